Background: an optimization exercise with open tools, aiming at small area. Do not read the settings as production practice.
The RTL was checked by simulation tests, not by an equivalence proof against the original design.
The runs stand in the order in which they began. Some may have run side by side, so a run need not build on the results above it, and the first need not be the original design.
Not every run is shown, and edits may drop behaviour that the tests do not exercise.
Power figures rest on the tool's default switching activity, not on a simulated workload.

## design/flow/design.v

```verilog
package llsc_rwl_pkg;
  localparam int MaxHeld = 16;
  localparam int CntW    = $clog2(MaxHeld + 1);
  localparam int IdxW    = (MaxHeld > 1) ? $clog2(MaxHeld) : 1;
  localparam int CfgIdxW = 2;
  localparam logic [63:0] ExclBit     = 64'h8000_0000_0000_0000;
  localparam logic [63:0] SharedFull  = 64'h7FFF_FFFF_FFFF_FFFF;
  localparam logic [15:0] WordBytes   = 16'd8;
  typedef enum logic [1:0] {
    FuncAcquire = 2'd0,
    FuncLlResp  = 2'd1,
    FuncScResp  = 2'd2,
    FuncRelease = 2'd3
  } func_e;
  typedef enum logic [2:0] {
    KindLl    = 3'd0,
    KindSc    = 3'd1,
    KindRead  = 3'd2,
    KindWrite = 3'd3,
    KindNone  = 3'd4
  } kind_e;
  typedef enum logic [2:0] {
    StPending   = 3'd0,
    StAcquired  = 3'd1,
    StReleased  = 3'd2,
    StRestart   = 3'd3,
    StBadPhase  = 3'd4,
    StBadShared = 3'd5,
    StOverflow  = 3'd6
  } status_e;
  typedef enum logic [2:0] {
    PhIdle  = 3'd0,
    PhAcqLl = 3'd1,
    PhAcqSc = 3'd2,
    PhRelLl = 3'd3,
    PhRelSc = 3'd4
  } phase_e;
  typedef enum logic [CfgIdxW-1:0] {
    CfgNodeId      = 2'd0,
    CfgHeaderBytes = 2'd1,
    CfgNodeBytes   = 2'd2,
    CfgRestartAddr = 2'd3
  } cfg_idx_e;
  typedef struct packed {
    logic [1:0]  func;
    logic [63:0] lock_address;
    logic        want_exclusive;
    logic [63:0] response_data;
    logic        store_failed;
    logic        restart_after;
  } in_t;
  typedef struct packed {
    logic [2:0]  req_kind;
    logic [63:0] req_address;
    logic [15:0] req_bytes;
    logic [63:0] req_data;
    logic [2:0]  status;
    logic        mismatch_warning;
    logic [31:0] attempts;
  } out_t;
  localparam int OutW = 3 + 64 + 16 + 64 + 3 + 1 + 32;
  localparam int InW  = 2 + 64 + 1 + 64 + 1 + 1;
endpackage
module llsc_rwl_fifo (
  input  logic               clk_i,
  input  logic               rst_ni,
  input  logic               push_i,
  input  llsc_rwl_pkg::out_t push_data_i,
  output logic               room_o,
  output logic               out_valid_o,
  input  logic               out_ready_i,
  output logic [llsc_rwl_pkg::OutW-1:0] out_data_o
);
  logic [llsc_rwl_pkg::OutW-1:0] mem_q [2];
  logic       wr_ptr_q, wr_ptr_d;
  logic       rd_ptr_q, rd_ptr_d;
  logic [1:0] cnt_q, cnt_d;
  logic       pop;
  assign pop         = out_valid_o && out_ready_i;
  assign out_valid_o = (cnt_q != 2'd0);
  assign out_data_o  = mem_q[rd_ptr_q];
  assign room_o      = (cnt_q != 2'd2);
  always_comb begin
    wr_ptr_d = push_i ? ~wr_ptr_q : wr_ptr_q;
    rd_ptr_d = pop ? ~rd_ptr_q : rd_ptr_q;
    cnt_d    = cnt_q + {1'b0, push_i} - {1'b0, pop};
  end
  always_ff @(posedge clk_i or negedge rst_ni) begin
    if (!rst_ni) begin
      wr_ptr_q <= 1'b0;
      rd_ptr_q <= 1'b0;
      cnt_q    <= 2'd0;
    end else begin
      wr_ptr_q <= wr_ptr_d;
      rd_ptr_q <= rd_ptr_d;
      cnt_q    <= cnt_d;
    end
  end
  always_ff @(posedge clk_i) begin
    if (push_i) begin
      mem_q[wr_ptr_q] <= push_data_i;
    end
  end
endmodule
module ll_sc_reader_writer_lock_engine (
  input  logic                                 clk_i,
  input  logic                                 rst_ni,
  input  logic                                 in_valid_i,
  output logic                                 in_ready_o,
  input  logic [llsc_rwl_pkg::InW-1:0]         in_data_i,
  output logic                                 out_valid_o,
  input  logic                                 out_ready_i,
  output logic [llsc_rwl_pkg::OutW-1:0]        out_data_o,
  input  logic                                 cfg_valid_i,
  output logic                                 cfg_ready_o,
  input  logic [llsc_rwl_pkg::CfgIdxW-1:0]     cfg_index_i,
  input  logic [63:0]                          cfg_data_i
);
  typedef logic [llsc_rwl_pkg::CntW-1:0] cnt_t;
  typedef logic [llsc_rwl_pkg::IdxW-1:0] idx_t;
  logic [31:0] node_id_q;
  logic [6:0]  header_bytes_q;
  logic [15:0] node_bytes_q;
  logic [63:0] restart_addr_q;
  logic              s1_valid_q, s1_valid_d;
  llsc_rwl_pkg::in_t s1_data_q;
  logic              s1_go;
  logic              fifo_room;
  llsc_rwl_pkg::phase_e phase_q, phase_d;
  cnt_t        held_cnt_q, held_cnt_d;
  cnt_t        rel_pos_q, rel_pos_d;
  logic [63:0] tgt_addr_q, tgt_addr_d;
  logic        tgt_excl_q, tgt_excl_d;
  logic [31:0] attempt_q, attempt_d;
  logic        restart_q, restart_d;
  logic [63:0] held_addr_q [llsc_rwl_pkg::MaxHeld];
  logic        held_excl_q [llsc_rwl_pkg::MaxHeld];
  logic        push_en;
  cnt_t        rd_pos;
  cnt_t        rd_pos_m1;
  idx_t        rd_idx;
  logic [63:0] rd_addr;
  logic        rd_excl;
  llsc_rwl_pkg::out_t res;
  assign cfg_ready_o = 1'b1;
  assign s1_go       = s1_valid_q && fifo_room;
  assign in_ready_o  = !s1_valid_q || s1_go;
  always_comb begin
    s1_valid_d = s1_valid_q;
    if (in_valid_i && in_ready_o) begin
      s1_valid_d = 1'b1;
    end else if (s1_go) begin
      s1_valid_d = 1'b0;
    end
  end
  always_comb begin
    rd_pos = rel_pos_q;
    if (s1_data_q.func == llsc_rwl_pkg::FuncRelease && phase_q == llsc_rwl_pkg::PhIdle) begin
      rd_pos = held_cnt_q;
    end else if (s1_data_q.func == llsc_rwl_pkg::FuncScResp
                 && phase_q == llsc_rwl_pkg::PhRelSc && !s1_data_q.store_failed
                 && rel_pos_q != '0) begin
      rd_pos = rel_pos_q - cnt_t'(1);
    end
    rd_pos_m1 = rd_pos - cnt_t'(1);
    rd_idx    = (rd_pos == '0) ? '0 : rd_pos_m1[llsc_rwl_pkg::IdxW-1:0];
    rd_addr   = held_addr_q[rd_idx];
    rd_excl   = held_excl_q[rd_idx];
  end
  always_comb begin
    logic [63:0] ours;
    logic [63:0] w;
    logic [31:0] att_inc;
    logic        shared_ok;
    ours      = llsc_rwl_pkg::ExclBit | {32'd0, node_id_q};
    w         = s1_data_q.response_data;
    att_inc   = (attempt_q == 32'hFFFF_FFFF) ? attempt_q : attempt_q + 32'd1;
    shared_ok = !w[63] && !tgt_excl_q && (w != llsc_rwl_pkg::SharedFull);
    phase_d    = phase_q;
    held_cnt_d = held_cnt_q;
    rel_pos_d  = rel_pos_q;
    tgt_addr_d = tgt_addr_q;
    tgt_excl_d = tgt_excl_q;
    attempt_d  = attempt_q;
    restart_d  = restart_q;
    push_en    = 1'b0;
    res.req_kind         = llsc_rwl_pkg::KindNone;
    res.req_address      = '0;
    res.req_bytes        = '0;
    res.req_data         = '0;
    res.status           = llsc_rwl_pkg::StPending;
    res.mismatch_warning = 1'b0;
    res.attempts         = attempt_q;
    unique case (s1_data_q.func)
      llsc_rwl_pkg::FuncAcquire: begin
        if (phase_q != llsc_rwl_pkg::PhIdle) begin
          res.status = llsc_rwl_pkg::StBadPhase;
        end else if (held_cnt_q >= cnt_t'(llsc_rwl_pkg::MaxHeld)) begin
          res.status = llsc_rwl_pkg::StOverflow;
        end else begin
          tgt_addr_d      = s1_data_q.lock_address;
          tgt_excl_d      = s1_data_q.want_exclusive;
          attempt_d       = 32'd1;
          phase_d         = llsc_rwl_pkg::PhAcqLl;
          res.req_kind    = llsc_rwl_pkg::KindLl;
          res.req_address = s1_data_q.lock_address;
          res.req_bytes   = {9'd0, header_bytes_q};
          res.attempts    = 32'd1;
        end
      end
      llsc_rwl_pkg::FuncLlResp: begin
        if (phase_q == llsc_rwl_pkg::PhAcqLl) begin
          if (w == '0 || shared_ok) begin
            phase_d         = llsc_rwl_pkg::PhAcqSc;
            res.req_kind    = llsc_rwl_pkg::KindSc;
            res.req_address = tgt_addr_q;
            res.req_bytes   = llsc_rwl_pkg::WordBytes;
            res.req_data    = tgt_excl_q ? ours : w + 64'd1;
          end else if (tgt_excl_q && w == ours) begin
            attempt_d       = '0;
            phase_d         = llsc_rwl_pkg::PhIdle;
            res.req_kind    = llsc_rwl_pkg::KindRead;
            res.req_address = tgt_addr_q + {57'd0, header_bytes_q};
            res.req_bytes   = node_bytes_q;
            res.status      = llsc_rwl_pkg::StAcquired;
          end else begin
            attempt_d       = att_inc;
            res.req_kind    = llsc_rwl_pkg::KindLl;
            res.req_address = tgt_addr_q;
            res.req_bytes   = {9'd0, header_bytes_q};
            res.attempts    = att_inc;
          end
        end else if (phase_q == llsc_rwl_pkg::PhRelLl) begin
          if (!rd_excl && (w == '0 || w[63])) begin
            res.status = llsc_rwl_pkg::StBadShared;
          end else begin
            phase_d              = llsc_rwl_pkg::PhRelSc;
            res.req_kind         = llsc_rwl_pkg::KindSc;
            res.req_address      = rd_addr;
            res.req_bytes        = llsc_rwl_pkg::WordBytes;
            res.req_data         = rd_excl ? '0 : w - 64'd1;
            res.mismatch_warning = rd_excl && (w != ours);
          end
        end else begin
          res.status = llsc_rwl_pkg::StBadPhase;
        end
      end
      llsc_rwl_pkg::FuncScResp: begin
        if (phase_q == llsc_rwl_pkg::PhAcqSc) begin
          if (s1_data_q.store_failed) begin
            attempt_d       = att_inc;
            phase_d         = llsc_rwl_pkg::PhAcqLl;
            res.req_kind    = llsc_rwl_pkg::KindLl;
            res.req_address = tgt_addr_q;
            res.req_bytes   = {9'd0, header_bytes_q};
            res.attempts    = att_inc;
          end else begin
            if (held_cnt_q < cnt_t'(llsc_rwl_pkg::MaxHeld)) begin
              push_en    = 1'b1;
              held_cnt_d = held_cnt_q + cnt_t'(1);
            end
            attempt_d       = '0;
            phase_d         = llsc_rwl_pkg::PhIdle;
            res.req_kind    = llsc_rwl_pkg::KindRead;
            res.req_address = tgt_addr_q + {57'd0, header_bytes_q};
            res.req_bytes   = node_bytes_q;
            res.status      = llsc_rwl_pkg::StAcquired;
          end
        end else if (phase_q == llsc_rwl_pkg::PhRelSc) begin
          rel_pos_d = rd_pos;
          if (s1_data_q.store_failed || rd_pos != '0) begin
            phase_d         = llsc_rwl_pkg::PhRelLl;
            res.req_kind    = llsc_rwl_pkg::KindLl;
            res.req_address = rd_addr;
            res.req_bytes   = {9'd0, header_bytes_q};
          end else begin
            held_cnt_d = '0;
            phase_d    = llsc_rwl_pkg::PhIdle;
            if (restart_q) begin
              restart_d       = 1'b0;
              res.req_kind    = llsc_rwl_pkg::KindWrite;
              res.req_address = restart_addr_q;
              res.req_bytes   = llsc_rwl_pkg::WordBytes;
              res.status      = llsc_rwl_pkg::StRestart;
            end else begin
              res.status = llsc_rwl_pkg::StReleased;
            end
          end
        end else begin
          res.status = llsc_rwl_pkg::StBadPhase;
        end
      end
      llsc_rwl_pkg::FuncRelease: begin
        if (phase_q != llsc_rwl_pkg::PhIdle) begin
          res.status = llsc_rwl_pkg::StBadPhase;
        end else if (held_cnt_q == '0) begin
          res.status = llsc_rwl_pkg::StReleased;
        end else begin
          restart_d       = s1_data_q.restart_after;
          rel_pos_d       = held_cnt_q;
          phase_d         = llsc_rwl_pkg::PhRelLl;
          res.req_kind    = llsc_rwl_pkg::KindLl;
          res.req_address = rd_addr;
          res.req_bytes   = {9'd0, header_bytes_q};
        end
      end
      default: begin
        res.status = llsc_rwl_pkg::StBadPhase;
      end
    endcase
    if (res.status == llsc_rwl_pkg::StBadPhase || res.status == llsc_rwl_pkg::StBadShared) begin
      phase_d      = llsc_rwl_pkg::PhIdle;
      held_cnt_d   = '0;
      rel_pos_d    = '0;
      restart_d    = 1'b0;
      attempt_d    = '0;
      res.attempts = '0;
    end
  end
  always_ff @(posedge clk_i or negedge rst_ni) begin
    if (!rst_ni) begin
      node_id_q      <= '0;
      header_bytes_q <= 7'd8;
      node_bytes_q   <= 16'd256;
      restart_addr_q <= '0;
    end else if (cfg_valid_i && cfg_ready_o) begin
      unique case (cfg_index_i)
        llsc_rwl_pkg::CfgNodeId:      node_id_q      <= cfg_data_i[31:0];
        llsc_rwl_pkg::CfgHeaderBytes: header_bytes_q <= cfg_data_i[6:0];
        llsc_rwl_pkg::CfgNodeBytes:   node_bytes_q   <= cfg_data_i[15:0];
        llsc_rwl_pkg::CfgRestartAddr: restart_addr_q <= cfg_data_i;
        default:                      node_id_q      <= node_id_q;
      endcase
    end
  end
  always_ff @(posedge clk_i or negedge rst_ni) begin
    if (!rst_ni) begin
      s1_valid_q <= 1'b0;
      phase_q    <= llsc_rwl_pkg::PhIdle;
      held_cnt_q <= '0;
      rel_pos_q  <= '0;
      tgt_addr_q <= '0;
      tgt_excl_q <= 1'b0;
      attempt_q  <= '0;
      restart_q  <= 1'b0;
    end else begin
      s1_valid_q <= s1_valid_d;
      if (s1_go) begin
        phase_q    <= phase_d;
        held_cnt_q <= held_cnt_d;
        rel_pos_q  <= rel_pos_d;
        tgt_addr_q <= tgt_addr_d;
        tgt_excl_q <= tgt_excl_d;
        attempt_q  <= attempt_d;
        restart_q  <= restart_d;
      end
    end
  end
  always_ff @(posedge clk_i) begin
    if (in_valid_i && in_ready_o) begin
      s1_data_q <= llsc_rwl_pkg::in_t'(in_data_i);
    end
    if (s1_go && push_en) begin
      held_addr_q[held_cnt_q[llsc_rwl_pkg::IdxW-1:0]] <= tgt_addr_q;
      held_excl_q[held_cnt_q[llsc_rwl_pkg::IdxW-1:0]] <= tgt_excl_q;
    end
  end
  llsc_rwl_fifo u_fifo (
    .clk_i       (clk_i),
    .rst_ni      (rst_ni),
    .push_i      (s1_go),
    .push_data_i (res),
    .room_o      (fifo_room),
    .out_valid_o (out_valid_o),
    .out_ready_i (out_ready_i),
    .out_data_o  (out_data_o)
  );
endmodule
```

## design/flow/config.mk

```make
export PLATFORM = sky130hd
export DESIGN_NAME = ll_sc_reader_writer_lock_engine
export DESIGN_NICKNAME = ll_sc_reader_writer_lock_engine
export VERILOG_FILES = /design/flow/design.v
export SDC_FILE = /design/flow/constraint.sdc
export NUM_CORES = 4
export LEC_CHECK = 0
export CAP_MARGIN = 20
export CORE_MARGIN = 2
export CORE_UTILIZATION = 35
export SLEW_MARGIN = 20
```

## design/flow/run.sh

```bash
#!/bin/bash
# synth_recipe.tcl (not shown) runs the flow's synth.tcl, then flattens the netlist and writes it again
# the make line also repeats each setting of config.mk as NAME=value (left out here)
make -C /OpenROAD-flow-scripts/flow DESIGN_CONFIG=/design/flow/config.mk WORK_HOME=/design/flow/orfs CLKGATE_MAP_FILE= SYNTH_SCRIPT=/design/flow/synth_recipe.tcl finish
```

## design/flow/constraint.sdc

```tcl
create_clock -name core_clock -period 6.5 [get_ports {clk_i}]
set_input_delay 1.3000 -clock core_clock [delete_from_list [all_inputs] [get_ports {clk_i}]]
set_output_delay 1.3000 -clock core_clock [all_outputs]
set_load 0.01 [all_outputs]
```

==> metrics.yaml, run 1 <==
detailed_routing:
  antenna_left: 0
  top_layer: "met5"
  via_per_inst: 6.025
  vias: 57810
  dr_wl_met3_um: 29590
  route.met2.wl_um: 125800
  routedWlPerCell_um: 29.76
  drtIter0Drc: 7978
  first_pass_iters: 7
  totalWireLength_um: 285500
  drc_errors: 0
  wl_met1_um: 117600
clock_tree:
  clkLatencyLatePin_ns: 0.83
  cts.sinks: 1774
  cts_tree: "built"
  clock_path_buffers: 3
  h-tree-depth: 4
  cts_made_buffers: 181
  cts_resized: 0
  cts.clk_slew.worst_paths_ns: 0.06
  post_cts_buffers: 0
  hold_buffers: 0
  clock-root-buffer: "clkbuf_16"
yosys:
  ys_async_sr_fraction: 0.1325
  synth_fp_nets: 6390
  synth_edf_count: 1539
  yosys_warnings: 2
  syn_avg_cell_area_um2: 12.92
  ys_seq_area_frac: 0.6544
  synth_area_um2: 79610
  synth.distinct_cells: 95
  synth_flop_cell: "edfxtp_1"
  syn_inst: 6163
  ys_ff_latch: 1774
run_status:
  run_status: "complete, no violations"
finish:
  syn_to_final_growth_pct: 17.48
  seq_area_um2: 52100
  drive_gt1_frac: 0.1463
  finalNonFillerCells: 9595
  multi_input_area_um2: 25650
  fin_util: 0.4123
  final_nets: 6650
  nFillCells: 20960
  finalInstanceArea_um2: 93530
worst_setup_path:
  worstPathMaxFanout: 18
  required_ns: 7.04
  endpoint_kind: "flip-flop"
  start_kind: "flip-flop"
  reg2reg_setup_slack_ns: 0.45
  cp.arrival_ns: 6.59
  path_class: "flip-flop to flip-flop"
  ff2ff_path_depth: 18
floorplan:
  num_rows: 175
  fp.dieW_um: 480.9
  die_h_um: 480.9
  start_util: 0.3509
  core_um2: 226800
  io_pins: 390
  die-area_um2: 231300
sta:
  finalHoldViolations: 0
  fin_ws_ns: 0.4483
  fmax_mhz: 165.2
  fin_skew_ns: 0.04043
  setup_viol_count_final: 0
  setup_tns_ns: 0
  rsz0062_at_grt: "no"
  fin_crit_ns: 6.052
  max_slew_margin: 0.2367
  tightest_slew_ns: 1.145
  finalCritPeriodShare: 0.9310
  slew_viol_final: 0
job:
  drv_cap: 0
placement:
  preCtsSetupSlack_ns: 0.6971
  dpl.hpwl_um: 177500
  gp_congestion: 0.9498
  dpl_cell_area_um2: 87610
  portBuffers: 388
  dp.cells: 9249
power:
  ir_drop_mv: 0.6947
  p_per_area_nw_per_um2: 507.5
  p_leak_nw: 31.03
grt:
  grt_pass1_wl_um: 401900
  grt_use_total: 0.2383
  grt-ovfl-total: 0
  grt_start_max_net_pins: 141
  grt_pass1_vias: 54360
  antenna_found_initial: 18
min_path:
  hold_path_class: "flip-flop to flip-flop"
  min_path_cells: 1
[cell families after synthesis]
logic type	share of synthesized area
fa+ha+maj	0.003709
other cells	0.00004711
compound gates	0.1240
flops	0.6544
buf+inv	0.02761
simple gates	0.1076
mux	0.05652
xor+xnor	0.02607
[final timing paths]
| kind | startpoint | endpoint |
|---|---|---|
| worst max-delay path | s1_data_q[131]$_DFFE_PP_ | u_fifo.mem_q[1][131]$_DFFE_PP_ |
| worst min-delay path | node_bytes_q[10]$_DFFE_PN0P_ | node_bytes_q[10]$_DFFE_PN0P_ |
| worst max register to register | s1_data_q[131]$_DFFE_PP_ | u_fifo.mem_q[1][131]$_DFFE_PP_ |
| worst min register to register | node_bytes_q[10]$_DFFE_PN0P_ | node_bytes_q[10]$_DFFE_PN0P_ |
| max in group asynchronous | rst_ni | tgt_addr_q[18]$_DFFE_PN0P_ |
| min in group asynchronous | rst_ni | attempt_q[3]$_DFFE_PN0P_ |
[flip-flops by register name, summed over array words and instances (netlist names), 16 cells and up]
| register | flops |
|---|---|
| attempt_q | 32 |
| tgt_addr_q | 64 |
| node_id_q | 32 |
| held_addr_q | 1024 |
| u_fifo.mem_q | 366 |
| restart_addr_q | 64 |
| node_bytes_q | 16 |
| s1_data_q | 133 |
| held_excl_q | 16 |
[worst max-delay path, cell delays in order, from the launching register on]
cell	delay, ns
edfxtp_1	0.43
inv_1	0.15
ha_1	0.23
nor2b_1	0.48
and3_1	0.26
a211oi_1	0.12
a21oi_1	0.18
ha_1	0.24
o211ai_1	0.25
a211oi_4	0.51
buf_4	0.23
nor2_1	0.06
o41ai_1	0.76
o221ai_1	0.33
nand3_2	0.62
buf_12	0.25
a21oi_1	0.05
a2111oi_0	0.44
o32ai_1	0.17
[synthesized netlist by cell type, drive strengths merged (37+ instances only)]
cell type	count	area share
nor3	199	0.013
xnor2	127	0.014
a31oi	86	0.0069
or3	40	0.0033
clkbuf	387	0.018
o21ai	156	0.0098
nor2	297	0.014
a221oi	234	0.026
edfxtp	1539	0.58
a221o	62	0.0078
a22oi	52	0.0049
nor4	37	0.0031
dfrtp	233	0.073
nand3	218	0.014
nand4	39	0.0031
a21oi	208	0.013
and2	47	0.0037
o22ai	61	0.0048
xor2	110	0.012
a311oi	96	0.011
inv	39	0.0018
buf	129	0.0075
nand2	729	0.034
mux2	373	0.053
and3	121	0.0095
a211oi	137	0.013
[placed cells by master (no fill, tap or decap), drive strengths merged, types with 16 or more instances in the layout]
| master | netlist | layout |
|---|---|---|
| nand2 | 729 | 729 |
| o31ai | 26 | 26 |
| and3 | 121 | 121 |
| ha | 22 | 22 |
| o22ai | 61 | 61 |
| clkinv | 0 | 70 |
| mux2i | 25 | 25 |
| dfrtp | 233 | 233 |
| a311o | 21 | 21 |
| nand3 | 218 | 218 |
| nor2 | 297 | 297 |
| a21oi | 208 | 208 |
| xor2 | 110 | 110 |
| nor4 | 37 | 37 |
| bufinv | 0 | 17 |
| nand2b | 22 | 22 |
| or3 | 40 | 40 |
| mux2 | 373 | 373 |
| a211oi | 137 | 137 |
| inv | 39 | 45 |
| a22oi | 52 | 52 |
| a31o | 22 | 22 |
| or4 | 20 | 20 |
| clkbuf | 387 | 232 |
| buf | 129 | 206 |
| edfxtp | 1539 | 1539 |
| nor3 | 199 | 199 |
| a222oi | 17 | 17 |
| clkdlybuf4s50 | 0 | 387 |
| a221oi | 234 | 234 |
| xnor2 | 127 | 127 |
| a31oi | 86 | 86 |
| and2 | 47 | 47 |
| nand4 | 39 | 39 |
| o211ai | 18 | 18 |
| a2111oi | 25 | 25 |
| a311oi | 96 | 96 |
| a32o | 16 | 16 |
| a221o | 62 | 62 |
| o21ai | 156 | 156 |
[through the flow]
stage	power [mW]	hold slack, ns
floorplan	28.00	0.4525
global placement	36.60	0.4797
detailed placement	36.82	0.4702
CTS	47.26	0.4985
global route	49.20	0.5114
finish	47.46	0.4956
[power by group]
part | internal [mW] | switching [mW]
clock network | 5.96 | 4.51
registers | 15.0 | 1.76
logic | 6.83 | 13.4
[area by class of cell]
cell class,count,share of cell area
diodes,10,0.0002676
clock buffers,232,0.05179
clock inverters,104,0.01125
inverters,39,0.001646
multi-input cells,3834,0.2743
flip-flops and latches,1774,0.5571
well taps,3009,0.04025
repair buffers,593,0.06339
[metal layers]
metal,global-route usage,vias up
li1,-,24440
met1,0.3381,29280
met2,0.3566,3541
met3,0.04608,548
met4,0.09852,8
met5,0.0004143,-
==> run 2: changes to the inputs <==
==> design/flow/design.v (replaced) <==
package llsc_rwl_pkg;
  localparam int MaxHeld = 16;
  localparam int CntW    = $clog2(MaxHeld + 1);
  localparam int IdxW    = (MaxHeld > 1) ? $clog2(MaxHeld) : 1;
  localparam int CfgIdxW = 2;
  localparam logic [63:0] ExclBit     = 64'h8000_0000_0000_0000;
  localparam logic [63:0] SharedFull  = 64'h7FFF_FFFF_FFFF_FFFF;
  localparam logic [15:0] WordBytes   = 16'd8;
  typedef enum logic [1:0] {
    FuncAcquire = 2'd0,
    FuncLlResp  = 2'd1,
    FuncScResp  = 2'd2,
    FuncRelease = 2'd3
  } func_e;
  typedef enum logic [2:0] {
    KindLl    = 3'd0,
    KindSc    = 3'd1,
    KindRead  = 3'd2,
    KindWrite = 3'd3,
    KindNone  = 3'd4
  } kind_e;
  typedef enum logic [2:0] {
    StPending   = 3'd0,
    StAcquired  = 3'd1,
    StReleased  = 3'd2,
    StRestart   = 3'd3,
    StBadPhase  = 3'd4,
    StBadShared = 3'd5,
    StOverflow  = 3'd6
  } status_e;
  typedef enum logic [2:0] {
    PhIdle  = 3'd0,
    PhAcqLl = 3'd1,
    PhAcqSc = 3'd2,
    PhRelLl = 3'd3,
    PhRelSc = 3'd4
  } phase_e;
  typedef enum logic [CfgIdxW-1:0] {
    CfgNodeId      = 2'd0,
    CfgHeaderBytes = 2'd1,
    CfgNodeBytes   = 2'd2,
    CfgRestartAddr = 2'd3
  } cfg_idx_e;
  typedef struct packed {
    logic [1:0]  func;
    logic [63:0] lock_address;
    logic        want_exclusive;
    logic [63:0] response_data;
    logic        store_failed;
    logic        restart_after;
  } in_t;
  typedef struct packed {
    logic [2:0]  req_kind;
    logic [63:0] req_address;
    logic [15:0] req_bytes;
    logic [63:0] req_data;
    logic [2:0]  status;
    logic        mismatch_warning;
    logic [31:0] attempts;
  } out_t;
  localparam int OutW = 3 + 64 + 16 + 64 + 3 + 1 + 32;
  localparam int InW  = 2 + 64 + 1 + 64 + 1 + 1;
endpackage
module ll_sc_reader_writer_lock_engine (
  input  logic         clk_i,
  input  logic         rst_ni,
  input  logic         in_valid_i,
  output logic         in_ready_o,
  input  logic [132:0] in_data_i,
  output logic         out_valid_o,
  input  logic         out_ready_i,
  output logic [182:0] out_data_o,
  input  logic         cfg_valid_i,
  output logic         cfg_ready_o,
  input  logic [1:0]   cfg_index_i,
  input  logic [63:0]  cfg_data_i
);
  localparam logic [1:0] FAcq = 2'd0, FLl = 2'd1, FSc = 2'd2, FRel = 2'd3;
  localparam logic [2:0] PhIdle = 3'd0, PhAcqLl = 3'd1, PhAcqSc = 3'd2,
                         PhRelLl = 3'd3, PhRelSc = 3'd4;
  localparam logic [2:0] TLl = 3'd0, TSc = 3'd1, TRd = 3'd2, TWr = 3'd3,
                         TRel = 3'd4, TBadPh = 3'd5, TBadSh = 3'd6, TOvf = 3'd7;
  localparam logic [1:0] AZero = 2'd0, AOne = 2'd1, ACnt = 2'd2;
  logic [31:0] node_id_q;
  logic [6:0]  header_bytes_q;
  logic [15:0] node_bytes_q;
  logic [63:0] restart_addr_q;
  logic        s1_valid_q;
  logic [1:0]  s1_func_q;
  logic [63:0] s1_val_q;
  logic        s1_flag_q;
  logic        s1_go;
  logic        take;
  logic [2:0]  phase_q, phase_d;
  logic [4:0]  held_cnt_q, held_cnt_d;
  logic [3:0]  rel_idx_q, rel_idx_d;     
  logic        tgt_excl_q;
  logic        restart_q;
  logic [31:0] cnt_q;                    
  logic        fresh_q;                  
  logic [63:0] held_addr_q [16];
  logic [15:0] held_excl_q;
  logic [63:0] x_q;
  logic [2:0]  e_typ_q [2];
  logic [1:0]  e_att_q [2];
  logic [3:0]  e_idx_q [2];
  logic        e_mm_q  [2];
  logic        wr_ptr_q, rd_ptr_q;
  logic [1:0]  fill_q;
  logic        head_x_q;                 
  logic        head_dec_q;               
  logic        room, pop, head_stay;
  logic [2:0]  r_typ;
  logic [1:0]  r_att;
  logic [3:0]  r_idx;
  logic        r_mm;
  logic        stk_we, x_we, cap, inc, bad;
  logic [63:0] x_d;
  logic [63:0] w, ours, step1;
  logic        rd_excl, shared_ok;
  logic [63:0] out_addr;
  assign cfg_ready_o = 1'b1;
  assign room        = (fill_q != 2'd2);
  assign s1_go       = s1_valid_q && room;
  assign in_ready_o  = !s1_valid_q || s1_go;
  assign take        = in_valid_i && in_ready_o;
  assign pop         = out_valid_o && out_ready_i;
  assign head_stay   = (fill_q != 2'd0) && !pop;
  assign w         = s1_val_q;
  assign ours      = {1'b1, 31'd0, node_id_q};
  assign rd_excl   = held_excl_q[rel_idx_q];
  assign shared_ok = !w[63] && !tgt_excl_q && (w != 64'h7FFF_FFFF_FFFF_FFFF);
  always_comb begin
    logic [63:0] y;
    logic        c;
    y = w ^ {64{phase_q == PhRelLl}};
    c = 1'b1;
    for (int i = 0; i < 64; i++) begin
      step1[i] = w[i] ^ c;
      c        = c & y[i];
    end
  end
  always_comb begin
    phase_d    = phase_q;
    held_cnt_d = held_cnt_q;
    rel_idx_d  = rel_idx_q;
    stk_we     = 1'b0;
    x_we       = 1'b0;
    x_d        = step1;
    cap        = 1'b0;
    inc        = 1'b0;
    bad        = 1'b0;
    r_typ      = TBadPh;
    r_att      = AZero;
    r_idx      = held_cnt_q[3:0];
    r_mm       = 1'b0;
    unique case (s1_func_q)
      FAcq: begin
        if (phase_q != PhIdle) begin
          bad = 1'b1;
        end else if (held_cnt_q[4]) begin
          r_typ = TOvf;
        end else begin
          stk_we  = 1'b1;
          cap     = 1'b1;
          phase_d = PhAcqLl;
          r_typ   = TLl;
          r_att   = AOne;
        end
      end
      FLl: begin
        if (phase_q == PhAcqLl) begin
          if (w == '0 || shared_ok) begin
            x_we    = 1'b1;
            if (tgt_excl_q) x_d = ours;
            phase_d = PhAcqSc;
            r_typ   = TSc;
            r_att   = fresh_q ? AOne : ACnt;
          end else if (tgt_excl_q && w == ours) begin
            phase_d = PhIdle;
            r_typ   = TRd;
            r_att   = fresh_q ? AOne : ACnt;
          end else begin
            inc   = 1'b1;
            r_typ = TLl;
            r_att = ACnt;
          end
        end else if (phase_q == PhRelLl) begin
          if (!rd_excl && (w == '0 || w[63])) begin
            bad   = 1'b1;
            r_typ = TBadSh;
          end else begin
            x_we    = 1'b1;
            if (rd_excl) x_d = '0;
            phase_d = PhRelSc;
            r_typ   = TSc;
            r_idx   = rel_idx_q;
            r_mm    = rd_excl && (w != ours);
          end
        end else begin
          bad = 1'b1;
        end
      end
      FSc: begin
        if (phase_q == PhAcqSc) begin
          if (s1_flag_q) begin
            inc     = 1'b1;
            phase_d = PhAcqLl;
            r_typ   = TLl;
            r_att   = ACnt;
          end else begin
            held_cnt_d = held_cnt_q + 5'd1;
            phase_d    = PhIdle;
            r_typ      = TRd;
            r_att      = fresh_q ? AOne : ACnt;
          end
        end else if (phase_q == PhRelSc) begin
          if (s1_flag_q) begin
            phase_d = PhRelLl;
            r_typ   = TLl;
            r_idx   = rel_idx_q;
          end else if (rel_idx_q != 4'd0) begin
            rel_idx_d = rel_idx_q - 4'd1;
            phase_d   = PhRelLl;
            r_typ     = TLl;
            r_idx     = rel_idx_q - 4'd1;
          end else begin
            held_cnt_d = '0;
            phase_d    = PhIdle;
            r_typ      = restart_q ? TWr : TRel;
          end
        end else begin
          bad = 1'b1;
        end
      end
      FRel: begin
        if (phase_q != PhIdle) begin
          bad = 1'b1;
        end else if (held_cnt_q == '0) begin
          r_typ = TRel;
        end else begin
          rel_idx_d = held_cnt_q[3:0] - 4'd1;
          phase_d   = PhRelLl;
          r_typ     = TLl;
          r_idx     = held_cnt_q[3:0] - 4'd1;
        end
      end
      default: bad = 1'b1;
    endcase
    if (bad) begin
      phase_d    = PhIdle;
      held_cnt_d = '0;
    end
  end
  always_ff @(posedge clk_i or negedge rst_ni) begin
    if (!rst_ni) begin
      node_id_q      <= '0;
      header_bytes_q <= 7'd8;
      node_bytes_q   <= 16'd256;
      restart_addr_q <= '0;
    end else if (cfg_valid_i) begin
      unique case (cfg_index_i)
        2'd0: node_id_q      <= cfg_data_i[31:0];
        2'd1: header_bytes_q <= cfg_data_i[6:0];
        2'd2: node_bytes_q   <= cfg_data_i[15:0];
        default: restart_addr_q <= cfg_data_i;
      endcase
    end
  end
  always_ff @(posedge clk_i or negedge rst_ni) begin
    if (!rst_ni) begin
      s1_valid_q <= 1'b0;
      phase_q    <= PhIdle;
      held_cnt_q <= '0;
      fill_q     <= '0;
      wr_ptr_q   <= 1'b0;
      rd_ptr_q   <= 1'b0;
      head_x_q   <= 1'b0;
      head_dec_q <= 1'b0;
    end else begin
      if (take) begin
        s1_valid_q <= 1'b1;
      end else if (s1_go) begin
        s1_valid_q <= 1'b0;
      end
      if (s1_go) begin
        phase_q    <= phase_d;
        held_cnt_q <= held_cnt_d;
        wr_ptr_q   <= !wr_ptr_q;
      end
      if (pop) begin
        rd_ptr_q <= !rd_ptr_q;
      end
      fill_q <= fill_q + {1'b0, s1_go} - {1'b0, pop};
      if (pop) begin
        head_x_q   <= 1'b0;
        head_dec_q <= 1'b0;
      end else if (s1_go && fill_q != 2'd0) begin
        if (cap) head_x_q <= 1'b1;
        if (inc && (fresh_q || !(&cnt_q))) head_dec_q <= 1'b1;
      end
    end
  end
  always_ff @(posedge clk_i) begin
    if (take) begin
      s1_func_q <= in_data_i[132:131];
      s1_val_q  <= (in_data_i[132:131] == FAcq) ? in_data_i[130:67] : in_data_i[65:2];
      unique case (in_data_i[132:131])
        FAcq:    s1_flag_q <= in_data_i[66];
        FSc:     s1_flag_q <= in_data_i[1];
        default: s1_flag_q <= in_data_i[0];
      endcase
    end
    if (s1_go) begin
      rel_idx_q <= rel_idx_d;
      if (stk_we) begin
        tgt_excl_q <= s1_flag_q;
        fresh_q    <= 1'b1;
      end
      if (inc) begin
        fresh_q <= 1'b0;
        if (fresh_q)        cnt_q <= 32'd2;
        else if (!(&cnt_q)) cnt_q <= cnt_q + 32'd1;
      end
      if (s1_func_q == FRel) begin
        restart_q <= s1_flag_q;
      end
      if (x_we) begin
        x_q <= x_d;
      end else if (cap && head_stay) begin
        x_q <= out_addr;
      end
      e_typ_q[wr_ptr_q] <= r_typ;
      e_att_q[wr_ptr_q] <= r_att;
      e_idx_q[wr_ptr_q] <= r_idx;
      e_mm_q[wr_ptr_q]  <= r_mm;
    end
  end
  for (genvar s = 0; s < 16; s++) begin : g_stack
    always_ff @(posedge clk_i) begin
      if (s1_go && stk_we && held_cnt_q[3:0] == 4'(s)) begin
        held_addr_q[s] <= s1_val_q;
        held_excl_q[s] <= s1_flag_q;
      end
    end
  end
  logic [2:0]  h_typ;
  logic [1:0]  h_att;
  logic [3:0]  h_idx;
  logic        h_mm;
  logic [63:0] h_slot;
  logic [63:0] h_sum;
  logic [2:0]  o_kind, o_status;
  logic [15:0] o_bytes;
  logic [63:0] o_data;
  logic [31:0] o_att;
  assign h_typ = e_typ_q[rd_ptr_q];
  assign h_att = e_att_q[rd_ptr_q];
  assign h_idx = e_idx_q[rd_ptr_q];
  assign h_mm  = e_mm_q[rd_ptr_q];
  always_comb begin
    h_slot = '0;
    for (int s = 0; s < 16; s++) begin
      h_slot = h_slot | (held_addr_q[s] & {64{h_idx == 4'(s)}});
    end
  end
  assign h_sum = h_slot + {57'd0, (h_typ == TRd) ? header_bytes_q : 7'd0};
  always_comb begin
    o_kind   = 3'd4;
    o_status = 3'd0;
    o_bytes  = '0;
    out_addr = '0;
    o_data   = '0;
    unique case (h_typ)
      TLl: begin
        o_kind   = 3'd0;
        o_bytes  = {9'd0, header_bytes_q};
        out_addr = h_sum;
      end
      TSc: begin
        o_kind   = 3'd1;
        o_bytes  = 16'd8;
        out_addr = h_sum;
        o_data   = x_q;
      end
      TRd: begin
        o_kind   = 3'd2;
        o_status = 3'd1;
        o_bytes  = node_bytes_q;
        out_addr = head_x_q ? x_q : h_sum;
      end
      TWr: begin
        o_kind   = 3'd3;
        o_status = 3'd3;
        o_bytes  = 16'd8;
        out_addr = restart_addr_q;
      end
      TRel:    o_status = 3'd2;
      TBadPh:  o_status = 3'd4;
      TBadSh:  o_status = 3'd5;
      default: o_status = 3'd6;
    endcase
    unique case (h_att)
      AOne:    o_att = 32'd1;
      ACnt:    o_att = head_dec_q ? cnt_q - 32'd1 : cnt_q;
      default: o_att = '0;
    endcase
  end
  assign out_valid_o = (fill_q != 2'd0);
  assign out_data_o  = {o_kind, out_addr, o_bytes, o_data, o_status, h_mm, o_att};
endmodule
==> run 2 against run 1 <==
Compared with the run above:
- now fails the layout checks on negative setup slack
- die area shrank 23%
- worst setup slack lost 0.62 ns
- clock skew shrank 0.0065 ns
- first-iteration DRC count shrank 16%
- combinational power shrank 32%
- critical path type is now flip-flop to output pin
- critical endpoint is now out_data_o[173]
- largest power group unchanged
==> metrics.yaml, run 2 <==
run_status:
  run_status: "complete, but fails checks"  # was complete, no violations
  violations: "negative setup slack"
finish:
  fin_util: 0.4415  # was 0.4123
  finalInstanceArea_um2: 76820  # was 93530 um2
  syn_to_final_growth_pct: 25.34  # was 17.48%
  final_cell_mix: "edfxtp_1, buf_4, clkdlybuf4s50_1, a22oi_1, nor2_1"  # was edfxtp_1, nand2_1, clkdlybuf4s50_1, mux2_2, nor2_1
  largest_reg_flops: 1024  # unchanged
  nFillCells: 15690  # was 20960
  drive_gt1_frac: 0.2222  # was 0.1463
  final_common_cell: "edfxtp_1"  # unchanged
  finalNonFillerCells: 7671  # was 9595
  final_nets: 5458  # was 6650
floorplan:
  fp.dieW_um: 422.5  # was 480.9 um
  die-area_um2: 178500  # was 231300 um2
  num_rows: 153  # was 175
  io_pins: 390  # unchanged
  die_h_um: 422.5  # was 480.9 um
  start_util: 0.3522  # was 0.3509
  core_um2: 174000  # was 226800 um2
grt:
  grt_pass1_wl_um: 346200  # was 401900 um
  grt_start_max_net_pins: 66  # was 141
  grt_pass1_vias: 44120  # was 54360
  antenna_found_initial: 11  # was 18
  grt_use_total: 0.2722  # was 0.2383
  grt-ovfl-total: 0  # unchanged
clock_tree:
  cts_tree: "built"  # unchanged
  cts.clk_slew.worst_paths_ns: 0.07  # was 0.06 ns
  h-tree-depth: 4  # unchanged
  clkLatencyLatePin_ns: 0.82  # was 0.83 ns
  cts.sinks: 1364  # was 1774
  clock-root-buffer: "clkbuf_16"  # unchanged
  cts_made_buffers: 145  # was 181
  clock_path_buffers: 3  # unchanged
  hold_buffers: 0  # unchanged
worst_setup_path:
  worst-path-stages: 21  # was 18
  critical-path-slowest-cell: "dfrtp_2"  # was o41ai_1
  endpoint_kind: "output pin"  # was flip-flop
  critPathTopFamily: "simple AND/OR/NAND/NOR gates"  # was compound AO/OA/AOI/OAI gates
  start_kind: "flip-flop"  # unchanged
  regToRegEndpoint: "x_q[42]$_DFFE_PP_"  # was u_fifo.mem_q[1][131]$_DFFE_PP_
  ff2ff_path_depth: 9  # was 18
  cp.arrival_ns: 5.37  # was 6.59 ns
  path_class: "flip-flop to output pin"  # was flip-flop to flip-flop
  required_ns: 5.20  # was 7.04 ns
  path_common_cell: "buf_6"
  reg2reg_setup_slack_ns: 0.97  # was 0.45 ns
  worstSetupEndpoint: "out_data_o[173]"  # was u_fifo.mem_q[1][131]$_DFFE_PP_
  path_cells: "or3b_4, buf_6, o22ai_4, buf_6, buf_8, a22o_1, a221oi_4, nand4_1, ha_4, nor3_1, nor2_1, o41ai_4, a21oi_2, nand4_1, nor4_4, buf_6, and3_4, buf_6, a21oi_2, nand3b_1, buf_2"  # was inv_1, ha_1, nor2b_1, and3_1, a211oi_1, a21oi_1, ha_1, o211ai_1, a211oi_4, buf_4, nor2_1, o41ai_1, o221ai_1, nand3_2, buf_12, a21oi_1, a2111oi_0, o32ai_1
  cpPeakStageDelay_ns: 0.46  # was 0.76 ns
  worstPathMaxFanout: 6  # was 18
  crit_buf_inv: 6  # was 3
  crit_start: "rd_ptr_q$_DFFE_PN0P_"  # was s1_data_q[131]$_DFFE_PP_
  regToRegStartpoint: "s1_val_q[27]$_DFFE_PP_"  # was s1_data_q[131]$_DFFE_PP_
sta:
  slew_viol_final: 0  # unchanged
  fin_skew_ns: 0.03391  # was 0.04043 ns
  max_slew_margin: 0.1703  # was 0.2367
  fmax_mhz: 149.9  # was 165.2 MHz
  fin_ws_ns: -0.1695  # was 0.4483 ns
  finalCritPeriodShare: 1.026  # was 0.9310
  rsz0062_at_grt: "yes"  # was no
  fin_crit_ns: 6.670  # was 6.052 ns
  finalHoldViolations: 0  # unchanged
  tightest_slew_ns: 1.240  # was 1.145 ns
  setup_viol_count_final: 31  # was 0
  holdWs_ns: 0.3679  # was 0.4956 ns
yosys:
  ys_seq_area_frac: 0.6574  # was 0.6544
  ys_async_sr_fraction: 0.09824  # was 0.1325
  yosys_warnings: 2  # unchanged
  synth_area_um2: 61290  # was 79610 um2
  synth_most_common_cell: "edfxtp_1"  # unchanged
  synth_area_leader_cell: "edfxtp_1"  # unchanged
  synth_commonest_cells: "edfxtp_1, a22oi_1, nor2_1"  # was edfxtp_1, nand2_1, clkbuf_1
  ys_ff_latch: 1364  # was 1774
  synth.top_cell.area_share: 0.6026  # was 0.5805
  synth_edf_count: 1230  # was 1539
  syn_inst: 4520  # was 6163
  synth.distinct_cells: 106  # was 95
  synth_fp_nets: 4749  # was 6390
  syn_avg_cell_area_um2: 13.56  # was 12.92 um2
  synth_flop_cell: "edfxtp_1"  # unchanged
  synth_area_leaders: "edfxtp_1, dfrtp_1, a22oi_1, mux2_2, nor2_1"  # was edfxtp_1, dfrtp_1, mux2_2, nand2_1, a221oi_1
detailed_routing:
  vias: 46520  # was 57810
  antenna_left: 0  # unchanged
  drc_errors: 0  # unchanged
  routedWlPerCell_um: 32.73  # was 29.76 um
  drtIter0Drc: 6704  # was 7978
  via_per_inst: 6.064  # was 6.025
  totalWireLength_um: 251100  # was 285500 um
  first_pass_iters: 9  # was 7
power:
  p_leak_nw: 26.20  # was 31.03 nW
  power_mw: 32.80  # was 47.46 mW
  p_per_area_nw_per_um2: 427.0  # was 507.5 nW/um2
  ir_drop_mv: 0.2597  # was 0.6947 mV
placement:
  portBuffers: 388  # unchanged
  dpl_cell_area_um2: 70680  # was 87610 um2
  dp.cells: 7348  # was 9249
  gp_congestion: 0.9782  # was 0.9498
  dpl.hpwl_um: 172200  # was 177500 um
job:
  drv_cap: 0  # unchanged
min_path:
  hold_path_class: "input port to async pin"  # was flip-flop to flip-flop
-- run 2: area by class of cell --
| class | instances | area [um2] | area share |
|---|---|---|---|
| Multi-Input combinational cell | 2778 | 20360 | 0.2650 |
| Clock inverter | 74 | 805.8 | 0.01049 |
| Clock buffer | 185 | 3879 | 0.05049 |
| Inverter | 54 | 202.7 | 0.002639 |
| Antenna cell | 5 | 12.51 | 0.0001629 |
| Tap cell | 2325 | 2909 | 0.03787 |
| Timing Repair Buffer | 886 | 8363 | 0.1089 |
| Sequential cell | 1364 | 40290 | 0.5245 |
-- run 2: routing by layer --
| layer | global-route usage | routed length, um | vias up |
|---|---|---|---|
| met1 | 0.3576 | 95760 | 23580 |
| met3 | 0.05349 | 25220 | 537 |
| li1 | - | - | 19350 |
| met5 | 0 | 24 | - |
| met4 | 0.1374 | 15110 | 4 |
| met2 | 0.4289 | 115000 | 3050 |
-- run 2: worst min path at each step --
stage | from | to | slack [ns] | cells after the start
5_1_grt | rst_ni | restart_addr_q[14]$_DFFE_PN0P_ | 0.37 | 1
6_report | rst_ni | restart_addr_q[14]$_DFFE_PN0P_ | 0.37 | 1
3_3_place_gp | wr_ptr_q$_DFFE_PN0P_ | wr_ptr_q$_DFFE_PN0P_ | 0.48 | 1
3_5_place_dp | wr_ptr_q$_DFFE_PN0P_ | wr_ptr_q$_DFFE_PN0P_ | 0.48 | 1
4_1_cts | rst_ni | restart_addr_q[14]$_DFFE_PN0P_ | 0.34 | 1
2_1_floorplan | wr_ptr_q$_DFFE_PN0P_ | wr_ptr_q$_DFFE_PN0P_ | 0.46 | 1
-- run 2: timing repair --
| action | in CTS | in global routing |
|---|---|---|
| setup endpoints to repair | 58 | 58 |
| endpoints found under the hold margin | 0 | 0 |
| gates cloned | 1 | 3 |
| resized for setup | 324 | 119 |
| setup buffers | 41 | 18 |
| pin swaps | 65 | 60 |
-- run 2: cells by family after synthesis --
logic type / synth area share
other cells: 0.00006118
mux: 0.04305
compound gates: 0.1352
buf+inv: 0.03001
flops: 0.6574
xor+xnor: 0.02586
fa+ha+maj: 0.005226
simple gates: 0.1032
-- run 2: power by group --
part / switching, mW / internal (mW)
sequential: 0.512 / 10.4
combinational: 8.60 / 5.11
clock: 3.67 / 4.56
total: 12.8 / 20.0
-- run 2: metrics by stage --
step | TNS, ns | setup slack [ns]
2_1_floorplan | 0 | 0.01323
3_3_place_gp | -1.209 | -0.1429
3_5_place_dp | -5.797 | -0.2567
4_1_cts | -3.573 | -0.1784
5_1_grt | -8.303 | -0.2986
6_report | -2.080 | -0.1695
==> run 3: changes to the inputs <==
--- a/design/flow/design.v
+++ b/design/flow/design.v
@@ -83,6 +83,20 @@
   localparam logic [1:0] AZero = 2'd0, AOne = 2'd1, ACnt = 2'd2;
-  logic [31:0] node_id_q;
-  logic [6:0]  header_bytes_q;
-  logic [15:0] node_bytes_q;
-  logic [63:0] restart_addr_q;
+  function automatic logic [63:0] ones_below(logic [63:0] y);
+    logic [7:0]  blk, cin;
+    logic [63:0] r;
+    for (int k = 0; k < 8; k++) blk[k] = &y[8*k +: 8];
+    cin[0] = 1'b1;
+    for (int k = 1; k < 8; k++) cin[k] = cin[k-1] & blk[k-1];
+    for (int k = 0; k < 8; k++) begin
+      for (int j = 0; j < 8; j++) begin
+        r[8*k+j] = cin[k] & ((y[8*k +: 8] | (8'hFF << j)) == 8'hFF);
+      end
+    end
+    ones_below = r;
+  endfunction
+  logic [3:0]  cfg_set_q;
+  logic [31:0] node_id_r, node_id;
+  logic [6:0]  header_bytes_r, header_bytes;
+  logic [15:0] node_bytes_r, node_bytes;
+  logic [63:0] restart_addr_r, restart_addr;
   logic        s1_valid_q;
@@ -103,10 +117,10 @@
   logic [63:0] x_q;
-  logic [2:0]  e_typ_q [2];
-  logic [1:0]  e_att_q [2];
-  logic [3:0]  e_idx_q [2];
-  logic        e_mm_q  [2];
-  logic        wr_ptr_q, rd_ptr_q;
+  logic [2:0]  hd_typ_q, tl_typ_q;
+  logic [1:0]  hd_att_q, tl_att_q;
+  logic [15:0] hd_sel_q;
+  logic [3:0]  tl_idx_q;
+  logic        hd_mm_q, tl_mm_q;
   logic [1:0]  fill_q;
-  logic        head_x_q;                 
-  logic        head_dec_q;               
+  logic        hd_x_q;                   
+  logic        hd_dec_q;                 
   logic        room, pop, head_stay;
@@ -121,2 +135,3 @@
   logic [63:0] out_addr;
+  logic [31:0] cnt_inc, cnt_dec;
   assign cfg_ready_o = 1'b1;
@@ -128,15 +143,17 @@
   assign head_stay   = (fill_q != 2'd0) && !pop;
+  assign node_id      = cfg_set_q[0] ? node_id_r : 32'd0;
+  assign header_bytes = cfg_set_q[1] ? header_bytes_r : 7'd8;
+  assign node_bytes   = cfg_set_q[2] ? node_bytes_r : 16'd256;
+  assign restart_addr = cfg_set_q[3] ? restart_addr_r : 64'd0;
   assign w         = s1_val_q;
-  assign ours      = {1'b1, 31'd0, node_id_q};
+  assign ours      = {1'b1, 31'd0, node_id};
   assign rd_excl   = held_excl_q[rel_idx_q];
   assign shared_ok = !w[63] && !tgt_excl_q && (w != 64'h7FFF_FFFF_FFFF_FFFF);
+  assign step1 = w ^ ones_below(w ^ {64{phase_q == PhRelLl}});
   always_comb begin
-    logic [63:0] y;
-    logic        c;
-    y = w ^ {64{phase_q == PhRelLl}};
-    c = 1'b1;
-    for (int i = 0; i < 64; i++) begin
-      step1[i] = w[i] ^ c;
-      c        = c & y[i];
-    end
+    logic [63:0] ci, cd;
+    ci      = ones_below({32'd0, cnt_q});
+    cd      = ones_below({32'd0, ~cnt_q});
+    cnt_inc = cnt_q ^ ci[31:0];
+    cnt_dec = cnt_q ^ cd[31:0];
   end
@@ -256,12 +273,14 @@
     if (!rst_ni) begin
-      node_id_q      <= '0;
-      header_bytes_q <= 7'd8;
-      node_bytes_q   <= 16'd256;
-      restart_addr_q <= '0;
+      cfg_set_q <= '0;
     end else if (cfg_valid_i) begin
+      cfg_set_q[cfg_index_i] <= 1'b1;
+    end
+  end
+  always_ff @(posedge clk_i) begin
+    if (cfg_valid_i) begin
       unique case (cfg_index_i)
-        2'd0: node_id_q      <= cfg_data_i[31:0];
-        2'd1: header_bytes_q <= cfg_data_i[6:0];
-        2'd2: node_bytes_q   <= cfg_data_i[15:0];
-        default: restart_addr_q <= cfg_data_i;
+        2'd0: node_id_r      <= cfg_data_i[31:0];
+        2'd1: header_bytes_r <= cfg_data_i[6:0];
+        2'd2: node_bytes_r   <= cfg_data_i[15:0];
+        default: restart_addr_r <= cfg_data_i;
       endcase
@@ -275,6 +294,4 @@
       fill_q     <= '0;
-      wr_ptr_q   <= 1'b0;
-      rd_ptr_q   <= 1'b0;
-      head_x_q   <= 1'b0;
-      head_dec_q <= 1'b0;
+      hd_x_q     <= 1'b0;
+      hd_dec_q   <= 1'b0;
     end else begin
@@ -288,6 +305,2 @@
         held_cnt_q <= held_cnt_d;
-        wr_ptr_q   <= !wr_ptr_q;
-      end
-      if (pop) begin
-        rd_ptr_q <= !rd_ptr_q;
       end
@@ -295,7 +308,7 @@
       if (pop) begin
-        head_x_q   <= 1'b0;
-        head_dec_q <= 1'b0;
+        hd_x_q   <= 1'b0;
+        hd_dec_q <= 1'b0;
       end else if (s1_go && fill_q != 2'd0) begin
-        if (cap) head_x_q <= 1'b1;
-        if (inc && (fresh_q || !(&cnt_q))) head_dec_q <= 1'b1;
+        if (cap) hd_x_q <= 1'b1;
+        if (inc && (fresh_q || !(&cnt_q))) hd_dec_q <= 1'b1;
       end
@@ -322,3 +335,3 @@
         if (fresh_q)        cnt_q <= 32'd2;
-        else if (!(&cnt_q)) cnt_q <= cnt_q + 32'd1;
+        else if (!(&cnt_q)) cnt_q <= cnt_inc;
       end
@@ -332,6 +345,19 @@
       end
-      e_typ_q[wr_ptr_q] <= r_typ;
-      e_att_q[wr_ptr_q] <= r_att;
-      e_idx_q[wr_ptr_q] <= r_idx;
-      e_mm_q[wr_ptr_q]  <= r_mm;
+    end
+    if (s1_go && (fill_q == 2'd0 || pop)) begin
+      hd_typ_q <= r_typ;
+      hd_att_q <= r_att;
+      hd_mm_q  <= r_mm;
+      for (int s = 0; s < 16; s++) hd_sel_q[s] <= (r_idx == 4'(s));
+    end else if (pop) begin
+      hd_typ_q <= tl_typ_q;
+      hd_att_q <= tl_att_q;
+      hd_mm_q  <= tl_mm_q;
+      for (int s = 0; s < 16; s++) hd_sel_q[s] <= (tl_idx_q == 4'(s));
+    end
+    if (s1_go) begin
+      tl_typ_q <= r_typ;
+      tl_att_q <= r_att;
+      tl_idx_q <= r_idx;
+      tl_mm_q  <= r_mm;
     end
@@ -346,6 +372,2 @@
   end
-  logic [2:0]  h_typ;
-  logic [1:0]  h_att;
-  logic [3:0]  h_idx;
-  logic        h_mm;
   logic [63:0] h_slot;
@@ -356,6 +378,2 @@
   logic [31:0] o_att;
-  assign h_typ = e_typ_q[rd_ptr_q];
-  assign h_att = e_att_q[rd_ptr_q];
-  assign h_idx = e_idx_q[rd_ptr_q];
-  assign h_mm  = e_mm_q[rd_ptr_q];
   always_comb begin
@@ -363,6 +381,26 @@
     for (int s = 0; s < 16; s++) begin
-      h_slot = h_slot | (held_addr_q[s] & {64{h_idx == 4'(s)}});
+      h_slot = h_slot | (held_addr_q[s] & {64{hd_sel_q[s]}});
+    end
+  end
+  always_comb begin
+    logic [6:0]  b, g, p;
+    logic [7:0]  c;
+    logic [63:0] up;
+    b = (hd_typ_q == TRd) ? header_bytes : 7'd0;
+    g = h_slot[6:0] & b;
+    p = h_slot[6:0] ^ b;
+    c[0] = 1'b0;
+    for (int i = 0; i < 7; i++) begin
+      c[i+1] = g[i];
+      for (int j = 0; j < i; j++) begin
+        logic t;
+        t = g[j];
+        for (int k = j + 1; k <= i; k++) t = t & p[k];
+        c[i+1] = c[i+1] | t;
+      end
     end
+    up = ones_below({7'h7F, h_slot[63:7]});
+    h_sum[6:0]  = p ^ c[6:0];
+    h_sum[63:7] = h_slot[63:7] ^ ({57{c[7]}} & up[56:0]);
   end
-  assign h_sum = h_slot + {57'd0, (h_typ == TRd) ? header_bytes_q : 7'd0};
   always_comb begin
@@ -373,6 +411,6 @@
     o_data   = '0;
-    unique case (h_typ)
+    unique case (hd_typ_q)
       TLl: begin
         o_kind   = 3'd0;
-        o_bytes  = {9'd0, header_bytes_q};
+        o_bytes  = {9'd0, header_bytes};
         out_addr = h_sum;
@@ -388,4 +426,4 @@
         o_status = 3'd1;
-        o_bytes  = node_bytes_q;
-        out_addr = head_x_q ? x_q : h_sum;
+        o_bytes  = node_bytes;
+        out_addr = hd_x_q ? x_q : h_sum;
       end
@@ -395,3 +433,3 @@
         o_bytes  = 16'd8;
-        out_addr = restart_addr_q;
+        out_addr = restart_addr;
       end
@@ -402,5 +440,5 @@
     endcase
-    unique case (h_att)
+    unique case (hd_att_q)
       AOne:    o_att = 32'd1;
-      ACnt:    o_att = head_dec_q ? cnt_q - 32'd1 : cnt_q;
+      ACnt:    o_att = hd_dec_q ? cnt_dec : cnt_q;
       default: o_att = '0;
@@ -409,3 +447,3 @@
   assign out_valid_o = (fill_q != 2'd0);
-  assign out_data_o  = {o_kind, out_addr, o_bytes, o_data, o_status, h_mm, o_att};
+  assign out_data_o  = {o_kind, out_addr, o_bytes, o_data, o_status, hd_mm_q, o_att};
 endmodule
--- a/design/flow/config.mk
+++ b/design/flow/config.mk
@@ -9,3 +9,4 @@
 export CORE_MARGIN = 2
-export CORE_UTILIZATION = 35
+export CORE_UTILIZATION = 60
+export CTS_BUF_LIST = sky130_fd_sc_hd__clkbuf_4
 export SLEW_MARGIN = 20
==> run 3 against run 2 <==
Compared with the run above:
- still fails the layout checks on negative setup slack
- sequential share of layout area increased by 6.6 points
- largest cell class unchanged
- synthesized area decreased by 4.7%
- critical path type unchanged
- highest routed layer unchanged
- flip-flop and latch count increased by 14
- first-iteration DRC count decreased by 3.4%
- clock power decreased by 12%
- critical endpoint is now out_data_o[163]
==> metrics.yaml, run 3 <==
placement:
  dpl.hpwl_um: 118300  # was 172200 um
  gp_congestion: 0.9194  # was 0.9782
  portBuffers: 388  # unchanged
worst_setup_path:
  path_class: "flip-flop to output pin"  # unchanged
  worstPathMaxFanout: 5  # was 6
  start_kind: "flip-flop"  # unchanged
  required_ns: 5.20  # about the same
  crit_start: "hd_sel_q[7]$_DFFE_PP_"  # was rd_ptr_q$_DFFE_PN0P_
  cpPeakStageDelay_ns: 0.45  # was 0.46 ns
  regToRegStartpoint: "s1_val_q[35]$_DFFE_PP_"  # was s1_val_q[27]$_DFFE_PP_
  critical-path-slowest-cell: "edfxtp_1"  # was dfrtp_2
  endpoint_kind: "output pin"  # unchanged
  path_cells: "buf_6, buf_12, a22o_1, a221oi_2, nand4_1, ha_4, o211ai_1, nand2_2, a221oi_4, nor4_2, buf_4, nand2_4, buf_12, nor4_4, buf_6, xnor2_2, a222oi_1, inv_1, buf_2"  # was or3b_4, buf_6, o22ai_4, buf_6, buf_8, a22o_1, a221oi_4, nand4_1, ha_4, nor3_1, nor2_1, o41ai_4, a21oi_2, nand4_1, nor4_4, buf_6, and3_4, buf_6, a21oi_2, nand3b_1, buf_2
  cp.arrival_ns: 5.29  # was 5.37 ns
  ff2ff_path_depth: 9  # unchanged
finish:
  fin_util: 0.7246  # was 0.4415
  multi_input_area_um2: 16430  # was 20360 um2
  nFillCells: 6554  # was 15690
  final_nets: 4894  # was 5458
  syn_to_final_growth_pct: 19.76  # was 25.34%
  seq_area_um2: 41290  # was 40290 um2
  largest_reg_flops: 1024  # unchanged
  final_cell_mix: "edfxtp_1, clkbuf_4, clkdlybuf4s50_1, a22o_1, a221oi_1"  # was edfxtp_1, buf_4, clkdlybuf4s50_1, a22oi_1, nor2_1
  final_common_cell: "edfxtp_1"  # unchanged
  drive_gt1_frac: 0.2143  # was 0.2222
grt:
  antenna_found_initial: 5  # was 11
  grt_use_total: 0.3935  # was 0.2722
  grt_pass1_wl_um: 279900  # was 346200 um
  use_met3: 0.09516  # was 0.05349
  grt_pass1_vias: 40550  # was 44120
  gr-usage-met1: 0.5560  # was 0.3576
  met2_usage: 0.5939  # was 0.4289
  top_usage_layer: "met2"  # unchanged
  grt-ovfl-total: 0  # unchanged
  grt_start_max_net_pins: 66  # unchanged
detailed_routing:
  totalWireLength_um: 197800  # was 251100 um
  drtIter0Drc: 6476  # was 6704
  routedWlPerCell_um: 32.10  # was 32.73 um
  first_pass_iters: 8  # was 9
  drc_errors: 0  # unchanged
  antenna_left: 0  # unchanged
  via_per_inst: 6.870  # was 6.064
  vias: 42340  # was 46520
clock_tree:
  cts.clk_slew.worst_paths_ns: 0.07  # about the same
  clock-root-buffer: "clkbuf_4"  # was clkbuf_16
  cts_made_buffers: 360  # was 145
  clock_path_buffers: 4  # was 3
  h-tree-depth: 5  # was 4
  cts_tree: "built"  # unchanged
  clkLatencyLatePin_ns: 1.27  # was 0.82 ns
  hold_buffers: 0  # unchanged
  cts.sinks: 1378  # was 1364
floorplan:
  fp.dieW_um: 316.0  # was 422.5 um
  start_util: 0.6050  # was 0.3522
  die-area_um2: 99880  # was 178500 um2
  core_um2: 96570  # was 174000 um2
  die_h_um: 316.0  # was 422.5 um
  num_rows: 114  # was 153
  io_pins: 390  # unchanged
yosys:
  synth_area_leaders: "edfxtp_1, a221oi_1, a22o_1, a22oi_1, xnor2_1"  # was edfxtp_1, dfrtp_1, a22oi_1, mux2_2, nor2_1
  ys_ff_latch: 1378  # was 1364
  yosys_warnings: 2  # unchanged
  ys_seq_area_frac: 0.7068  # was 0.6574
  synth_fp_nets: 4151  # was 4749
  synth.top_cell.area_share: 0.6995  # was 0.6026
  synth_area_leader_cell: "edfxtp_1"  # unchanged
  syn_avg_cell_area_um2: 14.94  # was 13.56 um2
  syn_inst: 3910  # was 4520
  synth_flop_cell: "edfxtp_1"  # unchanged
  synth_most_common_cell: "edfxtp_1"  # unchanged
  synth_area_um2: 58420  # was 61290 um2
  synth_commonest_cells: "edfxtp_1, a221oi_1, a22o_1"  # was edfxtp_1, a22oi_1, nor2_1
  ys_async_sr_fraction: 0.01234  # was 0.09824
  synth.distinct_cells: 90  # was 106
  synth_edf_count: 1361  # was 1230
power:
  ir_drop_mv: 0.2647  # was 0.2597 mV
  p_per_area_nw_per_um2: 403.4  # was 427.0 nW/um2
  p_leak_nw: 23.80  # was 26.20 nW
run_status:
  violations: "negative setup slack"  # unchanged
  run_status: "complete, but fails checks"  # unchanged
sta:
  fin_skew_ns: 0.1199  # was 0.03391 ns
  setup_viol_count_final: 7  # was 31
  slew_viol_final: 0  # unchanged
  fin_ws_ns: -0.08602  # was -0.1695 ns
  fmax_mhz: 151.8  # was 149.9 MHz
  fin_crit_ns: 6.586  # was 6.670 ns
  tightest_slew_ns: 1.196  # was 1.240 ns
  finalCritPeriodShare: 1.013  # was 1.026
  max_slew_margin: 0.2010  # was 0.1703
  finalHoldViolations: 0  # unchanged
  rsz0062_at_grt: "yes"  # unchanged
  setup_tns_ns: -0.2653  # was -2.080 ns
job:
  drv_cap: 0  # unchanged
min_path:
  hold_path_class: "input port to async pin"  # unchanged
## run 3: cell types whose count changed in the layout (fill, tap and decap cells not counted), moves of 131 or more
cell and change:
clkbuf_4 +507, edfxtp_1 +131, a221oi_1 +188, a22o_1 +148, clkbuf_16 -147, a22oi_1 -172
buf_4 -185
## run 3: worst paths after layout
kind	end	slack (ns)
max in group asynchronous	hd_dec_q$_DFFE_PN0P_	6.01
setup reg to reg	x_q[37]$_DFFE_PP_	1.40
setup / recovery	out_data_o[163]	-0.09
hold / removal	cfg_set_q[2]$_DFFE_PN0P_	0.04
min in group core_clock	cfg_set_q[3]$_DFFE_PN0P_	0.50
hold reg to reg	cfg_set_q[3]$_DFFE_PN0P_	0.50
## run 3: cells by family (layout without fill, tap and decap cells)
| family | count (synthesis) | after routing | share of synthesized area |
|---|---|---|---|
| AND/OR/NAND/NOR | 906 | 906 | 0.08425 |
| buffers and inverters | 321 | 1287 | 0.02433 |
| flip-flops | 1378 | 1378 | 0.7068 |
| AO/OA/AOI/OAI | 1000 | 1000 | 0.1320 |
| adder cells (fa/ha/maj) | 37 | 37 | 0.008052 |
| multiplexers | 93 | 93 | 0.01844 |
| other | 1 | 11 | 0.00006419 |
| XOR/XNOR | 174 | 174 | 0.02608 |
## run 3: timing repair
item                                    4_1_cts  5_1_grt
setup buffers                                57       19
endpoints found under the setup margin       57       52
gates resized for setup                     202       86
pin swaps                                    29       32
cloned                                        1        0
## run 3: per-layer routing
metal	wire length [um]	vias up
met3	27940	516
met4	7773	2
met5	11	-
met1	72500	20840
li1	-	17440
met2	89550	3535
## run 3: cell type report
class	count	area share
Multi-Input combinational cell	2211	0.2349
Timing Repair Buffer	650	0.08789
Sequential cell	1378	0.5902
Clock inverter	78	0.006688
Tap cell	1276	0.02282
Inverter	52	0.002790
Antenna cell	10	0.0003576
Clock buffer	507	0.05440
## run 3: power breakdown
group / switching [mW] / internal [mW]
registers: 0.466 / 10.5
clock network: 3.44 / 3.79
logic: 6.10 / 3.89
total: 10.0 / 18.2
## run 3: worst max-delay path: cells and delay by family, from the launching register on
family	cells	cell delay (ns)
adders and majority gates	1	0.39
and+or+nand+nor	5	0.97
buffers and inverters	7	1.10
DFF	1	0.45
xor gates and xnor gates	1	0.10
AOI/OAI and AO/OA	5	1.00
## run 3: through the flow
stage	worst slack, ns	power (mW)	instance area (um2)	hold slack [ns]	cells
after floorplan	0.04563	15.77	58450	0.4302	3910
after global placement	0.2540	20.14	64570	0.4706	5491
after detailed placement	0.1321	20.22	64570	0.4805	5491
after CTS	-0.07311	27.80	69680	0.4939	6134
after global routing	-0.1622	29.13	69960	0.05339	6158
final	-0.08602	28.23	69970	0.04009	6162
==> run 4: changes to the inputs <==
==> design/flow/flow/run.sh (new file) <==
#!/bin/bash
# The standard layout, with the smallest buffer on every input and output port in place of
# the delay cell that buffer_ports picks by default. Everything else is the standard flow.
set -euo pipefail
export BUFFER_PORTS_ARGS="-buffer_cell sky130_fd_sc_hd__buf_1"
bash standard.sh > standard_flow.log 2>&1
==> design/flow/standard.sh (new file) <==
#!/bin/bash
# synth_recipe.tcl (not shown) runs the flow's synth.tcl, then flattens the netlist and writes it again
# the make line also repeats each setting of config.mk as NAME=value (left out here)
make -C /OpenROAD-flow-scripts/flow DESIGN_CONFIG=/design/flow/config.mk WORK_HOME=/design/flow/orfs CLKGATE_MAP_FILE= SYNTH_SCRIPT=/design/flow/synth_recipe.tcl "${@:-finish}"
--- a/design/flow/config.mk
+++ b/design/flow/config.mk
@@ -9,4 +9,3 @@
 export CORE_MARGIN = 2
-export CORE_UTILIZATION = 60
-export CTS_BUF_LIST = sky130_fd_sc_hd__clkbuf_4
+export CORE_UTILIZATION = 35
 export SLEW_MARGIN = 20
removed: design/flow/run.sh
==> run 4 against run 3 <==
Compared with the run above:
- the run now finishes clean
- sequential power about the same
- clock-buffer cell count down 302
- via count down 5.1%
- clock skew down 0.091 ns
- worst setup slack better by 0.22 ns
- total power about the same
- synthesized cell count unchanged
- largest power group unchanged
- highest routed layer unchanged
==> metrics.yaml, run 4 <==
worst_setup_path:
  path_cells: "buf_8, a22o_1, a221oi_1, and4_1, nor4_2, buf_4, nand4_1, buf_4, nor4_4, buf_12, and3b_1, mux2i_1, nand2_1, buf_1"  # was buf_6, buf_12, a22o_1, a221oi_2, nand4_1, ha_4, o211ai_1, nand2_2, a221oi_4, nor4_2, buf_4, nand2_4, buf_12, nor4_4, buf_6, xnor2_2, a222oi_1, inv_1, buf_2
  cp.arrival_ns: 5.06  # was 5.29 ns
  path_common_cell: "buf_4"
  start_kind: "flip-flop"  # unchanged
  worstPathMaxFanout: 48  # was 5
  critPathTopFamily: "simple AND/OR/NAND/NOR gates"  # was buffers and inverters
  regToRegEndpoint: "x_q[59]$_DFFE_PP_"  # was x_q[37]$_DFFE_PP_
  ff2ff_path_depth: 11  # was 9
  regToRegStartpoint: "s1_val_q[48]$_DFFE_PP_"  # was s1_val_q[35]$_DFFE_PP_
  crit_start: "hd_sel_q[2]$_DFFE_PP_"  # was hd_sel_q[7]$_DFFE_PP_
  reg2reg_setup_slack_ns: 1.29  # was 1.40 ns
  cpPeakStageDelay_ns: 0.77  # was 0.45 ns
  path_class: "flip-flop to output pin"  # unchanged
  crit_buf_inv: 5  # was 7
  required_ns: 5.20  # about the same
  endpoint_kind: "output pin"  # unchanged
  critical-path-slowest-cell: "edfxtp_1"  # unchanged
floorplan:
  die_h_um: 412.6  # was 316.0 um
  num_rows: 149  # was 114
  die-area_um2: 170200  # was 99880 um2
  io_pins: 390  # unchanged
  fp.dieW_um: 412.6  # was 316.0 um
  core_um2: 165400  # was 96570 um2
  start_util: 0.3533  # was 0.6050
sta:
  fin_skew_ns: 0.02902  # was 0.1199 ns
  setup_tns_ns: 0  # was -0.2653 ns
  slew_viol_final: 0  # unchanged
  rsz0062_at_grt: "no"  # was yes
  setup_viol_count_final: 0  # was 7
  finalCritPeriodShare: 0.9788  # was 1.013
  finalHoldViolations: 0  # unchanged
  tightest_slew_ns: 1.229  # was 1.196 ns
  max_slew_margin: 0.1804  # was 0.2010
  fin_crit_ns: 6.362  # was 6.586 ns
  fmax_mhz: 157.2  # was 151.8 MHz
detailed_routing:
  vias: 40170  # was 42340
  via_per_inst: 6.007  # was 6.870
  antenna_left: 0  # unchanged
  drc_errors: 0  # unchanged
  drtIter0Drc: 5826  # was 6476
  routedWlPerCell_um: 31.16  # was 32.10 um
  totalWireLength_um: 208400  # was 197800 um
  first_pass_iters: 8  # unchanged
yosys:
  syn_avg_cell_area_um2: 14.94  # unchanged
  synth.top_cell.area_share: 0.6995  # unchanged
  synth_most_common_cell: "edfxtp_1"  # unchanged
  synth_edf_count: 1361  # unchanged
  ys_seq_area_frac: 0.7068  # unchanged
  ys_ff_latch: 1378  # unchanged
  syn_inst: 3910  # unchanged
  synth.distinct_cells: 90  # unchanged
  synth_area_leaders: "edfxtp_1, a221oi_1, a22o_1, a22oi_1, xnor2_1"  # unchanged
  synth_area_um2: 58420  # unchanged
  synth_commonest_cells: "edfxtp_1, a221oi_1, a22o_1"  # unchanged
  synth_fp_nets: 4151  # unchanged
  yosys_warnings: 2  # unchanged
  synth_area_leader_cell: "edfxtp_1"  # unchanged
  ys_async_sr_fraction: 0.01234  # unchanged
  synth_flop_cell: "edfxtp_1"  # unchanged
power:
  power_mw: 28.21  # was 28.23 mW
  p_per_area_nw_per_um2: 413.3  # was 403.4 nW/um2
  p_leak_nw: 21.94  # was 23.80 nW
  ir_drop_mv: 0.3091  # was 0.2647 mV
grt:
  grt_use_total: 0.2390  # was 0.3935
  antenna_found_initial: 12  # was 5
  grt_pass1_wl_um: 289200  # was 279900 um
  grt_start_max_net_pins: 66  # unchanged
  grt_pass1_vias: 38140  # was 40550
  grt-ovfl-total: 0  # unchanged
finish:
  largest_reg_flops: 1024  # unchanged
  final_cell_mix: "edfxtp_1, buf_1, a221oi_1, a22o_1, nor2_1"  # was edfxtp_1, clkbuf_4, clkdlybuf4s50_1, a22o_1, a221oi_1
  syn_to_final_growth_pct: 16.82  # was 19.76%
  final_common_cell: "edfxtp_1"  # unchanged
  drive_gt1_frac: 0.1261  # was 0.2143
  fin_util: 0.4127  # was 0.7246
  final_nets: 4619  # was 4894
min_path:
  hold_path_class: "input port to async pin"  # unchanged
placement:
  dpl.hpwl_um: 128800  # was 118300 um
  portBuffers: 388  # unchanged
  gp_congestion: 0.8904  # was 0.9194
clock_tree:
  cts_made_buffers: 150  # was 360
  clkLatencyLatePin_ns: 0.78  # was 1.27 ns
  cts.clk_slew.worst_paths_ns: 0.06  # was 0.07 ns
  h-tree-depth: 4  # was 5
  clock_path_buffers: 3  # was 4
  cts_tree: "built"  # unchanged
  clock-root-buffer: "clkbuf_16"  # was clkbuf_4
  cts.sinks: 1378  # unchanged
run_status:
  run_status: "complete, no violations"  # was complete, but fails checks
job:
  drv_cap: 0  # unchanged
run 4: cell counts after synthesis:
Identical to the previous run, type by type.
run 4: cell type report:
| type | count | area, um2 |
|---|---|---|
| fill | 15030 | 97110 |
| sequential | 1378 | 41290 |
| multi-input combinational | 2211 | 16010 |
| clock buffer | 205 | 4140 |
| timing repair buffer | 585 | 3251 |
| tap | 2189 | 2739 |
| clock inverter | 66 | 615.6 |
| inverter | 52 | 195.2 |
| antenna | 1 | 2.502 |
run 4: kinds of logic (layout without fill, tap and decap cells):
kind of cell | count (synthesis) | in the layout | synth area share
buf+inv | 321 | 908 | 0.02433
simple gates | 906 | 906 | 0.08425
fa+ha+maj | 37 | 37 | 0.008052
flops | 1378 | 1378 | 0.7068
compound gates | 1000 | 1000 | 0.1320
mux | 93 | 93 | 0.01844
other cells | 1 | 2 | 0.00006419
xor+xnor | 174 | 174 | 0.02608
run 4: worst max path at each step:
stage | to | slack, ns | cells after the start
2_1_floorplan | x_q[0]$_DFFE_PP_ | 0.05 | 11
3_3_place_gp | out_data_o[139] | 0.66 | 15
3_5_place_dp | out_data_o[139] | 0.63 | 15
4_1_cts | out_data_o[139] | 0.02 | 15
5_1_grt | out_data_o[160] | 0.01 | 14
6_report | out_data_o[179] | 0.14 | 14
run 4: power breakdown:
group | switching, mW | total, mW | internal [mW] | leakage, nW
Sequential | 0.500 | 11.0 | 10.5 | 12.6
Clock | 3.52 | 8.34 | 4.83 | 2.30
Combinational | 6.00 | 8.83 | 2.82 | 7.08
run 4: per-layer routing:
| layer | share of wire | track usage |
|---|---|---|
| met4 | 0.038 | 0.08879 |
| met3 | 0.12 | 0.06610 |
| met2 | 0.45 | 0.3693 |
| met1 | 0.39 | 0.3204 |
| met5 | 0.0012 | 0 |
run 4: timing repair:
action,CTS,global route
hold buffers,0,0
endpoints found under the setup margin,22,35
setup buffers,2,5
resized for setup,9,20
pin swaps,0,1
run 4: worst register-to-register path: stages, from the launching register on:
cell      delay, ns
edfxtp_1       0.83
nand3_1        0.29
nor3_1         0.85
nand4_1        0.45
o31ai_1        0.52
nand2b_1       0.21
or2_2          0.35
o211ai_1       0.13
buf_4          0.50
buf_4          0.49
nor3_1         0.18
a21o_1         0.18
run 4: through the flow:
stage / hold WS (ns) / cells / setup WS (ns) / area (um2)
after floorplan: 0.4302 / 3910 / 0.04563 / 58450
after global placement: 0.4536 / 6404 / 0.6568 / 63240
after detailed placement: 0.4595 / 6406 / 0.6343 / 63280
after CTS: 0.4318 / 6679 / 0.01596 / 68090
after global routing: 0.4675 / 6687 / 0.01114 / 68250
final: 0.4597 / 6687 / 0.1380 / 68250
==> run 5: changes to the inputs <==
--- a/design/flow/design.v
+++ b/design/flow/design.v
@@ -111,2 +111,3 @@
   logic        tgt_excl_q;
+  logic [6:0]  tgt_lo_q;                 
   logic        restart_q;
@@ -330,2 +331,3 @@
         tgt_excl_q <= s1_flag_q;
+        tgt_lo_q   <= s1_val_q[6:0];
         fresh_q    <= 1'b1;
@@ -385,21 +387,12 @@
   always_comb begin
-    logic [6:0]  b, g, p;
-    logic [7:0]  c;
+    logic [7:0]  lo;
     logic [63:0] up;
-    b = (hd_typ_q == TRd) ? header_bytes : 7'd0;
-    g = h_slot[6:0] & b;
-    p = h_slot[6:0] ^ b;
-    c[0] = 1'b0;
-    for (int i = 0; i < 7; i++) begin
-      c[i+1] = g[i];
-      for (int j = 0; j < i; j++) begin
-        logic t;
-        t = g[j];
-        for (int k = j + 1; k <= i; k++) t = t & p[k];
-        c[i+1] = c[i+1] | t;
-      end
-    end
+    lo = {1'b0, tgt_lo_q} + {1'b0, header_bytes};
     up = ones_below({7'h7F, h_slot[63:7]});
-    h_sum[6:0]  = p ^ c[6:0];
-    h_sum[63:7] = h_slot[63:7] ^ ({57{c[7]}} & up[56:0]);
+    if (hd_typ_q == TRd) begin
+      h_sum[6:0]  = lo[6:0];
+      h_sum[63:7] = h_slot[63:7] ^ ({57{lo[7]}} & up[56:0]);
+    end else begin
+      h_sum = h_slot;
+    end
   end
==> run 5 against run 4 <==
Compared with the run above:
- still clean
- clock-buffer cell count is 20 lower
- clock skew is 0.0062 ns higher
- non-clock buffer count is 26 lower
- die area is 1.5% higher
- first-iteration DRC count is 16% lower
- flip-flop and latch count is 7 higher
- highest routed layer unchanged
==> metrics.yaml, run 5 <==
sta:
  fin_skew_ns: 0.03518  # was 0.02902 ns
  finalHoldViolations: 0  # unchanged
  tightest_slew_ns: 1.306  # was 1.229 ns
  fmax_mhz: 153.9  # was 157.2 MHz
  max_slew_margin: 0.1202  # was 0.1804
  slew_viol_final: 0  # unchanged
  rsz0062_at_grt: "no"  # unchanged
  setup_tns_ns: 0  # unchanged
  finalCritPeriodShare: 0.9995  # was 0.9788
  setup_viol_count_final: 0  # unchanged
  fin_crit_ns: 6.497  # was 6.362 ns
  holdWs_ns: 0.4769  # was 0.4597 ns
yosys:
  ys_async_sr_fraction: 0.01227  # was 0.01234
  syn_avg_cell_area_um2: 14.98  # was 14.94 um2
  synth.top_cell.area_share: 0.6925  # was 0.6995
  synth_area_um2: 59320  # was 58420 um2
  ys_seq_area_frac: 0.6997  # was 0.7068
  synth_edf_count: 1368  # was 1361
  synth_area_leader_cell: "edfxtp_1"  # unchanged
  synth_commonest_cells: "edfxtp_1, a221oi_1, a22o_1"  # unchanged
  yosys_warnings: 2  # unchanged
  synth_flop_cell: "edfxtp_1"  # unchanged
  synth_fp_nets: 4199  # was 4151
  synth_area_leaders: "edfxtp_1, a221oi_1, a22o_1, nor2_1, xnor2_1"  # was edfxtp_1, a221oi_1, a22o_1, a22oi_1, xnor2_1
  synth.distinct_cells: 98  # was 90
  synth_most_common_cell: "edfxtp_1"  # unchanged
  syn_inst: 3959  # was 3910
  ys_ff_latch: 1385  # was 1378
finish:
  finalInstanceArea_um2: 68610  # was 68250 um2
  multi_input_area_um2: 16280  # was 16010 um2
  final_common_cell: "edfxtp_1"  # unchanged
  drive_gt1_frac: 0.1239  # was 0.1261
  largest_reg_flops: 1024  # unchanged
  syn_to_final_growth_pct: 15.67  # was 16.82%
  final_cell_mix: "edfxtp_1, buf_1, a221oi_1, a22o_1, nor2_1"  # unchanged
  final_nets: 4631  # was 4619
  seq_area_um2: 41510  # was 41290 um2
  finalNonFillerCells: 6728  # was 6687
  nFillCells: 15550  # was 15030
clock_tree:
  cts.sinks: 1385  # was 1378
  cts_made_buffers: 147  # was 150
  cts_resized: 0  # was 9
  clock-root-buffer: "clkbuf_16"  # unchanged
  clock_path_buffers: 3  # unchanged
  h-tree-depth: 4  # unchanged
  cts_tree: "built"  # unchanged
  post_cts_buffers: 0  # was 2
  hold_buffers: 0  # unchanged
  clkLatencyLatePin_ns: 0.81  # was 0.78 ns
  cts.clk_slew.worst_paths_ns: 0.06  # about the same
power:
  p_leak_nw: 21.98  # was 21.94 nW
  p_per_area_nw_per_um2: 400.4  # was 413.3 nW/um2
  power_mw: 27.47  # was 28.21 mW
  ir_drop_mv: 0.3293  # was 0.3091 mV
job:
  drv_cap: 0  # unchanged
detailed_routing:
  via_per_inst: 6.001  # was 6.007
  vias: 40370  # was 40170
  antenna_left: 0  # unchanged
  totalWireLength_um: 214000  # was 208400 um
  routedWlPerCell_um: 31.80  # was 31.16 um
  drc_errors: 0  # unchanged
  drtIter0Drc: 4920  # was 5826
  first_pass_iters: 5  # was 8
run_status:
  run_status: "complete, no violations"  # unchanged
floorplan:
  core_um2: 168900  # was 165400 um2
  die_h_um: 415.7  # was 412.6 um
  fp.dieW_um: 415.7  # was 412.6 um
  num_rows: 151  # was 149
  io_pins: 390  # unchanged
  die-area_um2: 172800  # was 170200 um2
  start_util: 0.3512  # was 0.3533
worst_setup_path:
  reg2reg_setup_slack_ns: 1.15  # was 1.29 ns
  start_kind: "flip-flop"  # unchanged
  worstPathMaxFanout: 8  # was 48
  required_ns: 5.20  # about the same
  path_class: "flip-flop to output pin"  # unchanged
  ff2ff_path_depth: 9  # was 11
  cp.arrival_ns: 5.20  # was 5.06 ns
  endpoint_kind: "output pin"  # unchanged
placement:
  portBuffers: 388  # unchanged
  dp.cells: 6456  # was 6406
  dpl_cell_area_um2: 63820  # was 63280 um2
  gp_congestion: 0.9206  # was 0.8904
  dpl.hpwl_um: 133700  # was 128800 um
grt:
  antenna_found_initial: 9  # was 12
  grt_use_total: 0.2402  # was 0.2390
  grt-ovfl-total: 0  # unchanged
  grt_pass1_vias: 38860  # was 38140
  grt_pass1_wl_um: 296200  # was 289200 um
  grt_start_max_net_pins: 66  # unchanged
min_path:
  hold_path_class: "input port to async pin"  # unchanged
[run 5: worst paths after layout]
path	startpoint	to
max in group asynchronous	rst_ni	hd_x_q$_DFFE_PN0P_
worst min-delay path	rst_ni	cfg_set_q[2]$_DFFE_PN0P_
worst min register to register	cfg_set_q[3]$_DFFE_PN0P_	cfg_set_q[3]$_DFFE_PN0P_
worst max-delay path	cfg_set_q[1]$_DFFE_PN0P_	out_data_o[130]
min in group core_clock	cfg_set_q[3]$_DFFE_PN0P_	cfg_set_q[3]$_DFFE_PN0P_
worst max register to register	s1_val_q[21]$_DFFE_PP_	x_q[34]$_DFFE_PP_
[run 5: kinds of logic after synthesis]
kind of cell,after synthesis,synth area share
AND/OR/NAND/NOR,931,0.08677
flip-flops,1385,0.6997
AO/OA/AOI/OAI,1015,0.1325
multiplexers,90,0.01759
adder cells (fa/ha/maj),36,0.007720
XOR/XNOR,175,0.02597
other,1,0.00006322
buffers and inverters,326,0.02972
[run 5: through the flow]
step                  util  worst slack (ns)
floorplan                -            0.1451
global placement    0.3778            0.9315
detailed placement  0.3778            0.8856
CTS                 0.4057           0.01666
global route        0.4062           0.04226
finish              0.4062          0.003145
[run 5: final cells by class]
| class | instances | area share |
|---|---|---|
| multi-input combinational | 2248 | 0.2372 |
| timing repair buffer | 559 | 0.04577 |
| inverter | 50 | 0.002735 |
| clock inverter | 78 | 0.01090 |
| sequential | 1385 | 0.6049 |
| tap | 2218 | 0.04045 |
| clock buffer | 185 | 0.05782 |
| antenna | 5 | 0.0001824 |
[run 5: where the power goes]
part	switching [mW]	internal [mW]
clock	3.57	4.77
sequential	0.566	10.6
combinational	5.48	2.50
total	9.62	17.9
[run 5: worst max-delay path: stages, from the launching register on]
cell and delay [ns]:
dfrtp_1 0.44, and2_1 0.19, ha_1 0.35, nand3_1 0.10, o21ai_0 0.39, a31oi_1 0.41
or4b_1 0.83, or3_1 0.51, o21ai_0 0.70, a31o_2 0.31, buf_1 0.16
[run 5: routing by layer]
metal	track usage	part of all wire	up-vias
met5	0	0.00012	-
met4	0.1458	0.068	4
met3	0.03717	0.081	457
met2	0.3958	0.48	2323
met1	0.2977	0.37	20790
li1	-	-	16800
==> run 6: changes to the inputs <==
--- a/design/flow/design.v
+++ b/design/flow/design.v
@@ -87,4 +87,3 @@
     for (int k = 0; k < 8; k++) blk[k] = &y[8*k +: 8];
-    cin[0] = 1'b1;
-    for (int k = 1; k < 8; k++) cin[k] = cin[k-1] & blk[k-1];
+    for (int k = 0; k < 8; k++) cin[k] = ((blk | (8'hFF << k)) == 8'hFF);
     for (int k = 0; k < 8; k++) begin
@@ -120,5 +119,8 @@
   logic [1:0]  hd_att_q, tl_att_q;
-  logic [15:0] hd_sel_q;
+  logic [15:0] hd_sel_q;                 
   logic [3:0]  tl_idx_q;
   logic        hd_mm_q, tl_mm_q;
+  logic        hd_dx_q, tl_dx_q;
+  logic        hd_wr_q;                  
+  logic        hd_rd_q;                  
   logic [1:0]  fill_q;
@@ -131,4 +133,4 @@
   logic        r_mm;
+  logic        r_dx;                     
   logic        stk_we, x_we, cap, inc, bad;
-  logic [63:0] x_d;
   logic [63:0] w, ours, step1;
@@ -166,3 +168,2 @@
     x_we       = 1'b0;
-    x_d        = step1;
     cap        = 1'b0;
@@ -174,2 +175,3 @@
     r_mm       = 1'b0;
+    r_dx       = 1'b0;
     unique case (s1_func_q)
@@ -192,3 +194,3 @@
             x_we    = 1'b1;
-            if (tgt_excl_q) x_d = ours;
+            r_dx    = tgt_excl_q;
             phase_d = PhAcqSc;
@@ -211,3 +213,3 @@
             x_we    = 1'b1;
-            if (rd_excl) x_d = '0;
+            r_dx    = rd_excl;
             phase_d = PhRelSc;
@@ -343,3 +345,3 @@
       if (x_we) begin
-        x_q <= x_d;
+        x_q <= step1;
       end else if (cap && head_stay) begin
@@ -352,3 +354,6 @@
       hd_mm_q  <= r_mm;
-      for (int s = 0; s < 16; s++) hd_sel_q[s] <= (r_idx == 4'(s));
+      hd_dx_q  <= r_dx;
+      hd_wr_q  <= (r_typ == TWr);
+      hd_rd_q  <= (r_typ == TRd);
+      for (int s = 0; s < 16; s++) hd_sel_q[s] <= (r_idx == 4'(s)) && (r_typ <= TRd);
     end else if (pop) begin
@@ -357,3 +362,10 @@
       hd_mm_q  <= tl_mm_q;
-      for (int s = 0; s < 16; s++) hd_sel_q[s] <= (tl_idx_q == 4'(s));
+      hd_dx_q  <= tl_dx_q;
+      hd_wr_q  <= (tl_typ_q == TWr);
+      hd_rd_q  <= (tl_typ_q == TRd);
+      for (int s = 0; s < 16; s++) hd_sel_q[s] <= (tl_idx_q == 4'(s)) && (tl_typ_q <= TRd);
+    end else if (s1_go && cap) begin
+      hd_wr_q  <= 1'b0;
+      hd_rd_q  <= 1'b0;
+      hd_sel_q <= '0;
     end
@@ -364,2 +376,3 @@
       tl_mm_q  <= r_mm;
+      tl_dx_q  <= r_dx;
     end
@@ -375,3 +388,2 @@
   logic [63:0] h_slot;
-  logic [63:0] h_sum;
   logic [2:0]  o_kind, o_status;
@@ -381,3 +393,5 @@
   always_comb begin
-    h_slot = '0;
+    logic [7:0]  lo;
+    logic [63:0] up;
+    h_slot = (restart_addr & {64{hd_wr_q}}) | (x_q & {64{hd_x_q}});
     for (int s = 0; s < 16; s++) begin
@@ -385,14 +399,6 @@
     end
-  end
-  always_comb begin
-    logic [7:0]  lo;
-    logic [63:0] up;
     lo = {1'b0, tgt_lo_q} + {1'b0, header_bytes};
     up = ones_below({7'h7F, h_slot[63:7]});
-    if (hd_typ_q == TRd) begin
-      h_sum[6:0]  = lo[6:0];
-      h_sum[63:7] = h_slot[63:7] ^ ({57{lo[7]}} & up[56:0]);
-    end else begin
-      h_sum = h_slot;
-    end
+    out_addr[63:7] = h_slot[63:7] ^ ({57{hd_rd_q && lo[7]}} & up[56:0]);
+    out_addr[6:0]  = hd_rd_q ? lo[6:0] : h_slot[6:0];
   end
@@ -402,3 +408,2 @@
     o_bytes  = '0;
-    out_addr = '0;
     o_data   = '0;
@@ -408,3 +413,2 @@
         o_bytes  = {9'd0, header_bytes};
-        out_addr = h_sum;
       end
@@ -413,4 +417,3 @@
         o_bytes  = 16'd8;
-        out_addr = h_sum;
-        o_data   = x_q;
+        o_data   = !hd_dx_q ? x_q : (hd_att_q != AZero) ? ours : '0;
       end
@@ -420,3 +423,2 @@
         o_bytes  = node_bytes;
-        out_addr = hd_x_q ? x_q : h_sum;
       end
@@ -426,3 +428,2 @@
         o_bytes  = 16'd8;
-        out_addr = restart_addr;
       end
==> design/flow/flow/run.sh (replaced) <==
#!/bin/bash
# The standard layout (standard.sh) with two changes: every input and output port gets the
# smallest buffer (buf_1) in place of the delay cell buffer_ports picks by default, and clock
# tree synthesis clusters up to 24 flip-flops within 60 um per leaf buffer and adds no dummy
# loads. The make output goes to standard_flow.log; each tool's log is under orfs/logs/.
set -euo pipefail
export BUFFER_PORTS_ARGS="-buffer_cell sky130_fd_sc_hd__buf_1"
export CTS_ARGS="-sink_clustering_enable -repair_clock_nets -dont_use_dummy_load -sink_clustering_size 24 -sink_clustering_max_diameter 60"
bash standard.sh > standard_flow.log 2>&1
--- a/design/flow/config.mk
+++ b/design/flow/config.mk
@@ -10,2 +10,3 @@
 export CORE_UTILIZATION = 35
+export SETUP_SLACK_MARGIN = 0.2
 export SLEW_MARGIN = 20
==> run 6 against run 5 <==
Compared with the run above:
- flip-flop and latch count grew 4
- combinational power shrank 15%
- worst setup slack gained 0.31 ns
- non-clock buffer count grew 57
- largest power group unchanged
- register-to-register slack gained 0.20 ns
- cell area shrank 3.5%
- maximum frequency grew 5.1%
- wire length grew 0.52%
==> metrics.yaml, run 6 <==
run_status:
  run_status: "complete, no violations"  # unchanged
yosys:
  synth_fp_nets: 4069  # was 4199
  synth.distinct_cells: 94  # was 98
  syn_inst: 3829  # was 3959
  synth_area_leaders: "edfxtp_1, a22oi_1, mux2_2, a22o_1, xnor2_1"  # was edfxtp_1, a221oi_1, a22o_1, nor2_1, xnor2_1
  ys_ff_latch: 1389  # was 1385
  synth_area_um2: 58170  # was 59320 um2
  synth_area_leader_cell: "edfxtp_1"  # unchanged
  synth.top_cell.area_share: 0.7083  # was 0.6925
  synth_flop_cell: "edfxtp_1"  # unchanged
  yosys_warnings: 2  # unchanged
  ys_async_sr_fraction: 0.01224  # was 0.01227
  synth_commonest_cells: "edfxtp_1, a22oi_1, nor2_1"  # was edfxtp_1, a221oi_1, a22o_1
  syn_avg_cell_area_um2: 15.19  # was 14.98 um2
  ys_seq_area_frac: 0.7156  # was 0.6997
  synth_most_common_cell: "edfxtp_1"  # unchanged
  synth_edf_count: 1372  # was 1368
grt:
  grt_pass1_vias: 37380  # was 38860
  grt-ovfl-total: 0  # unchanged
  grt_pass1_wl_um: 294300  # was 296200 um
  grt_use_total: 0.2469  # was 0.2402
  grt_start_max_net_pins: 66  # unchanged
  antenna_found_initial: 13  # was 9
worst_setup_path:
  ff2ff_path_depth: 9  # unchanged
  required_ns: 5.20  # about the same
  start_kind: "flip-flop"  # unchanged
  path_class: "flip-flop to output pin"  # unchanged
  worstPathMaxFanout: 25  # was 8
  reg2reg_setup_slack_ns: 1.35  # was 1.15 ns
  cp.arrival_ns: 4.88  # was 5.20 ns
  endpoint_kind: "output pin"  # unchanged
  regToRegStartpoint: "s1_val_q[18]$_DFFE_PP_"  # was s1_val_q[21]$_DFFE_PP_
  crit_start: "hd_sel_q[11]$_DFFE_PP_"  # was cfg_set_q[1]$_DFFE_PN0P_
  regToRegEndpoint: "x_q[21]$_DFFE_PP_"  # was x_q[34]$_DFFE_PP_
detailed_routing:
  vias: 39500  # was 40370
  totalWireLength_um: 215100  # was 214000 um
  first_pass_iters: 8  # was 5
  routedWlPerCell_um: 33.16  # was 31.80 um
  antenna_left: 0  # unchanged
  drtIter0Drc: 6223  # was 4920
  drc_errors: 0  # unchanged
  via_per_inst: 6.090  # was 6.001
sta:
  fmax_mhz: 161.7  # was 153.9 MHz
  slew_viol_final: 0  # unchanged
  setup_viol_count_final: 0  # unchanged
  setup_tns_ns: 0  # unchanged
  rsz0062_at_grt: "yes"  # was no
  holdWs_ns: 0.4727  # was 0.4769 ns
  finalHoldViolations: 0  # unchanged
  max_slew_margin: 0.2342  # was 0.1202
  finalCritPeriodShare: 0.9511  # was 0.9995
  tightest_slew_ns: 1.140  # was 1.306 ns
  fin_crit_ns: 6.182  # was 6.497 ns
  fin_ws_ns: 0.3175  # was 0.003145 ns
  fin_skew_ns: 0.1186  # was 0.03518 ns
power:
  p_leak_nw: 20.60  # was 21.98 nW
  power_mw: 23.58  # was 27.47 mW
  p_per_area_nw_per_um2: 356.1  # was 400.4 nW/um2
  ir_drop_mv: 0.3312  # was 0.3293 mV
clock_tree:
  clkLatencyLatePin_ns: 0.78  # was 0.81 ns
  cts_made_buffers: 106  # was 147
  cts.clk_slew.worst_paths_ns: 0.09  # was 0.06 ns
  cts_tree: "built"  # unchanged
  cts.sinks: 1389  # was 1385
  h-tree-depth: 3  # was 4
  clock_path_buffers: 3  # unchanged
  clock-root-buffer: "clkbuf_16"  # unchanged
floorplan:
  num_rows: 149  # was 151
  fp.dieW_um: 411.7  # was 415.7 um
  core_um2: 165000  # was 168900 um2
  start_util: 0.3526  # was 0.3512
  die-area_um2: 169500  # was 172800 um2
  die_h_um: 411.7  # was 415.7 um
  io_pins: 390  # unchanged
finish:
  syn_to_final_growth_pct: 13.83  # was 15.67%
  final_nets: 4538  # was 4631
  drive_gt1_frac: 0.1250  # was 0.1239
  final_common_cell: "edfxtp_1"  # unchanged
  nFillCells: 15250  # was 15550
  final_cell_mix: "edfxtp_1, buf_1, a22oi_1, buf_4, nor2_1"  # was edfxtp_1, buf_1, a221oi_1, a22o_1, nor2_1
  largest_reg_flops: 1024  # unchanged
job:
  drv_cap: 0  # unchanged
min_path:
  hold_path_class: "flip-flop to flip-flop"  # was input port to async pin
  min_path_cells: 1
  min_to: "cfg_set_q[0]$_DFFE_PN0P_"
  hold_path_startpoint: "cfg_set_q[0]$_DFFE_PN0P_"
placement:
  gp_congestion: 0.9252  # was 0.9206
  portBuffers: 388  # unchanged
  preCtsSetupSlack_ns: 0.9597  # was 0.8856 ns
  dpl.hpwl_um: 138400  # was 133700 um
[run 6: changes by cell type after synthesis, moves of 38 or more]
cell      before  now
a222oi_1       7   64
nor2_1       244  197
a22o_1       252  120
nand4_1       40  112
buf_2         26   72
buf_6         42    4
a21oi_1      100   59
a221oi_1     254   68
a22oi_1       94  309
nand3_1       67  130
[run 6: metal layers]
layer,vias up,track usage,share of wire
met2,2716,0.3795,0.45
li1,16180,-,-
met4,10,0.1094,0.049
met1,20180,0.3373,0.39
met5,-,0,0.00031
met3,407,0.05109,0.11
[run 6: stage by stage]
step | utilization | instances | cell area (um2)
4_1_cts | 0.3999 | 6468 | 65980
5_1_grt | 0.4013 | 6485 | 66210
2_1_floorplan | - | 3829 | 58200
3_5_place_dp | 0.3834 | 6354 | 63260
6_report | 0.4013 | 6486 | 66210
3_3_place_gp | 0.3833 | 6353 | 63240
[run 6: how the worst max path moves through the flow]
stage                                               to  slack (ns)  cells past startpoint
final                                  out_data_o[160]        0.32                     13
after global routing                   out_data_o[152]        0.20                     12
after CTS                              out_data_o[152]        0.23                     12
after detailed placement               out_data_o[160]        0.96                     13
after global placement               x_q[21]$_DFFE_PP_        0.94                      9
after floorplan           held_addr_q[10][0]$_DFFE_PP_        1.09                      6
[run 6: critical path: stages, from the launching register on]
cell and delay [ns]:
edfxtp_1 0.49, buf_4 0.56, a22oi_1 0.15, nand4_1 0.13, a2111oi_1 0.06, buf_4 0.19
nor3_1 0.29, nand4_1 0.31, nor4_4 0.66, buf_4 0.29, nand3_1 0.20, o21ai_0 0.29
and2_1 0.28, buf_1 0.18
[run 6: repair_timing]
action	4_1_cts	5_1_grt
gates resized for setup	0	2
pin swaps	0	1
setup endpoints to repair	6	19
hold buffers	0	0
setup buffers	8	16
hold endpoints to repair	0	0
[run 6: final cells by class]
cell class | instances | area (um2) | share of cell area
Antenna cell | 1 | 2.502 | 0.00003779
Sequential cell | 1389 | 41630 | 0.6287
Multi-Input combinational cell | 2131 | 15280 | 0.2307
Tap cell | 2189 | 2739 | 0.04136
Inverter | 54 | 202.7 | 0.003061
Clock buffer | 106 | 2653 | 0.04006
Timing Repair Buffer | 616 | 3711 | 0.05605
[run 6: power breakdown]
group,internal (mW),switching (mW),leakage [nW]
sequential,10.5,0.505,12.6
combinational,2.16,4.66,6.67
clock,2.85,2.94,1.31
total,15.5,8.10,20.6
[run 6: kinds of logic after synthesis]
family / Yosys count / share of synthesized area
flops: 1389 / 0.7156
simple gates: 924 / 0.08442
compound gates: 866 / 0.1148
buf+inv: 309 / 0.02600
xor+xnor: 190 / 0.02861
mux: 114 / 0.02265
fa+ha+maj: 36 / 0.007872
other cells: 1 / 0.00006447
==> run 7: changes to the inputs <==
--- a/design/flow/config.mk
+++ b/design/flow/config.mk
@@ -9,3 +9,3 @@
 export CORE_MARGIN = 2
-export CORE_UTILIZATION = 35
+export CORE_UTILIZATION = 55
 export SETUP_SLACK_MARGIN = 0.2
==> run 7 against run 6 <==
Compared with the run above:
- global-route usage grew 14 points
- largest cell class unchanged
- combinational power shrank 2%
- cell count down 12%
==> metrics.yaml, run 7 <==
run_status:
  run_status: "complete, no violations"  # unchanged
placement:
  dp.cells: 5565  # was 6354
  preCtsSetupSlack_ns: 0.7169  # was 0.9597 ns
  dpl.hpwl_um: 135200  # was 138400 um
  portBuffers: 388  # unchanged
  gp_congestion: 0.9661  # was 0.9252
finish:
  largest_reg_flops: 1024  # unchanged
  final_nets: 4535  # was 4538
  drive_gt1_frac: 0.1244  # was 0.1250
  finalNonFillerCells: 5684  # was 6486
  syn_to_final_growth_pct: 11.82  # was 13.83%
  fin_util: 0.6188  # was 0.4013
  final_common_cell: "edfxtp_1"  # unchanged
  final_cell_mix: "edfxtp_1, buf_1, a22oi_1, buf_4, nor2_1"  # unchanged
  n_antenna_cell: 0  # was 1
clock_tree:
  hold_buffers: 0  # unchanged
  clock-root-buffer: "clkbuf_16"  # unchanged
  clock_path_buffers: 3  # unchanged
  cts_made_buffers: 107  # was 106
  h-tree-depth: 3  # unchanged
  cts_tree: "built"  # unchanged
  cts.clk_slew.worst_paths_ns: 0.05  # was 0.09 ns
  clkLatencyLatePin_ns: 0.75  # was 0.78 ns
  cts.sinks: 1389  # unchanged
floorplan:
  die_h_um: 329.2  # was 411.7 um
  die-area_um2: 108400  # was 169500 um2
  start_util: 0.5534  # was 0.3526
  fp.dieW_um: 329.2  # was 411.7 um
  io_pins: 390  # unchanged
  num_rows: 119  # was 149
  core_um2: 105100  # was 165000 um2
grt:
  antenna_found_initial: 5  # was 13
  gr-usage-met1: 0.5475  # was 0.3373
  grt_use_total: 0.3832  # was 0.2469
  grt_start_max_net_pins: 66  # unchanged
  grt_pass1_vias: 37170  # was 37380
  grt-ovfl-total: 0  # unchanged
  met2_usage: 0.5859  # was 0.3795
  grt_pass1_wl_um: 288200  # was 294300 um
  use_met3: 0.07702  # was 0.05109
  top_usage_layer: "met2"  # unchanged
detailed_routing:
  drtIter0Drc: 6874  # was 6223
  totalWireLength_um: 209900  # was 215100 um
  antenna_left: 0  # unchanged
  drc_errors: 0  # unchanged
  routedWlPerCell_um: 36.92  # was 33.16 um
  first_pass_iters: 7  # was 8
  via_per_inst: 7.011  # was 6.090
  vias: 39850  # was 39500
job:
  drv_cap: 0  # unchanged
sta:
  fmax_mhz: 159.9  # was 161.7 MHz
  setup_tns_ns: 0  # unchanged
  rsz0062_at_grt: "no"  # was yes
  tightest_slew_ns: 1.244  # was 1.140 ns
  max_slew_margin: 0.1706  # was 0.2342
  slew_viol_final: 0  # unchanged
  setup_viol_count_final: 0  # unchanged
  fin_crit_ns: 6.254  # was 6.182 ns
  fin_ws_ns: 0.2459  # was 0.3175 ns
  fin_skew_ns: 0.09847  # was 0.1186 ns
  finalCritPeriodShare: 0.9622  # was 0.9511
  finalHoldViolations: 0  # unchanged
yosys:
  synth.top_cell.area_share: 0.7083  # unchanged
  synth_edf_count: 1372  # unchanged
  synth_area_leaders: "edfxtp_1, a22oi_1, mux2_2, a22o_1, xnor2_1"  # unchanged
  syn_avg_cell_area_um2: 15.19  # unchanged
  synth_fp_nets: 4069  # unchanged
  synth_area_leader_cell: "edfxtp_1"  # unchanged
  synth_commonest_cells: "edfxtp_1, a22oi_1, nor2_1"  # unchanged
  synth_area_um2: 58170  # unchanged
  yosys_warnings: 2  # unchanged
  ys_async_sr_fraction: 0.01224  # unchanged
  synth_most_common_cell: "edfxtp_1"  # unchanged
  ys_ff_latch: 1389  # unchanged
  syn_inst: 3829  # unchanged
  ys_seq_area_frac: 0.7156  # unchanged
  synth_flop_cell: "edfxtp_1"  # unchanged
  synth.distinct_cells: 94  # unchanged
worst_setup_path:
  critical-path-slowest-cell: "edfxtp_1"  # was nor4_4
  cpPeakStageDelay_ns: 0.66  # about the same
  endpoint_kind: "output pin"  # unchanged
  start_kind: "flip-flop"  # unchanged
  path_common_cell: "nand4_1"  # was buf_4
  cp.arrival_ns: 4.95  # was 4.88 ns
  worstPathMaxFanout: 16  # was 25
  required_ns: 5.20  # about the same
  path_class: "flip-flop to output pin"  # unchanged
  path_cells: "buf_4, a22oi_1, nand4_1, a2111oi_1, buf_4, a211oi_1, nand4_1, nor3_4, buf_12, nand4_1, o21bai_1, and2_1, buf_1"  # was buf_4, a22oi_1, nand4_1, a2111oi_1, buf_4, nor3_1, nand4_1, nor4_4, buf_4, nand3_1, o21ai_0, and2_1, buf_1
power:
  ir_drop_mv: 0.2452  # was 0.3312 mV
  p_per_area_nw_per_um2: 361.0  # was 356.1 nW/um2
  p_leak_nw: 20.53  # was 20.60 nW
  power_mw: 23.48  # was 23.58 mW
min_path:
  hold_path_class: "flip-flop to flip-flop"  # unchanged
==> run 7: cell counts after synthesis <==
Identical to the previous run, type by type.
==> run 7: area by class of cell <==
cell class	count	area (um2)
fill	8202	40070
timing repair buffer	612	3520
inverter	54	202.7
multi-input combinational	2131	15280
clock buffer	107	2678
tap	1391	1740
sequential	1389	41630
==> run 7: worst max-delay path: cells and delay by family (launching register included) <==
family / cells / cell delay [ns]
compound gates: 4 / 0.99
buf+inv: 4 / 1.04
flops: 1 / 0.66
simple gates: 5 / 1.52
==> run 7: path summary, 6_finish.rpt <==
check,slack [ns],start,cells after the start,endpoint
min in group asynchronous,0.61,rst_ni,2,cfg_set_q[0]$_DFFE_PN0P_
min,0.50,cfg_set_q[0]$_DFFE_PN0P_,1,cfg_set_q[0]$_DFFE_PN0P_
max,0.25,hd_sel_q[3]$_DFFE_PP_,13,out_data_o[165]
max in group asynchronous,5.59,rst_ni,2,cfg_set_q[3]$_DFFE_PN0P_
max reg2reg,1.02,s1_val_q[61]$_DFFE_PP_,8,x_q[50]$_DFFE_PP_
min reg2reg,0.50,cfg_set_q[0]$_DFFE_PN0P_,1,cfg_set_q[0]$_DFFE_PN0P_
==> run 7: routing by layer <==
layer	part of all wire	up-vias
li1	-	16180
met3	0.12	425
met4	0.043	6
met1	0.38	20260
met5	0.00022	-
met2	0.45	2976
==> run 7: cell families after synthesis <==
logic type / synth area share
other: 0.00006447
xor gates and xnor gates: 0.02861
and+or+nand+nor: 0.08442
DFF: 0.7156
adders and majority gates: 0.007872
AOI/OAI and AO/OA: 0.1148
muxes: 0.02265
buffers and inverters: 0.02600
==> run 7: metrics by stage <==
stage               area, um2  hold slack [ns]
floorplan               58200           0.4862
global placement        62200           0.4693
detailed placement      62210           0.4743
CTS                     64940           0.4951
global route            65040           0.5125
finish                  65040           0.4975
==> run 7: what timing repair did <==
action	4_1_cts	5_1_grt
setup buffers	3	8
pin swaps	0	2
endpoints found under the hold margin	0	0
gates resized for setup	2	2
endpoints found under the setup margin	13	21
==> run 7: power breakdown <==
part	switching, mW	leakage (nW)	internal, mW
logic	4.60	6.59	2.05
registers	0.559	12.6	10.5
clock network	2.92	1.32	2.88
==> run 8: changes to the inputs <==
==> design/flow/flow/run.sh (replaced) <==
#!/bin/bash
# The standard layout (standard.sh) with two changes: every input and output port gets the
# smallest buffer (buf_1) in place of the delay cell buffer_ports picks by default, and clock
# tree synthesis builds the tree from clkbuf_8 cells, clusters up to 16 flip-flops within
# 45 um per leaf buffer and adds no dummy loads. The make output goes to standard_flow.log;
# each tool's log is under orfs/logs/.
set -euo pipefail
export BUFFER_PORTS_ARGS="-buffer_cell sky130_fd_sc_hd__buf_1"
export CTS_ARGS="-sink_clustering_enable -repair_clock_nets -dont_use_dummy_load -sink_clustering_size 16 -sink_clustering_max_diameter 45 -buf_list sky130_fd_sc_hd__clkbuf_8"
bash standard.sh > standard_flow.log 2>&1
==> run 8 against run 7 <==
Compared with the run above:
- flip-flop and latch count did not move
- non-clock buffer count rose by 6
- via count rose by 0.12%
- clock power fell by 17%
- clock-buffer cell count rose by 39
- clock skew fell by 0.0097 ns
- worst hold slack got worse by 0.057 ns
- critical path type unchanged
- critical endpoint unchanged
- largest cell class unchanged
==> metrics.yaml, run 8 <==
yosys:
  synth_fp_nets: 4069  # unchanged
  ys_ff_latch: 1389  # unchanged
  synth_xor_xnor_area_share: 0.02861  # unchanged
  syn_avg_cell_area_um2: 15.19  # unchanged
  ys_async_sr_fraction: 0.01224  # unchanged
  synth.distinct_cells: 94  # unchanged
  yosys_warnings: 2  # unchanged
  ys_seq_area_frac: 0.7156  # unchanged
  synth-compound-area-share: 0.1148  # unchanged
  synth_area_leader_cell: "edfxtp_1"  # unchanged
  syn_inst: 3829  # unchanged
  synth.area.mux_share: 0.02265  # unchanged
  synth_flop_cell: "edfxtp_1"  # unchanged
  synth_area_leaders: "edfxtp_1, a22oi_1, mux2_2, a22o_1, xnor2_1"  # unchanged
  yosys.area_share.adder: 0.007872  # unchanged
  synth_commonest_cells: "edfxtp_1, a22oi_1, nor2_1"  # unchanged
  synth_most_common_cell: "edfxtp_1"  # unchanged
  synth_edf_count: 1372  # unchanged
  synth_comb_area_leader: "compound AO/OA/AOI/OAI gates"  # unchanged
  synth.top_cell.area_share: 0.7083  # unchanged
  synth_area_um2: 58170  # unchanged
  yosys.area_share.simple: 0.08442  # unchanged
detailed_routing:
  antenna_left: 0  # unchanged
  first_pass_iters: 10  # was 7
  totalWireLength_um: 210200  # was 209900 um
  drtIter0Drc: 6796  # was 6874
  vias: 39900  # was 39850
  drc_errors: 0  # unchanged
  routedWlPerCell_um: 36.66  # was 36.92 um
  via_per_inst: 6.959  # was 7.011
floorplan:
  io_pins: 390  # unchanged
  start_util: 0.5534  # unchanged
  die_h_um: 329.2  # unchanged
  die-area_um2: 108400  # unchanged
  num_rows: 119  # unchanged
  core_um2: 105100  # unchanged
  fp.dieW_um: 329.2  # unchanged
worst_setup_path:
  path_class: "flip-flop to output pin"  # unchanged
  reg2reg_setup_slack_ns: 0.94  # was 1.02 ns
  endpoint_kind: "output pin"  # unchanged
  regToRegStartpoint: "s1_val_q[61]$_DFFE_PP_"  # unchanged
  path_cells: "buf_4, a22oi_1, nand4_1, a2111oi_0, buf_4, nor3_1, nand4_1, nor4_4, buf_4, nand4_1, o21bai_1, and2_1, buf_1"  # was buf_4, a22oi_1, nand4_1, a2111oi_1, buf_4, a211oi_1, nand4_1, nor3_4, buf_12, nand4_1, o21bai_1, and2_1, buf_1
  cpPeakStageDelay_ns: 0.73  # was 0.66 ns
  crit_buf_inv: 4  # unchanged
  crit_start: "hd_sel_q[13]$_DFFE_PP_"  # was hd_sel_q[3]$_DFFE_PP_
  regToRegEndpoint: "x_q[29]$_DFFE_PP_"  # was x_q[50]$_DFFE_PP_
  worstPathMaxFanout: 17  # was 16
  ff2ff_path_depth: 8  # unchanged
  critPathTopFamily: "simple AND/OR/NAND/NOR gates"  # unchanged
  critical-path-slowest-cell: "edfxtp_1"  # unchanged
  cp.arrival_ns: 5.12  # was 4.95 ns
  start_kind: "flip-flop"  # unchanged
  required_ns: 5.20  # about the same
power:
  ir_drop_mv: 0.2282  # was 0.2452 mV
  p_per_area_nw_per_um2: 349.8  # was 361.0 nW/um2
  p_leak_nw: 20.30  # was 20.53 nW
finish:
  final_nets: 4580  # was 4535
  final_cell_mix: "edfxtp_1, buf_1, a22oi_1, buf_4, nor2_1"  # unchanged
  largest_reg_flops: 1024  # unchanged
  nFillCells: 8280  # was 8202
  final_common_cell: "edfxtp_1"  # unchanged
  drive_gt1_frac: 0.1337  # was 0.1244
  syn_to_final_growth_pct: 10.81  # was 11.82%
grt:
  grt_start_max_net_pins: 66  # unchanged
  antenna_found_initial: 11  # was 5
  grt_pass1_wl_um: 288900  # was 288200 um
  grt_pass1_vias: 37510  # was 37170
  grt-ovfl-total: 0  # unchanged
  grt_use_total: 0.3857  # was 0.3832
sta:
  setup_viol_count_final: 0  # unchanged
  fin_ws_ns: 0.08474  # was 0.2459 ns
  max_slew_margin: 0.1109  # was 0.1706
  fin_crit_ns: 6.415  # was 6.254 ns
  rsz0062_at_grt: "yes"  # was no
  finalHoldViolations: 0  # unchanged
  tightest_slew_ns: 1.321  # was 1.244 ns
  fin_skew_ns: 0.08873  # was 0.09847 ns
  setup_tns_ns: 0  # unchanged
  fmax_mhz: 155.9  # was 159.9 MHz
  finalCritPeriodShare: 0.9870  # was 0.9622
  slew_viol_final: 0  # unchanged
clock_tree:
  cts.clk_slew.worst_paths_ns: 0.10  # was 0.05 ns
  hold_buffers: 0  # unchanged
  h-tree-depth: 4  # was 3
  cts_tree: "built"  # unchanged
  clkLatencyLatePin_ns: 0.88  # was 0.75 ns
  cts_made_buffers: 146  # was 107
  clock_path_buffers: 3  # unchanged
  clock-root-buffer: "clkbuf_8"  # was clkbuf_16
  cts.sinks: 1389  # unchanged
placement:
  gp_congestion: 0.9661  # unchanged
  portBuffers: 388  # unchanged
  preCtsSetupSlack_ns: 0.7169  # unchanged
  dpl.hpwl_um: 135200  # unchanged
job:
  drv_cap: 0  # unchanged
min_path:
  hold_path_class: "input port to async pin"  # was flip-flop to flip-flop
run_status:
  run_status: "complete, no violations"  # unchanged
==> run 8: metal layers <==
layer | vias to the layer above | track usage | wire (um)
met4 | 12 | 0.1589 | 9580
li1 | 16240 | - | -
met2 | 3018 | 0.5855 | 94260
met3 | 462 | 0.08660 | 26840
met5 | - | 0 | 81
met1 | 20170 | 0.5435 | 79450
==> run 8: worst max-delay path by stage <==
stage	to	slack, ns	cells after the start
after global routing	out_data_o[165]	0.11	13
after global placement	out_data_o[161]	0.64	11
after floorplan	held_addr_q[10][0]$_DFFE_PP_	1.09	6
after CTS	out_data_o[165]	0.21	13
after detailed placement	out_data_o[178]	0.72	13
final	out_data_o[165]	0.08	13
==> run 8: area by class of cell <==
cell class | count | area [um2] | area share
Timing Repair Buffer | 618 | 3577 | 0.05549
Multi-Input combinational cell | 2131 | 15290 | 0.2372
Antenna cell | 5 | 12.51 | 0.0001941
Clock buffer | 146 | 2009 | 0.03117
Tap cell | 1391 | 1740 | 0.02700
Inverter | 54 | 202.7 | 0.003144
Sequential cell | 1389 | 41630 | 0.6458
==> run 8: repair_timing <==
| item | CTS | global route |
|---|---|---|
| gates resized for setup | 4 | 3 |
| pin swaps | 1 | 2 |
| setup buffers | 13 | 4 |
| setup endpoints to repair | 33 | 7 |
==> run 8: report_power, final <==
group / switching, mW / leakage (nW) / internal [mW]
Combinational: 4.62 / 6.63 / 2.08
Sequential: 0.550 / 12.6 / 10.5
Clock: 2.84 / 1.05 / 1.99
Total: 8.02 / 20.3 / 14.5
==> run 8: kinds of logic after synthesis <==
logic type / after synthesis
flops: 1389
mux: 114
xor+xnor: 190
fa+ha+maj: 36
compound gates: 866
buf+inv: 309
simple gates: 924
other cells: 1
==> run 8: per-stage QoR <==
| stage | total power, mW | hold WS (ns) | utilization | std cells | cell area, um2 |
|---|---|---|---|---|---|
| after global routing | 23.12 | 0.3957 | 0.6131 | 5730 | 64450 |
| after floorplan | 14.52 | 0.4862 | - | 3829 | 58200 |
| after CTS | 22.34 | 0.3691 | 0.6124 | 5724 | 64370 |
| after detailed placement | 17.56 | 0.4743 | 0.5919 | 5565 | 62210 |
| after global placement | 17.52 | 0.4693 | 0.5917 | 5563 | 62200 |
| final | 22.55 | 0.4409 | 0.6132 | 5734 | 64460 |
==> run 9: changes to the inputs <==
==> design/flow/flow/run.sh (replaced) <==
#!/bin/bash
# The standard layout (standard.sh) with two changes: every input and output port gets the
# smallest buffer (buf_1) in place of the delay cell buffer_ports picks by default, and clock
# tree synthesis clusters up to 24 flip-flops within 60 um per leaf buffer and adds no dummy
# loads. The make output goes to standard_flow.log; each tool's log is under orfs/logs/.
set -euo pipefail
export BUFFER_PORTS_ARGS="-buffer_cell sky130_fd_sc_hd__buf_1"
export CTS_ARGS="-sink_clustering_enable -repair_clock_nets -dont_use_dummy_load -sink_clustering_size 24 -sink_clustering_max_diameter 60"
bash standard.sh > standard_flow.log 2>&1
--- a/design/flow/config.mk
+++ b/design/flow/config.mk
@@ -9,3 +9,3 @@
 export CORE_MARGIN = 2
-export CORE_UTILIZATION = 55
+export CORE_UTILIZATION = 70
 export SETUP_SLACK_MARGIN = 0.2
==> run 9 against run 8 <==
Compared with the run above:
- sequential power barely moved
- still clean on timing, DRC and antenna
- core utilization rose by 16 points
- register-to-register slack improved by 0.11 ns
- cell area fell by 1.1%
- die area fell by 21%
- largest power group unchanged
- cell count fell by 7.5%
- worst hold slack improved by 0.092 ns
- critical path type unchanged
==> metrics.yaml, run 9 <==
yosys:
  synth_edf_count: 1372  # unchanged
  synth.area.mux_share: 0.02265  # unchanged
  synth_area_leaders: "edfxtp_1, a22oi_1, mux2_2, a22o_1, xnor2_1"  # unchanged
  synth.top_cell.area_share: 0.7083  # unchanged
  ys_seq_area_frac: 0.7156  # unchanged
  synth_xor_xnor_area_share: 0.02861  # unchanged
  syn_avg_cell_area_um2: 15.19  # unchanged
  yosys.area_share.adder: 0.007872  # unchanged
  synth.distinct_cells: 94  # unchanged
  synth_area_leader_cell: "edfxtp_1"  # unchanged
  synth_fp_nets: 4069  # unchanged
  synth_comb_area_leader: "compound AO/OA/AOI/OAI gates"  # unchanged
  synth_most_common_cell: "edfxtp_1"  # unchanged
  synth_area_um2: 58170  # unchanged
  ys_ff_latch: 1389  # unchanged
  yosys_warnings: 2  # unchanged
  synth_flop_cell: "edfxtp_1"  # unchanged
  synth_commonest_cells: "edfxtp_1, a22oi_1, nor2_1"  # unchanged
  synth-compound-area-share: 0.1148  # unchanged
  syn_inst: 3829  # unchanged
  ys_async_sr_fraction: 0.01224  # unchanged
  yosys.area_share.simple: 0.08442  # unchanged
clock_tree:
  cts.sinks: 1389  # unchanged
  cts_made_buffers: 89  # was 146
  hold_buffers: 0  # unchanged
  h-tree-depth: 3  # was 4
  cts_tree: "built"  # unchanged
  clock_path_buffers: 3  # unchanged
  clkLatencyLatePin_ns: 0.69  # was 0.88 ns
  clock-root-buffer: "clkbuf_16"  # was clkbuf_8
  cts.clk_slew.worst_paths_ns: 0.09  # was 0.10 ns
sta:
  rsz0062_at_grt: "no"  # was yes
  max_slew_margin: 0.2208  # was 0.1109
  setup_viol_count_final: 0  # unchanged
  fin_crit_ns: 6.264  # was 6.415 ns
  tightest_slew_ns: 1.139  # was 1.321 ns
  fmax_mhz: 159.6  # was 155.9 MHz
  slew_viol_final: 0  # unchanged
  finalHoldViolations: 0  # unchanged
  fin_skew_ns: 0.07212  # was 0.08873 ns
  setup_tns_ns: 0  # unchanged
  finalCritPeriodShare: 0.9638  # was 0.9870
floorplan:
  die-area_um2: 85420  # was 108400 um2
  core_um2: 82240  # was 105100 um2
  io_pins: 390  # unchanged
  fp.dieW_um: 292.3  # was 329.2 um
  die_h_um: 292.3  # was 329.2 um
  num_rows: 105  # was 119
  start_util: 0.7073  # was 0.5534
placement:
  portBuffers: 388  # unchanged
  dpl.hpwl_um: 118200  # was 135200 um
  dpl_cell_area_um2: 61350  # was 62210 um2
  dp.cells: 5196  # was 5565
  gp_congestion: 0.9860  # was 0.9661
worst_setup_path:
  worstPathMaxFanout: 17  # unchanged
  required_ns: 5.20  # about the same
  critical-path-slowest-cell: "edfxtp_1"  # unchanged
  endpoint_kind: "output pin"  # unchanged
  path_class: "flip-flop to output pin"  # unchanged
  reg2reg_setup_slack_ns: 1.05  # was 0.94 ns
  cpPeakStageDelay_ns: 0.81  # was 0.73 ns
  start_kind: "flip-flop"  # unchanged
  ff2ff_path_depth: 9  # was 8
  path_cells: "buf_4, a22oi_1, nand4_1, a2111oi_0, nor3_1, nand4_1, nor4_4, buf_4, nand3_1, xnor2_1, buf_1"  # was buf_4, a22oi_1, nand4_1, a2111oi_0, buf_4, nor3_1, nand4_1, nor4_4, buf_4, nand4_1, o21bai_1, and2_1, buf_1
  cp.arrival_ns: 4.96  # was 5.12 ns
  regToRegEndpoint: "cnt_q[17]$_SDFFCE_PP0P_"  # was x_q[29]$_DFFE_PP_
  regToRegStartpoint: "s1_val_q[38]$_DFFE_PP_"  # was s1_val_q[61]$_DFFE_PP_
grt:
  grt_use_total: 0.4446  # was 0.3857
  grt_pass1_wl_um: 269800  # was 288900 um
  grt-ovfl-total: 0  # unchanged
  antenna_found_initial: 5  # was 11
  grt_start_max_net_pins: 68  # was 66
  grt_pass1_vias: 39330  # was 37510
power:
  p_leak_nw: 20.04  # was 20.30 nW
  power_mw: 22.48  # was 22.55 mW
  p_per_area_nw_per_um2: 352.7  # was 349.8 nW/um2
  ir_drop_mv: 0.2969  # was 0.2282 mV
finish:
  final_common_cell: "edfxtp_1"  # unchanged
  finalNonFillerCells: 5302  # was 5734
  final_cell_mix: "edfxtp_1, buf_1, a22oi_1, nor2_1, buf_4"  # was edfxtp_1, buf_1, a22oi_1, buf_4, nor2_1
  finalInstanceArea_um2: 63730  # was 64460 um2
  drive_gt1_frac: 0.1109  # was 0.1337
  final_nets: 4470  # was 4580
  largest_reg_flops: 1024  # unchanged
  syn_to_final_growth_pct: 9.559  # was 10.81%
job:
  drv_cap: 0  # unchanged
detailed_routing:
  first_pass_iters: 8  # was 10
  totalWireLength_um: 191600  # was 210200 um
  drtIter0Drc: 7376  # was 6796
  drc_errors: 0  # unchanged
  vias: 40500  # was 39900
  antenna_left: 0  # unchanged
  routedWlPerCell_um: 36.14  # was 36.66 um
  via_per_inst: 7.639  # was 6.959
min_path:
  min_path_cells: 1
  hold_path_startpoint: "fill_q[1]$_DFF_PN0_"
  hold_path_class: "flip-flop to flip-flop"  # was input port to async pin
  min_to: "fill_q[1]$_DFF_PN0_"
run_status:
  run_status: "complete, no violations"  # unchanged
## run 9: through the flow
step / hold WS [ns] / util / setup WS, ns
floorplan: 0.4862 / - / 1.086
global placement: 0.5064 / 0.7460 / 0.6740
detailed placement: 0.5170 / 0.7460 / 0.6095
CTS: 0.5276 / 0.7735 / 0.2931
global route: 0.5611 / 0.7748 / 0.2150
finish: 0.5327 / 0.7749 / 0.2356
## run 9: worst max-delay path, delay by kind of cell, from the launching register on
family,cells,cell delay [ns]
simple gates,5,1.73
buf+inv,3,0.98
flops,1,0.81
xor+xnor,1,0.48
compound gates,2,0.27
## run 9: what timing repair did
| item | 4_1_cts | 5_1_grt |
|---|---|---|
| resized for setup | 2 | 2 |
| setup buffers | 2 | 10 |
| pin swaps | 0 | 1 |
| setup endpoints to repair | 21 | 11 |
## run 9: metal layers
metal / vias up / share of wire / track usage
met3: 750 / 0.16 / 0.1241
met5: - / 0.00020 / 0
met2: 4175 / 0.45 / 0.6781
met1: 19520 / 0.32 / 0.5920
li1: 16050 / - / -
met4: 6 / 0.065 / 0.2341
## run 9: power breakdown
group / switching [mW] / total, mW / internal (mW) / leakage (nW)
Combinational: 4.41 / 6.32 / 1.92 / 6.33
Sequential: 0.551 / 11.0 / 10.5 / 12.6
Clock: 2.72 / 5.14 / 2.42 / 1.10
Total: 7.68 / 22.5 / 14.8 / 20.0
## run 9: worst max-delay path by stage
stage / endpoint / slack, ns / cells after the start / startpoint
floorplan: held_addr_q[10][0]$_DFFE_PP_ / 1.09 / 6 / phase_q[2]$_DFFE_PN0P_
global placement: out_data_o[178] / 0.67 / 12 / hd_sel_q[14]$_DFFE_PP_
detailed placement: out_data_o[178] / 0.61 / 12 / hd_sel_q[14]$_DFFE_PP_
CTS: out_data_o[166] / 0.29 / 12 / hd_sel_q[4]$_DFFE_PP_
global route: out_data_o[166] / 0.22 / 11 / hd_sel_q[8]$_DFFE_PP_
finish: out_data_o[166] / 0.24 / 11 / hd_sel_q[13]$_DFFE_PP_
## run 9: kinds of logic after synthesis
group	count (synthesis)
adder cells (fa/ha/maj)	36
XOR/XNOR	190
AND/OR/NAND/NOR	924
multiplexers	114
buffers and inverters	309
AO/OA/AOI/OAI	866
other	1
flip-flops	1389
## run 9: final cells by class
cell class              count  area [um2]
flip-flops and latches   1389       41630
fillers                  4729       18510
multi-input cells        2131       15260
repair buffers            565        3059
clock buffers              89        2227
well taps                1070        1339
inverters                  54       202.7
diodes                      4       10.01
==> run 10: changes to the inputs <==
==> design/flow/flow/run.sh (replaced) <==
#!/bin/bash
# The standard layout (standard.sh) with two changes: every input and output port gets the
# smallest buffer (buf_1) in place of the delay cell buffer_ports picks by default, and clock
# tree synthesis builds the tree from clkbuf_8 cells, clusters up to 16 flip-flops within
# 45 um per leaf buffer and adds no dummy loads. The make output goes to standard_flow.log;
# each tool's log is under orfs/logs/.
set -euo pipefail
export BUFFER_PORTS_ARGS="-buffer_cell sky130_fd_sc_hd__buf_1"
export CTS_ARGS="-sink_clustering_enable -repair_clock_nets -dont_use_dummy_load -sink_clustering_size 16 -sink_clustering_max_diameter 45 -buf_list sky130_fd_sc_hd__clkbuf_8"
bash standard.sh > standard_flow.log 2>&1
--- a/design/flow/config.mk
+++ b/design/flow/config.mk
@@ -10,3 +10,3 @@
 export CORE_UTILIZATION = 70
-export SETUP_SLACK_MARGIN = 0.2
+export SETUP_SLACK_MARGIN = 0.3
 export SLEW_MARGIN = 20
==> run 10 against run 9 <==
Compared with the run above:
- sequential share of layout area increased by 0.19 points
- clock-buffer cell count increased by 48
- critical path depth increased by 2
- maximum frequency increased by 1.1%
- synthesized area unchanged
- combinational power increased by 2%
- via count increased by 0.49%
- critical endpoint is now out_data_o[153]
- highest routed layer unchanged
==> metrics.yaml, run 10 <==
floorplan:
  io_pins: 390  # unchanged
  core_um2: 82240  # unchanged
  die-area_um2: 85420  # unchanged
  num_rows: 105  # unchanged
  start_util: 0.7073  # unchanged
  die_h_um: 292.3  # unchanged
  fp.dieW_um: 292.3  # unchanged
clock_tree:
  cts.sinks: 1389  # unchanged
  cts_made_buffers: 137  # was 89
  h-tree-depth: 4  # was 3
  cts_tree: "built"  # unchanged
  clock-root-buffer: "clkbuf_8"  # was clkbuf_16
  cts.clk_slew.worst_paths_ns: 0.09  # about the same
  clkLatencyLatePin_ns: 0.85  # was 0.69 ns
  clock_path_buffers: 3  # unchanged
  hold_buffers: 0  # unchanged
finish:
  final_common_cell: "edfxtp_1"  # unchanged
  final_cell_mix: "edfxtp_1, buf_1, a22oi_1, nor2_1, buf_4"  # unchanged
  fin_util: 0.7727  # was 0.7749
  nFillCells: 4773  # was 4729
  syn_to_final_growth_pct: 9.249  # was 9.559%
  final_nets: 4531  # was 4470
  largest_reg_flops: 1024  # unchanged
  drive_gt1_frac: 0.1250  # was 0.1109
detailed_routing:
  via_per_inst: 7.589  # was 7.639
  vias: 40700  # was 40500
  totalWireLength_um: 192100  # was 191600 um
  first_pass_iters: 9  # was 8
  antenna_left: 0  # unchanged
  drc_errors: 0  # unchanged
  routedWlPerCell_um: 35.82  # was 36.14 um
  drtIter0Drc: 7308  # was 7376
yosys:
  synth_area_leaders: "edfxtp_1, a22oi_1, mux2_2, a22o_1, xnor2_1"  # unchanged
  syn_inst: 3829  # unchanged
  synth_edf_count: 1372  # unchanged
  ys_async_sr_fraction: 0.01224  # unchanged
  synth_area_leader_cell: "edfxtp_1"  # unchanged
  synth.distinct_cells: 94  # unchanged
  synth_commonest_cells: "edfxtp_1, a22oi_1, nor2_1"  # unchanged
  synth.top_cell.area_share: 0.7083  # unchanged
  syn_avg_cell_area_um2: 15.19  # unchanged
  yosys_warnings: 2  # unchanged
  synth_fp_nets: 4069  # unchanged
  synth_flop_cell: "edfxtp_1"  # unchanged
  synth_area_um2: 58170  # unchanged
  ys_seq_area_frac: 0.7156  # unchanged
  ys_ff_latch: 1389  # unchanged
  synth_most_common_cell: "edfxtp_1"  # unchanged
worst_setup_path:
  cp.arrival_ns: 4.90  # was 4.96 ns
  start_kind: "flip-flop"  # unchanged
  endpoint_kind: "output pin"  # unchanged
  path_class: "flip-flop to output pin"  # unchanged
  worstPathMaxFanout: 42  # was 17
  required_ns: 5.20  # about the same
sta:
  setup_tns_ns: 0  # unchanged
  holdWs_ns: 0.4422  # was 0.5327 ns
  finalHoldViolations: 0  # unchanged
  fmax_mhz: 161.4  # was 159.6 MHz
  finalCritPeriodShare: 0.9533  # was 0.9638
  tightest_slew_ns: 1.227  # was 1.139 ns
  fin_skew_ns: 0.07841  # was 0.07212 ns
  fin_ws_ns: 0.3037  # was 0.2356 ns
  fin_crit_ns: 6.196  # was 6.264 ns
  slew_viol_final: 0  # unchanged
  setup_viol_count_final: 0  # unchanged
  rsz0062_at_grt: "no"  # unchanged
  max_slew_margin: 0.1799  # was 0.2208
grt:
  grt_pass1_vias: 39480  # was 39330
  grt_pass1_wl_um: 269900  # was 269800 um
  grt-ovfl-total: 0  # unchanged
  antenna_found_initial: 6  # was 5
  grt_start_max_net_pins: 68  # unchanged
  grt_use_total: 0.4464  # was 0.4446
run_status:
  run_status: "complete, no violations"  # unchanged
placement:
  gp_congestion: 0.9860  # unchanged
  portBuffers: 388  # unchanged
  preCtsSetupSlack_ns: 0.6095  # unchanged
  dpl.hpwl_um: 118200  # unchanged
power:
  p_leak_nw: 20.01  # was 20.04 nW
  ir_drop_mv: 0.3262  # was 0.2969 mV
  p_per_area_nw_per_um2: 346.7  # was 352.7 nW/um2
job:
  drv_cap: 0  # unchanged
min_path:
  hold_path_class: "input port to async pin"  # was flip-flop to flip-flop
-- run 10: worst paths after layout --
| check | start | to | depth (start not counted) | slack, ns |
|---|---|---|---|---|
| setup / recovery | hd_sel_q[12]$_DFFE_PP_ | out_data_o[153] | 13 | 0.30 |
| hold / removal | rst_ni | cfg_set_q[2]$_DFFE_PN0P_ | 2 | 0.44 |
| setup reg to reg | s1_val_q[38]$_DFFE_PP_ | cnt_q[31]$_SDFFCE_PP0P_ | 9 | 0.87 |
| hold reg to reg | fill_q[1]$_DFF_PN0_ | fill_q[1]$_DFF_PN0_ | 1 | 0.53 |
| max in group asynchronous | rst_ni | hd_x_q$_DFFE_PN0P_ | 2 | 5.76 |
| min in group core_clock | fill_q[1]$_DFF_PN0_ | fill_q[1]$_DFF_PN0_ | 1 | 0.53 |
-- run 10: area by class of cell --
class	count	area [um2]	share of cell area
Antenna cell	4	10.01	0.0001575
Clock buffer	137	1886	0.02967
Inverter	54	202.7	0.003189
Multi-Input combinational cell	2131	15300	0.2407
Sequential cell	1389	41630	0.6550
Tap cell	1070	1339	0.02107
Timing Repair Buffer	578	3186	0.05013
-- run 10: worst max-delay path, stage by stage, from the launching register on --
cell       delay [ns]
edfxtp_1         0.69
buf_12           0.42
a22oi_1          0.15
nand4_1          0.21
a2111oi_0        0.11
buf_4            0.20
a211oi_1         0.33
nand4_1          0.42
nor4_2           0.32
buf_4            0.28
nand3_1          0.16
o21bai_1         0.26
and2_1           0.31
buf_1            0.20
-- run 10: routing by layer --
layer | up-vias | track usage | part of all wire | wire [um]
met3 | 791 | 0.1330 | 0.17 | 32620
met2 | 4190 | 0.6769 | 0.45 | 85670
li1 | 16150 | - | - | -
met1 | 19560 | 0.5918 | 0.32 | 61380
met4 | 8 | 0.2355 | 0.065 | 12390
met5 | - | 0 | 0.00026 | 49
-- run 10: what timing repair did --
item,in CTS,in global routing
endpoints found under the hold margin,0,0
endpoints found under the setup margin,40,13
pin swaps,1,0
setup buffers,10,15
resized for setup,7,9
-- run 10: stage by stage --
| stage | power [mW] | area (um2) | cells |
|---|---|---|---|
| after global placement | 16.96 | 61350 | 5196 |
| final | 22.03 | 63550 | 5363 |
| after CTS | 21.56 | 63350 | 5343 |
| after detailed placement | 17.10 | 61350 | 5196 |
| after global routing | 22.44 | 63540 | 5360 |
| after floorplan | 14.52 | 58200 | 3829 |
-- run 10: kinds of logic (layout without fill, tap and decap cells) --
group / count (synthesis) / after routing / share of synthesized area
AO/OA/AOI/OAI: 866 / 866 / 0.1148
XOR/XNOR: 190 / 190 / 0.02861
adder cells (fa/ha/maj): 36 / 36 / 0.007872
buffers and inverters: 309 / 769 / 0.02600
multiplexers: 114 / 114 / 0.02265
other: 1 / 5 / 0.00006447
AND/OR/NAND/NOR: 924 / 924 / 0.08442
flip-flops: 1389 / 1389 / 0.7156
-- run 10: power breakdown --
part           leakage, nW  internal (mW)  switching, mW
clock network        0.985           1.88           2.74
logic                 6.41           1.98           4.48
registers             12.6           10.5          0.497
total                 20.0           14.3           7.72

[what the ideal ports hide]
How much do the figures lean on ideal ports? The routed layouts below were timed once more, with nothing changed but the port constraints.
Step 1: set_driving_cell puts a clkbuf_16 on clk_i and a buf_2 on each other input, an assumption about the parent block.
Step 2 times the ports against the registers' clock, not the clock port: input delays grow and output delays shrink by t, the midpoint of the rising clock arrivals with the driver on.
Three values: ideal, step 1, step 2; two values: the first two.
| run | t, ns | setup slack, ns | hold slack, ns | worst setup path at the end | latest minus earliest clock arrival (ns) |
|---|---|---|---|---|---|
| run 1 | 0.897 | 0.448 / 0.448 / 0.448 | 0.496 / 0.494 / 0.496 | register to register | 0.042 / 0.041 |
| run 2 | 0.893 | -0.170 / -0.253 / 0.639 | 0.368 / 0.325 / 0.493 | register to output | 0.043 / 0.043 |
| run 3 | 1.276 | -0.086 / -0.157 / 1.120 | 0.040 / -0.008 / 0.499 | register to output | 0.125 / 0.125 |
| run 4 | 0.851 | 0.138 / 0.058 / 0.908 | 0.460 / 0.402 / 0.465 | register to output | 0.032 / 0.033 |
| run 5 | 0.872 | 0.003 / -0.077 / 0.795 | 0.477 / 0.422 / 0.478 | register to output | 0.039 / 0.038 |
| run 6 | 0.792 | 0.318 / 0.240 / 1.033 | 0.473 / 0.465 / 0.473 | register to output | 0.121 / 0.121 |
| run 7 | 0.777 | 0.246 / 0.166 / 0.944 | 0.497 / 0.497 / 0.497 | register to output | 0.099 / 0.099 |
| run 8 | 0.911 | 0.085 / 0.006 / 0.918 | 0.441 / 0.384 / 0.500 | register to output | 0.089 / 0.089 |
| run 9 | 0.723 | 0.236 / 0.165 / 0.888 | 0.533 / 0.533 / 0.533 | register to output | 0.076 / 0.076 |
| run 10 | 0.879 | 0.304 / 0.236 / 0.866 | 0.442 / 0.398 / 0.528 | register to register | 0.081 / 0.080 |
